This is an optimization exercise on Yosys and OpenROAD, whose aim is small area, a short achievable clock period and few clock cycles per item, not a production implementation. The RTL was checked by simulation tests, not by an equivalence proof against the original design. Order is by start time. A run may have started before the one above it ended, and the first run may already hold edits. Some runs may be left out. An edit can pass the tests and still lose a function that they never use. No driver is modelled on the clock port, so clocking that relies on it looks cheaper here than on a real chip.

==> design.v <==
module cmu_assoc #(
    parameter int LINE_WORDS_WIDTH = 2,
    parameter int SET_WIDTH        = 4
) (
    input  logic        clk,
    input  logic        rst,
    input  logic [31:0] addr_rw,
    input  logic        en_r,
    input  logic        en_w,
    input  logic [31:0] data_w,
    output logic [31:0] data_r,
    output logic        stall,
    output logic        mem_cs_o,
    output logic        mem_we_o,
    output logic [31:0] mem_addr_o,
    output logic [31:0] mem_data_o,
    input  logic [31:0] mem_data_i,
    input  logic        mem_ack_i,
    output logic [31:0] hit_cnt,
    output logic [31:0] miss_cnt
);
    localparam int TAG_BITS = 32 - SET_WIDTH - LINE_WORDS_WIDTH - 2;
    localparam int SETS     = 1 << SET_WIDTH;
    localparam int LINE     = 1 << LINE_WORDS_WIDTH;
    localparam logic [2:0] S_IDLE      = 3'd0;
    localparam logic [2:0] S_BACK      = 3'd1;
    localparam logic [2:0] S_BACK_WAIT = 3'd2;
    localparam logic [2:0] S_FILL      = 3'd3;
    localparam logic [2:0] S_FILL_WAIT = 3'd4;
    logic [TAG_BITS-1:0] tag_q   [SETS][2];
    logic [31:0]         data_q  [SETS][2][LINE];
    logic [1:0]          valid_q [SETS];
    logic [1:0]          dirty_q [SETS];
    logic [SETS-1:0]     lru_q;        
    logic [2:0]                  state;
    logic [2:0]                  next_state;
    logic [LINE_WORDS_WIDTH-1:0] word_count;
    logic [LINE_WORDS_WIDTH-1:0] next_wc;
    logic                        victim_q;
    logic [LINE_WORDS_WIDTH-1:0] a_word;
    logic [SET_WIDTH-1:0]        a_set;
    logic [TAG_BITS-1:0]         a_tag;
    logic                        unused_addr_bits;
    assign a_word           = addr_rw[LINE_WORDS_WIDTH+1:2];
    assign a_set            = addr_rw[SET_WIDTH+LINE_WORDS_WIDTH+1:LINE_WORDS_WIDTH+2];
    assign a_tag            = addr_rw[31:32-TAG_BITS];
    assign unused_addr_bits = ^addr_rw[1:0];
    logic hit0, hit1, hit, hit_way, req, hit_acc, last_word;
    logic victim_sel, victim_cur;
    assign hit0      = valid_q[a_set][0] && (tag_q[a_set][0] == a_tag);
    assign hit1      = valid_q[a_set][1] && (tag_q[a_set][1] == a_tag);
    assign hit       = hit0 | hit1;
    assign hit_way   = hit1;
    assign req       = en_r | en_w;
    assign stall     = req & !((state == S_IDLE) & hit);
    assign hit_acc   = req & (state == S_IDLE) & hit;
    assign last_word = &word_count;
    assign victim_sel = !valid_q[a_set][0] ? 1'b0 :
                        !valid_q[a_set][1] ? 1'b1 : lru_q[a_set];
    assign victim_cur = (state == S_IDLE) ? victim_sel : victim_q;
    always_comb begin
        next_state = state;
        next_wc    = word_count;
        case (state)
            S_IDLE: begin
                if (req && !hit) begin
                    next_wc    = '0;
                    next_state = (valid_q[a_set][victim_sel] && dirty_q[a_set][victim_sel])
                                 ? S_BACK : S_FILL;
                end
            end
            S_BACK: begin
                if (mem_ack_i) begin
                    next_wc = word_count + LINE_WORDS_WIDTH'(1);
                    if (last_word) next_state = S_BACK_WAIT;
                end
            end
            S_BACK_WAIT: begin
                next_wc    = '0;
                next_state = S_FILL;
            end
            S_FILL: begin
                if (mem_ack_i) begin
                    next_wc = word_count + LINE_WORDS_WIDTH'(1);
                    if (last_word) next_state = S_FILL_WAIT;
                end
            end
            S_FILL_WAIT: next_state = S_IDLE;
            default:     next_state = S_IDLE;
        endcase
    end
    logic        mem_cs_n;
    logic        mem_we_n;
    logic [31:0] mem_addr_n;
    always_comb begin
        mem_cs_n   = (next_state == S_BACK) || (next_state == S_FILL);
        mem_we_n   = (next_state == S_BACK);
        mem_addr_n = '0;
        case (next_state)
            S_BACK:  mem_addr_n = {tag_q[a_set][victim_cur], a_set, next_wc, 2'b00};
            S_FILL:  mem_addr_n = {a_tag, a_set, next_wc, 2'b00};
            default: mem_addr_n = '0;
        endcase
    end
    always_ff @(posedge clk or posedge rst) begin
        if (rst) begin
            state      <= S_IDLE;
            word_count <= '0;
            victim_q   <= 1'b0;
            lru_q      <= '0;
            for (int s = 0; s < SETS; s++) begin
                valid_q[s] <= 2'b00;
                dirty_q[s] <= 2'b00;
            end
            hit_cnt    <= '0;
            miss_cnt   <= '0;
            data_r     <= '0;
            mem_cs_o   <= 1'b0;
            mem_we_o   <= 1'b0;
            mem_addr_o <= '0;
            mem_data_o <= '0;
        end else begin
            state      <= next_state;
            word_count <= next_wc;
            if ((state == S_IDLE) && req && !hit) begin
                victim_q <= victim_sel;
                miss_cnt <= miss_cnt + 32'd1;
            end
            if (hit_acc) begin
                lru_q[a_set] <= ~hit_way;
                hit_cnt      <= hit_cnt + 32'd1;
                if (en_w) dirty_q[a_set][hit_way] <= 1'b1;
                else      data_r <= data_q[a_set][hit_way][a_word];
            end
            if ((state == S_FILL) && mem_ack_i && last_word) begin
                valid_q[a_set][victim_q] <= 1'b1;
                dirty_q[a_set][victim_q] <= 1'b0;
            end
            mem_cs_o   <= mem_cs_n;
            mem_we_o   <= mem_we_n;
            mem_addr_o <= mem_addr_n;
            if (next_state == S_BACK) mem_data_o <= data_q[a_set][victim_cur][next_wc];
        end
    end
    always_ff @(posedge clk) begin
        if ((state == S_FILL) && mem_ack_i) begin
            data_q[a_set][victim_q][word_count] <= mem_data_i;
            if (last_word) tag_q[a_set][victim_q] <= a_tag;
        end
        if (hit_acc && en_w) data_q[a_set][hit_way][a_word] <= data_w;
    end
endmodule
==> run.sh <==
#!/bin/bash
# synth_recipe.tcl (not shown) runs the flow's synth.tcl, then flattens the netlist and writes it again
# the make line also repeats each setting of config.mk as NAME=value (left out here)
make -C /OpenROAD-flow-scripts/flow DESIGN_CONFIG=/design/flow/config.mk WORK_HOME=/design/flow/orfs CLKGATE_MAP_FILE= SYNTH_SCRIPT=/design/flow/synth_recipe.tcl finish
==> config.mk <==
export PLATFORM = sky130hd
export DESIGN_NAME = cmu_assoc
export DESIGN_NICKNAME = cmu_assoc
export VERILOG_FILES = /design/flow/design.v
export SDC_FILE = /design/flow/constraint.sdc
export NUM_CORES = 8
export LEC_CHECK = 0
export CAP_MARGIN = 20
export CORE_MARGIN = 2
export CORE_UTILIZATION = 40
export SLEW_MARGIN = 20
==> constraint.sdc <==
create_clock -name core_clock -period 9.0 [get_ports {clk}]
set_input_delay 1.8000 -clock core_clock [delete_from_list [all_inputs] [get_ports {clk}]]
set_output_delay 1.8000 -clock core_clock [all_outputs]
set_load 0.01 [all_outputs]
==> out/metrics.cfg, run 1 <==
[critical_path]
r2r_end = mem_data_o[16]$_DFFE_PP0P_
cp_slowest_cell = xnor2_1
reg2reg_slack_ps = 1960
worstPathRequired_ps = 7200
path_class = primary input to primary output
r2r_cells = 17
path_max_fanout = 36
worstPathArrival_ps = 6840
crit_chain = buf_8 > buf_4 > mux4_2 > mux4_2 > xnor2_1 > nand3b_1 > or4_1 > nor3_1 > a41oi_2 > buf_4 > nor2_1 > nor2_1 > clkdlybuf4s50_1
end_kind = primary output
reg2reg_from = tag_q[30][12]$_DFFE_PP_
start_kind = primary input
cp_slowest_stage_delay_ps = 630

[floorplanning]
die_area_um2 = 600000
ios = 264
row_count = 283
coreArea_um2 = 593000
initial_core_util_pct = 40.1
die_w_um = 775
die_h_um = 775

[min_path]
min_from = valid_q[7][1]$_DFFE_PP0P_
worstHoldEndpoint = valid_q[7][1]$_DFFE_PP0P_
holdPathStages = 1
hp-class = register to register

[logic_synthesis]
yosysMostFrequentCell = edfxtp_1
avgSynthCellArea_um2 = 14.5
ys.flop_type = edfxtp_1
synth_edf_count = 4864
ys_ff_latch = 5110
netlist_top_cells_count = 4864 x edfxtp_1, 3536 x nand2_1, 1501 x mux4_2
ys_seq_area_share_pct = 64.0
async_reset_ff_share_pct = 4.81
ys_warn_count = 3
yosysTopAreaCellShare_pct = 61.5
synth_area_leader_cell = edfxtp_1
syn_inst = 16390
synth_area_leaders = edfxtp_1 61%, mux4_2 14%, nand2_1 5.6%
synthesis.area_um2 = 238000
yosysUniqueCellTypes = 92

[timing]
fmax_mhz = 116
finalHoldViolCount = 0
timing.final.crit_share_pct = 96.0
tightest_slew_ps = 1310
finClkSkew_ps = 66.3
final.min_clock_period_ps = 8640
rsz0062_at_grt = false
setup_viol = 0
slew_headroom_pct = 12.7
drv_slew = 0
timing.final.ws_setup_ps = 361

[detailed_routing]
viasPerCell = 6.68
num_vias = 169682
dr.pass1.iters = 8
wire_per_inst_um = 38.3
drcViolationCount = 0
totalWireLength_um = 972000
detail-route-antenna-nets = 0
drt_iter0_markers = 29444

[cts]
cts-htree-levels = 6
cts_tree = done
clock-sinks = 5110
insertion_delay_ps = 1120
post_cts_resized = 0
cts_buffer_depth = 4
clkTransAtPathRegs_ps = 60
cts_root_buf = clkbuf_16
cts_hold_buf = 0
cts_buffers = 537
post_cts_buffers = 0

[final_layout]
area_growth_pct = 16.2
layout-drive-gt1-share_pct = 21.4
finalNetCount = 17183

[outcome]
outcome = timing/DRC/antenna clean

[global_routing]
antenna_found_initial = 67
grt_max_degree = 129
grt_pass1_wl_um = 1320000
grt_pass1_vias = 160072
grt-ovfl-total = 0
grt_usage_pct = 31.5

[placement]
dp_hpwl_um = 629000
numPortBuffers = 259
dpl_worst_slack_ps = 104
gp_congestion = 0.957

[job]
max_cap_violations = 0

-- critical path, delay by kind of cell --
kind	cells	cell delay [ps]
buffers and inverters	4	1600
AND/OR/NAND/NOR	5	1270
XOR/XNOR	1	630
AO/OA/AOI/OAI	1	400
multiplexers	2	1060
-- metrics by stage --
stage / utilization [%] / hold slack, ps / setup TNS [ps] / area (um^2) / cells
2_1_floorplan: - / 427 / -3014680 / 238000 / 16391
3_3_place_gp: 43.6 / 437 / -28.5 / 259000 / 24363
3_5_place_dp: 43.6 / 444 / 0 / 259000 / 24371
4_1_cts: 46.5 / 456 / 0 / 276000 / 25335
5_1_grt: 46.5 / 469 / 0 / 276000 / 25345
6_report: 46.6 / 457 / 0 / 276000 / 25389
-- flip-flops by register name, indices dropped and copies added, names as in the netlist, 30 cells and up --
signal and count:
data_q 4096, hit_cnt 32, mem_data_o 32, dirty_q 32, tag_q 768, valid_q 32, data_r 32, mem_addr_o 30
miss_cnt 32
-- worst max path at each step --
| stage | startpoint | end | slack (ps) |
|---|---|---|---|
| 2_1_floorplan | addr_rw[4] | data_q[112][0]$_DFFE_PP_ | -520 |
| 3_5_place_dp | addr_rw[4] | mem_data_o[23]$_DFFE_PP0P_ | 100 |
| 4_1_cts | addr_rw[4] | stall | 470 |
| 5_1_grt | addr_rw[4] | stall | 310 |
| 6_report | addr_rw[4] | stall | 360 |
| 3_3_place_gp | addr_rw[4] | mem_data_o[7]$_DFFE_PP0P_ | -30 |
-- cell usage in the layout (no fill, tap or decap), types with 38 or more instances in the layout --
| cell | Yosys | routed |
|---|---|---|
| buf_4 | 85 | 866 |
| nor3_1 | 80 | 79 |
| a21o_1 | 46 | 45 |
| o21ai_0 | 207 | 205 |
| edfxtp_1 | 4864 | 4864 |
| nand2_1 | 3536 | 3486 |
| a22oi_1 | 145 | 145 |
| a221oi_1 | 43 | 43 |
| a2111oi_0 | 45 | 38 |
| dfrtp_1 | 246 | 246 |
| and4_1 | 43 | 43 |
| clkinv_1 | 2 | 93 |
| a211oi_1 | 55 | 53 |
| nand4_1 | 136 | 136 |
| nor4_1 | 59 | 57 |
| buf_12 | 0 | 285 |
| o211ai_1 | 49 | 49 |
| a32o_1 | 46 | 46 |
| nor2_4 | 1 | 178 |
| nor2_1 | 478 | 291 |
| o2111ai_1 | 39 | 39 |
| and3_1 | 220 | 219 |
| nand3_1 | 1022 | 1021 |
| mux4_2 | 1501 | 1501 |
| a32oi_1 | 134 | 133 |
| clkdlybuf4s50_1 | 0 | 253 |
| clkbuf_1 | 655 | 136 |
| xnor2_1 | 66 | 66 |
| clkbuf_16 | 0 | 555 |
| mux2i_1 | 623 | 622 |
| bufinv_16 | 0 | 38 |
| diode_2 | 0 | 54 |
| a31oi_1 | 388 | 385 |
| mux2_2 | 43 | 43 |
| o22ai_1 | 206 | 206 |
| a311oi_1 | 71 | 71 |
| clkinv_2 | 0 | 64 |
| a21oi_1 | 372 | 367 |
-- area by class of cell --
type	instances	area [um^2]
repair buffers	1415	15000
well taps	7837	9810
diodes	54	135
clock buffers	714	14700
inverters	34	160
flip-flops and latches	5110	152000
multi-input cells	9975	81600
clock inverters	250	2550
fillers	51115	317000
-- layer usage --
layer	wire length, um	up-vias	GRT usage, %	part of all wire, %
met1	336000	86803	40.9	35
met2	412000	14083	45.3	42
met4	91600	32	24.3	9.4
met5	243	-	0	0.025
met3	132000	2702	8.20	14
li1	-	66062	-	-
-- cell families (layout without fill, tap and decap cells) --
logic type / after synthesis / after routing / synth area share (%)
XOR/XNOR: 85 / 85 / 0.313
AND/OR/NAND/NOR: 5694 / 5694 / 10.3
flip-flops: 5110 / 5110 / 64.0
multiplexers: 2172 / 2172 / 17.1
buffers and inverters: 1306 / 2413 / 2.48
adder cells (fa/ha/maj): 9 / 9 / 0.0474
other: 1 / 56 / 0.00158
AO/OA/AOI/OAI: 2013 / 2013 / 5.76
Testbench counts, summed over its fixed seeds: cycles 105,447, accesses 24,000.
Power of run 1 is not shown: the default activity estimate is doubtful for this run.
==> run 2: changes to the inputs <==
==> design.v (replaced) <==
module cmu_assoc #(
    parameter int LINE_WORDS_WIDTH = 2,
    parameter int SET_WIDTH        = 4
) (
    input  logic        clk,
    input  logic        rst,
    input  logic [31:0] addr_rw,
    input  logic        en_r,
    input  logic        en_w,
    input  logic [31:0] data_w,
    output logic [31:0] data_r,
    output logic        stall,
    output logic        mem_cs_o,
    output logic        mem_we_o,
    output logic [31:0] mem_addr_o,
    output logic [31:0] mem_data_o,
    input  logic [31:0] mem_data_i,
    input  logic        mem_ack_i,
    output logic [31:0] hit_cnt,
    output logic [31:0] miss_cnt
);
    localparam int TAG_BITS = 32 - SET_WIDTH - LINE_WORDS_WIDTH - 2;
    localparam int SETS     = 1 << SET_WIDTH;
    localparam int LINE     = 1 << LINE_WORDS_WIDTH;
    logic [TAG_BITS-1:0] tag_q    [SETS][2];
    logic [31:0]         data_q   [SETS][2][LINE];
    logic [LINE-1:0]     wvalid_q [SETS][2];    
    logic [LINE-1:0]     wdirty_q [SETS][2];    
    logic [1:0]          lvalid_q [SETS];       
    logic [SETS-1:0]     lru_q;                 
    logic                        wb_q;          
    logic                        wb_way_q;
    logic [LINE_WORDS_WIDTH-1:0] wb_word_q;
    logic [29:0]                 wb_addr_q;
    logic [LINE_WORDS_WIDTH-1:0] a_word;
    logic [SET_WIDTH-1:0]        a_set;
    logic [TAG_BITS-1:0]         a_tag;
    assign a_word = addr_rw[LINE_WORDS_WIDTH+1:2];
    assign a_set  = addr_rw[SET_WIDTH+LINE_WORDS_WIDTH+1:LINE_WORDS_WIDTH+2];
    assign a_tag  = addr_rw[31:32-TAG_BITS];
    logic            req, lh0, lh1, line_hit, word_ok, vic, vic_dirty, can_alloc;
    logic            use_way, fetch, complete, alloc, start_wb, wb_last;
    logic [LINE-1:0] vic_dirty_w, wb_rest;
    logic [LINE_WORDS_WIDTH-1:0] fdw, nxt_word;
    assign req      = en_r | en_w;
    assign lh0      = lvalid_q[a_set][0] && (tag_q[a_set][0] == a_tag);
    assign lh1      = lvalid_q[a_set][1] && (tag_q[a_set][1] == a_tag);
    assign line_hit = lh0 | lh1;
    assign word_ok  = (lh0 & wvalid_q[a_set][0][a_word]) | (lh1 & wvalid_q[a_set][1][a_word]);
    assign vic         = !lvalid_q[a_set][0] ? 1'b0 :
                         !lvalid_q[a_set][1] ? 1'b1 : lru_q[a_set];
    assign vic_dirty_w = lvalid_q[a_set][vic] ? wdirty_q[a_set][vic] : '0;
    assign vic_dirty   = |vic_dirty_w;
    assign can_alloc   = !vic_dirty;
    assign use_way  = line_hit ? lh1 : vic;
    logic go;
    assign go       = req && !wb_q && (line_hit || can_alloc);
    assign alloc    = go && !line_hit;
    assign fetch    = go && !en_w && !word_ok;
    assign complete = go && (en_w || word_ok || mem_ack_i);
    assign start_wb = req && !wb_q && !line_hit && vic_dirty;
    assign stall    = req && !complete;
    function automatic logic [LINE_WORDS_WIDTH-1:0] first_set(input logic [LINE-1:0] v);
        first_set = '0;
        for (int i = LINE - 1; i >= 0; i--) if (v[i]) first_set = LINE_WORDS_WIDTH'(i);
    endfunction
    assign fdw      = first_set(vic_dirty_w);
    assign wb_rest  = wdirty_q[a_set][wb_way_q] & ~(LINE'(1) << wb_word_q);
    assign nxt_word = first_set(wb_rest);
    assign wb_last  = ~|wb_rest;
    logic                        rd_way;
    logic [LINE_WORDS_WIDTH-1:0] rd_word;
    logic [31:0]                 rd_data;
    always_comb begin
        if (wb_q) begin
            rd_way  = wb_way_q;
            rd_word = nxt_word;
        end else if (line_hit) begin
            rd_way  = lh1;
            rd_word = a_word;
        end else begin
            rd_way  = vic;
            rd_word = fdw;
        end
    end
    assign rd_data = data_q[a_set][rd_way][rd_word];
    assign mem_cs_o   = !rst && (wb_q || fetch);
    assign mem_we_o   = wb_q;
    assign mem_addr_o = wb_q ? {wb_addr_q, 2'b00} : {addr_rw[31:2], 2'b00};
    logic        wr_en;
    logic [31:0] wr_data;
    assign wr_en   = complete && (en_w || !word_ok);
    assign wr_data = en_w ? data_w : mem_data_i;
    always_ff @(posedge clk or posedge rst) begin
        if (rst) begin
            lru_q      <= '0;
            for (int s = 0; s < SETS; s++) lvalid_q[s] <= 2'b00;
            hit_cnt    <= '0;
            miss_cnt   <= '0;
            data_r     <= '0;
            wb_q       <= 1'b0;
        end else begin
            if (alloc) begin
                lvalid_q[a_set][vic] <= 1'b1;
                miss_cnt             <= miss_cnt + 32'd1;
            end
            if (complete) begin
                lru_q[a_set] <= ~use_way;
                hit_cnt      <= hit_cnt + 32'd1;
                if (!en_w) data_r <= word_ok ? rd_data : mem_data_i;
            end
            if (start_wb) wb_q <= 1'b1;
            else if (wb_q && mem_ack_i && wb_last) wb_q <= 1'b0;
        end
    end
    always_ff @(posedge clk) begin
        if (alloc) begin
            tag_q[a_set][vic]    <= a_tag;
            wvalid_q[a_set][vic] <= '0;
            wdirty_q[a_set][vic] <= '0;
        end
        if (wr_en) begin
            data_q[a_set][use_way][a_word]   <= wr_data;
            wvalid_q[a_set][use_way][a_word] <= 1'b1;
            if (en_w) wdirty_q[a_set][use_way][a_word] <= 1'b1;
        end
        if (start_wb) begin
            wb_way_q   <= vic;
            wb_word_q  <= fdw;
            wb_addr_q  <= {tag_q[a_set][vic], a_set, fdw};
            mem_data_o <= rd_data;
        end else if (wb_q && mem_ack_i) begin
            wdirty_q[a_set][wb_way_q][wb_word_q] <= 1'b0;
            wb_word_q  <= nxt_word;
            wb_addr_q[LINE_WORDS_WIDTH-1:0] <= nxt_word;
            mem_data_o <= rd_data;
        end
    end
endmodule
==> run 2 against run 1 <==
Still clean. Wire length shrank 17%. Register-to-register slack lost 410 ps. Clock skew shrank 4.3 ps. Largest cell class unchanged.
==> out/metrics.cfg, run 2 <==
[critical_path]
cp_slowest_cell = or4_1
end_kind = primary output
worstPathRequired_ps = 7200
crit_path_frequent_cell = buf_4
crit_chain = buf_8 > buf_12 > buf_12 > mux2i_1 > o22ai_1 > nor4_1 > buf_4 > xnor2_1 > nor4_1 > buf_4 > nand4_1 > or4_1 > buf_12 > buf_4 > nand2b_1 > inv_1 > a211oi_1 > buf_4 > a31oi_1 > buf_4 > nor2_1 > clkdlybuf4s50_1
start_kind = primary input
worstPathArrival_ps = 6850
cp_slowest_stage_delay_ps = 660
path_max_fanout = 36
path_class = primary input to primary output

[global_routing]
grt_usage_pct = 28.6
antenna_found_initial = 70
grt_max_degree = 120
grt_pass1_wl_um = 1090000
grt-ovfl-total = 0
grt_pass1_vias = 131324

[logic_synthesis]
synth_area_leader_cell = edfxtp_1
async_reset_ff_share_pct = 2.72
synth_area_leaders = edfxtp_1 72%, mux2i_1 6.3%, mux4_2 4.1%
ys_ff_latch = 5328
ys_warn_count = 2
yosysUniqueCellTypes = 96
yosysTopAreaCellShare_pct = 72.0
avgSynthCellArea_um2 = 15.6
netlist_top_cells_count = 5183 x edfxtp_1, 2238 x nand2_1, 1360 x mux2i_1
syn_inst = 13826
yosysMostFrequentCell = edfxtp_1
ys_seq_area_share_pct = 73.7
ys.flop_type = edfxtp_1
synthesis.area_um2 = 216000
synth_edf_count = 5183

[cts]
cts-htree-levels = 6
cts_buffers = 569
clock-sinks = 5328
clkTransAtPathRegs_ps = 50
cts_hold_buf = 0
cts_tree = done
post_cts_buffers = 0
insertion_delay_ps = 1100
cts_buffer_depth = 4
cts_root_buf = clkbuf_16

[timing]
fmax_mhz = 116
timing.final.ws_setup_ps = 349
timing.final.crit_share_pct = 96.1
slew_headroom_pct = 18.1
drv_slew = 0
rsz0062_at_grt = false
tightest_slew_ps = 1230
finClkSkew_ps = 61.9
setup_viol = 0
hold_ws_ps = 454
final.min_clock_period_ps = 8650
finalHoldViolCount = 0

[final_layout]
final_common_cell = edfxtp_1
area_growth_pct = 19.3
reg.largest.list = data_q (4096), tag_q (768)
finalNetCount = 15318
final_cell_mix = 5183 x edfxtp_1, 2224 x nand2_1, 1360 x mux2i_1, 1099 x buf_4, 654 x nand3_1
largest_reg_flops = 4096
largest_register = data_q
layout-drive-gt1-share_pct = 18.6

[detailed_routing]
drt_iter0_markers = 22588
totalWireLength_um = 805000
detail-route-antenna-nets = 0
wire_per_inst_um = 35.2
num_vias = 140654
dr.pass1.iters = 6
viasPerCell = 6.15
drcViolationCount = 0

[placement]
numPortBuffers = 259
dpl_worst_slack_ps = -526
gp_congestion = 0.944
dp_hpwl_um = 507000

[floorplanning]
die_w_um = 739
die_h_um = 739
die_area_um2 = 546000
initial_core_util_pct = 40.2
ios = 264
coreArea_um2 = 538000
row_count = 269

[min_path]
hp-class = register to register

[outcome]
outcome = timing/DRC/antenna clean

[job]
max_cap_violations = 0

run 2: per-layer routing:
layer / up-vias / global-route usage [%] / part of all wire, %
met3: 1791 / 7.22 / 13
li1: 56732 / - / -
met2: 9737 / 43.3 / 44
met1: 72356 / 38.2 / 37
met4: 38 / 14.7 / 6.1
met5: - / 0 / 0.033
run 2: path summary, 6_finish.rpt:
kind | start | to | slack, ps | cells past startpoint
max in group asynchronous | rst | wb_q$_DFFE_PP0P_ | 6260 | 3
min | lvalid_q[3][0]$_DFFE_PP0P_ | lvalid_q[3][0]$_DFFE_PP0P_ | 450 | 1
max | addr_rw[4] | mem_cs_o | 350 | 22
min reg2reg | lvalid_q[3][0]$_DFFE_PP0P_ | lvalid_q[3][0]$_DFFE_PP0P_ | 450 | 1
min in group asynchronous | rst | lru_q[7]$_DFFE_PP0P_ | 1260 | 2
max reg2reg | tag_q[16][3]$_DFFE_PP_ | data_r[28]$_DFFE_PP0P_ | 1550 | 23
run 2: cell families (layout without fill, tap and decap cells):
| group | count (synthesis) | in the layout | share of synthesized area, % |
|---|---|---|---|
| adders and majority gates | 9 | 9 | 0.0521 |
| xor gates and xnor gates | 123 | 123 | 0.498 |
| buffers and inverters | 935 | 2766 | 2.02 |
| muxes | 1843 | 1843 | 10.9 |
| AOI/OAI and AO/OA | 1530 | 1530 | 4.64 |
| and+or+nand+nor | 4057 | 4057 | 8.21 |
| other | 1 | 49 | 0.00174 |
| DFF | 5328 | 5328 | 73.7 |
run 2: area by class of cell:
cell class              count  area, um^2
clock buffers             732       15100
repair buffers           1689       17500
well taps                7181        8980
flip-flops and latches   5328      159000
fillers                 45416      280000
diodes                     47         118
inverters                  56         224
multi-input cells        7564       53900
clock inverters           289        2670
run 2: what timing repair did:
item,in CTS,in global routing
endpoints found under the setup margin,1,1
pin swaps,0,0
gates resized for setup,1,3
cloned,0,0
run 2: critical path: cells and delay by family:
| family | cells | cell delay, ps |
|---|---|---|
| mux | 1 | 280 |
| simple gates | 6 | 1750 |
| xor+xnor | 1 | 80 |
| buf+inv | 11 | 2400 |
| compound gates | 3 | 430 |
run 2: per-stage QoR:
step	util, %	TNS (ps)	instance area [um^2]	std cells
floorplan	-	-1389940	216000	13827
global placement	44.6	-2090	240000	21811
detailed placement	44.6	-4200	240000	21818
CTS	47.9	0	258000	22839
global route	48.0	0	258000	22875
finish	48.0	0	258000	22886
Testbench counts for the RTL of run 2, summed over its fixed seeds: cycles 39,484, accesses 24,000.
Power of run 2 is not shown: the default activity estimate is doubtful for this run.
==> run 3: changes to the inputs <==
==> design.v (replaced) <==
module cmu_assoc #(
    parameter int LINE_WORDS_WIDTH = 2,
    parameter int SET_WIDTH        = 4
) (
    input  logic        clk,
    input  logic        rst,
    input  logic [31:0] addr_rw,
    input  logic        en_r,
    input  logic        en_w,
    input  logic [31:0] data_w,
    output logic [31:0] data_r,
    output logic        stall,
    output logic        mem_cs_o,
    output logic        mem_we_o,
    output logic [31:0] mem_addr_o,
    output logic [31:0] mem_data_o,
    input  logic [31:0] mem_data_i,
    input  logic        mem_ack_i,
    output logic [31:0] hit_cnt,
    output logic [31:0] miss_cnt
);
    localparam int TAG_BITS = 32 - SET_WIDTH - LINE_WORDS_WIDTH - 2;
    localparam int SETS     = 1 << SET_WIDTH;
    localparam int LINE     = 1 << LINE_WORDS_WIDTH;
    logic [TAG_BITS-1:0] tag_q    [SETS][2];
    logic [31:0]         data_q   [SETS][2][LINE];
    logic [LINE-1:0]     wvalid_q [SETS][2];    
    logic [LINE-1:0]     wdirty_q [SETS][2];    
    logic [1:0]          lvalid_q [SETS];       
    logic [SETS-1:0]     lru_q;                 
    logic [LINE_WORDS_WIDTH-1:0] a_word;
    logic [SET_WIDTH-1:0]        a_set;
    logic [TAG_BITS-1:0]         a_tag;
    assign a_word = addr_rw[LINE_WORDS_WIDTH+1:2];
    assign a_set  = addr_rw[SET_WIDTH+LINE_WORDS_WIDTH+1:LINE_WORDS_WIDTH+2];
    assign a_tag  = addr_rw[31:32-TAG_BITS];
    logic [TAG_BITS-1:0] s_tag    [2];
    logic [31:0]         s_data   [2][LINE];
    logic [LINE-1:0]     s_wvalid [2];
    logic [LINE-1:0]     s_dirty  [2];
    logic [1:0]          s_lvalid;
    logic                s_lru;
    always_comb begin
        s_lvalid = lvalid_q[a_set];
        s_lru    = lru_q[a_set];
        for (int w = 0; w < 2; w++) begin
            s_tag[w]    = tag_q[a_set][w];
            s_wvalid[w] = wvalid_q[a_set][w];
            s_dirty[w]  = s_lvalid[w] ? wdirty_q[a_set][w] : '0;
            for (int k = 0; k < LINE; k++) s_data[w][k] = data_q[a_set][w][k];
        end
    end
    logic req, lh0, lh1, line_hit, word_ok, use_way;
    assign req      = en_r | en_w;
    assign lh0      = s_lvalid[0] && (s_tag[0] == a_tag);
    assign lh1      = s_lvalid[1] && (s_tag[1] == a_tag);
    assign line_hit = lh0 | lh1;
    assign word_ok  = (lh0 & s_wvalid[0][a_word]) | (lh1 & s_wvalid[1][a_word]);
    logic vic, vic_dirty, oth_dirty;
    assign vic       = !s_lvalid[0] ? 1'b0 : !s_lvalid[1] ? 1'b1 : s_lru;
    assign vic_dirty = |s_dirty[vic];
    assign oth_dirty = |s_dirty[~vic];
    assign use_way   = line_hit ? lh1 : vic;
    function automatic logic [LINE_WORDS_WIDTH-1:0] first_set(input logic [LINE-1:0] v);
        first_set = '0;
        for (int i = LINE - 1; i >= 0; i--) if (v[i]) first_set = LINE_WORDS_WIDTH'(i);
    endfunction
    logic                        wb_any, wb_way;
    logic [LINE_WORDS_WIDTH-1:0] wb_word;
    assign wb_any  = vic_dirty | oth_dirty;
    assign wb_way  = vic_dirty ? vic : ~vic;
    assign wb_word = first_set(s_dirty[wb_way]);
    logic need_fetch, fetch, go, alloc, complete, wb_xfer;
    assign need_fetch = !en_w && !word_ok;
    assign go         = req && (line_hit || !vic_dirty);    
    assign fetch      = go && need_fetch;
    assign alloc      = go && !line_hit;
    assign complete   = go && (!need_fetch || mem_ack_i);
    assign wb_xfer    = req && !fetch && wb_any;
    assign stall      = req && !complete;
    assign mem_cs_o   = !rst && (fetch || wb_xfer);
    assign mem_we_o   = !fetch;
    assign mem_addr_o = fetch ? {addr_rw[31:2], 2'b00}
                              : {s_tag[wb_way], a_set, wb_word, 2'b00};
    assign mem_data_o = s_data[wb_way][wb_word];
    logic        wr_en;
    logic [31:0] wr_data;
    assign wr_en   = complete && (en_w || !word_ok);
    assign wr_data = en_w ? data_w : mem_data_i;
    always_ff @(posedge clk or posedge rst) begin
        if (rst) begin
            lru_q    <= '0;
            for (int s = 0; s < SETS; s++) lvalid_q[s] <= 2'b00;
            hit_cnt  <= '0;
            miss_cnt <= '0;
            data_r   <= '0;
        end else begin
            if (alloc) begin
                lvalid_q[a_set][vic] <= 1'b1;
                miss_cnt             <= miss_cnt + 32'd1;
            end
            if (complete) begin
                lru_q[a_set] <= ~use_way;
                hit_cnt      <= hit_cnt + 32'd1;
                if (!en_w) data_r <= word_ok ? s_data[lh1][a_word] : mem_data_i;
            end
        end
    end
    always_ff @(posedge clk) begin
        if (wb_xfer && mem_ack_i) wdirty_q[a_set][wb_way][wb_word] <= 1'b0;
        if (alloc) begin
            tag_q[a_set][vic]    <= a_tag;
            wvalid_q[a_set][vic] <= '0;
            wdirty_q[a_set][vic] <= '0;
        end
        if (wr_en) begin
            data_q[a_set][use_way][a_word]   <= wr_data;
            wvalid_q[a_set][use_way][a_word] <= 1'b1;
            if (en_w) wdirty_q[a_set][use_way][a_word] <= 1'b1;
        end
    end
endmodule
==> run 3 against run 2 <==
Now fails the layout checks on negative setup slack. Worst hold slack better by 2.8 ps. Fmax down 4.6%. Synthesized cell count down 18%. Largest cell class unchanged. Highest routed layer unchanged.
==> out/metrics.cfg, run 3 <==
[logic_synthesis]
yosysUniqueCellTypes = 92
syn_inst = 11330
ys.flop_type = edfxtp_1
yosysMostFrequentCell = edfxtp_1
yosysTopAreaCellShare_pct = 73.1
synth_area_leader_cell = edfxtp_1
avgSynthCellArea_um2 = 18.6
synth_area_leaders = edfxtp_1 73%, mux4_2 9.1%, mux2i_1 5.3%
ys_ff_latch = 5264
async_reset_ff_share_pct = 2.74
ys_seq_area_share_pct = 74.8
netlist_top_cells_count = 5120 x edfxtp_1, 1117 x mux2i_1, 847 x mux4_2
ys_warn_count = 6
synthesis.area_um2 = 210000
synth_edf_count = 5120

[cts]
clkTransAtPathRegs_ps = 50
cts_hold_buf = 0
post_cts_buffers = 0
cts_tree = done
cts_buffer_depth = 4
cts_root_buf = clkbuf_16
insertion_delay_ps = 1080
clock-sinks = 5264
cts_buffers = 558
cts-htree-levels = 6

[detailed_routing]
detail-route-antenna-nets = 0
drcViolationCount = 0
dr.pass1.iters = 6
drt_iter0_markers = 17212
wire_per_inst_um = 33.6
totalWireLength_um = 657000
num_vias = 117811
viasPerCell = 6.03

[timing]
finalHoldViolCount = 0
final.min_clock_period_ps = 9070
rsz0062_at_grt = false
tightest_slew_ps = 1230
fmax_mhz = 110
timing.final.crit_share_pct = 101
slew_headroom_pct = 17.1
timing.final.ws_setup_ps = -71.6
setup_viol = 1
drv_slew = 0
finClkSkew_ps = 71.1
hold_ws_ps = 457

[final_layout]
layout-drive-gt1-share_pct = 21.0
reg.largest.list = data_q (4096), tag_q (768)
final_common_cell = edfxtp_1
area_growth_pct = 15.5
largest_register = data_q
finalNetCount = 12236
final_cell_mix = 5120 x edfxtp_1, 1117 x mux2i_1, 847 x mux4_2, 683 x nor2_1, 649 x buf_4
largest_reg_flops = 4096
nFillCells = 43834

[critical_path]
worstPathRequired_ps = 7200
end_kind = primary output
r2r_cells = 16
cp_slowest_stage_delay_ps = 570
cp_slowest_cell = or4_1
worstPathArrival_ps = 7270
crit_chain = buf_8 > buf_4 > buf_4 > inv_8 > o221ai_1 > a311oi_1 > buf_4 > or4_1 > or2_2 > a31o_2 > nor3_4 > buf_4 > a22oi_1 > and3_1 > a21oi_2 > buf_4 > buf_12
start_kind = primary input
crit_path_frequent_cell = buf_4
path_class = primary input to primary output
path_max_fanout = 24

[min_path]
hp-class = register to register
holdPathStages = 1

[global_routing]
grt_max_degree = 118
top_usage_layer = met2
grt_pass1_wl_um = 905000
grtUsageMet1_pct = 32.6
grt_util_met3_pct = 5.60
grt_usage_pct = 24.1
grt-ovfl-total = 0
grt_pass1_vias = 114899
antenna_found_initial = 51
met2_usage_pct = 37.9

[placement]
gp_congestion = 0.936
numPortBuffers = 259
dp_hpwl_um = 400000

[outcome]
so_faults = negative setup slack
outcome = complete, but fails checks

[floorplanning]
initial_core_util_pct = 40.1
coreArea_um2 = 524000
die_h_um = 729
die_area_um2 = 532000
row_count = 266
die_w_um = 729
ios = 264

[job]
max_cap_violations = 0

-- run 3: changes by cell type after synthesis, sizes merged, moves of 109 or more --
| cell | before | now |
|---|---|---|
| o21ai | 192 | 366 |
| nand3 | 657 | 98 |
| clkbuf | 449 | 340 |
| a31oi | 250 | 20 |
| mux4 | 398 | 847 |
| mux2i | 1360 | 1117 |
| nor2 | 461 | 728 |
| nand2 | 2239 | 400 |
| nand4 | 255 | 36 |
-- run 3: kinds of logic after synthesis --
kind of cell	count (synthesis)	synth area share, %
AOI/OAI and AO/OA	1488	4.55
muxes	2016	14.7
xor gates and xnor gates	89	0.371
DFF	5264	74.8
other	1	0.00178
buffers and inverters	798	2.00
adders and majority gates	9	0.0535
and+or+nand+nor	1665	3.54
-- run 3: layer usage --
metal	wire, um	up-vias
li1	-	47692
met1	252000	62539
met2	303000	6449
met3	70800	1129
met4	30700	2
met5	9	-
-- run 3: critical path, delay by kind of cell --
kind,cells,cell delay (ps)
buf+inv,8,2330
simple gates,4,1490
compound gates,5,1460
-- run 3: worst paths after layout --
kind,slack (ps),end,start
setup / recovery,-70,mem_data_o[31],addr_rw[7]
hold / removal,460,lvalid_q[10][1]$_DFFE_PP0P_,lvalid_q[10][1]$_DFFE_PP0P_
setup reg to reg,2730,data_q[26][24]$_DFFE_PP_,tag_q[23][15]$_DFFE_PP_
hold reg to reg,460,lvalid_q[10][1]$_DFFE_PP0P_,lvalid_q[10][1]$_DFFE_PP0P_
max in group asynchronous,6110,data_r[24]$_DFFE_PP0P_,rst
min in group asynchronous,1380,hit_cnt[30]$_DFFE_PP0P_,rst
-- run 3: final cells by class --
cell class	count	area [um^2]	area share, %
Timing Repair Buffer	961	8840	3.64
Antenna cell	16	40.0	0.0165
Tap cell	6968	8720	3.59
Clock inverter	272	2310	0.950
Multi-Input combinational cell	5269	50400	20.8
Sequential cell	5264	157000	64.8
Clock buffer	730	14900	6.12
Inverter	72	290	0.120
-- run 3: through the flow --
stage	setup TNS [ps]	util (%)	std cells	setup WS (ps)	area (um^2)
6_report	-71.6	46.3	19552	-71.6	243000
2_1_floorplan	-354240	-	11331	-919	211000
5_1_grt	0	46.3	19538	6.43	243000
3_3_place_gp	-3990	43.0	18524	-246	225000
4_1_cts	0	46.3	19532	31.1	243000
3_5_place_dp	-375	43.0	18530	-146	225000
-- run 3: repair_timing --
| action | in CTS | in global routing |
|---|---|---|
| setup endpoints to repair | 4 | 21 |
| gates resized for setup | 4 | 8 |
| endpoints found under the hold margin | 0 | 0 |
Testbench counts for the RTL of run 3, summed over its fixed seeds: cycles 27,621, accesses 24,000.
Power of run 3 is not shown: the default activity estimate is doubtful for this run.
==> run 4: changes to the inputs <==
--- a/design.v
+++ b/design.v
@@ -30,2 +30,8 @@
     logic [SETS-1:0]     lru_q;                 
+    logic                        wbp_q;         
+    logic [SET_WIDTH-1:0]        wb_set_q;
+    logic                        wb_way_q;
+    logic [LINE_WORDS_WIDTH-1:0] wb_word_q;
+    logic [TAG_BITS-1:0]         wb_tag_q;
+    logic [31:0]                 wb_data_q;
     logic [LINE_WORDS_WIDTH-1:0] a_word;
@@ -52,23 +58,20 @@
     end
+    logic [SETS-1:0] match0, match1;
+    always_comb begin
+        for (int s = 0; s < SETS; s++) begin
+            match0[s] = lvalid_q[s][0] && (tag_q[s][0] == a_tag);
+            match1[s] = lvalid_q[s][1] && (tag_q[s][1] == a_tag);
+        end
+    end
     logic req, lh0, lh1, line_hit, word_ok, use_way;
     assign req      = en_r | en_w;
-    assign lh0      = s_lvalid[0] && (s_tag[0] == a_tag);
-    assign lh1      = s_lvalid[1] && (s_tag[1] == a_tag);
+    assign lh0      = match0[a_set];
+    assign lh1      = match1[a_set];
     assign line_hit = lh0 | lh1;
     assign word_ok  = (lh0 & s_wvalid[0][a_word]) | (lh1 & s_wvalid[1][a_word]);
-    logic vic, vic_dirty, oth_dirty;
+    logic vic, vic_dirty;
     assign vic       = !s_lvalid[0] ? 1'b0 : !s_lvalid[1] ? 1'b1 : s_lru;
     assign vic_dirty = |s_dirty[vic];
-    assign oth_dirty = |s_dirty[~vic];
     assign use_way   = line_hit ? lh1 : vic;
-    function automatic logic [LINE_WORDS_WIDTH-1:0] first_set(input logic [LINE-1:0] v);
-        first_set = '0;
-        for (int i = LINE - 1; i >= 0; i--) if (v[i]) first_set = LINE_WORDS_WIDTH'(i);
-    endfunction
-    logic                        wb_any, wb_way;
-    logic [LINE_WORDS_WIDTH-1:0] wb_word;
-    assign wb_any  = vic_dirty | oth_dirty;
-    assign wb_way  = vic_dirty ? vic : ~vic;
-    assign wb_word = first_set(s_dirty[wb_way]);
-    logic need_fetch, fetch, go, alloc, complete, wb_xfer;
+    logic need_fetch, fetch, go, alloc, complete;
     assign need_fetch = !en_w && !word_ok;
@@ -78,9 +81,3 @@
     assign complete   = go && (!need_fetch || mem_ack_i);
-    assign wb_xfer    = req && !fetch && wb_any;
     assign stall      = req && !complete;
-    assign mem_cs_o   = !rst && (fetch || wb_xfer);
-    assign mem_we_o   = !fetch;
-    assign mem_addr_o = fetch ? {addr_rw[31:2], 2'b00}
-                              : {s_tag[wb_way], a_set, wb_word, 2'b00};
-    assign mem_data_o = s_data[wb_way][wb_word];
     logic        wr_en;
@@ -89,2 +86,32 @@
     assign wr_data = en_w ? data_w : mem_data_i;
+    logic wb_xfer, wb_done, wb_hit_wr;
+    assign wb_xfer   = wbp_q && !fetch;
+    assign wb_done   = wb_xfer && mem_ack_i;
+    assign wb_hit_wr = wr_en && en_w && (wb_set_q == a_set) &&
+                       (wb_way_q == use_way) && (wb_word_q == a_word);
+    function automatic logic [LINE_WORDS_WIDTH-1:0] first_set(input logic [LINE-1:0] v);
+        first_set = '0;
+        for (int i = LINE - 1; i >= 0; i--) if (v[i]) first_set = LINE_WORDS_WIDTH'(i);
+    endfunction
+    logic [LINE-1:0]             cd [2];
+    logic                        cand_any, cand_way;
+    logic [LINE_WORDS_WIDTH-1:0] cand_word;
+    always_comb begin
+        for (int w = 0; w < 2; w++) begin
+            cd[w] = s_dirty[w];
+            if (wbp_q && wb_set_q == a_set && wb_way_q == w[0])
+                cd[w][wb_word_q] = 1'b0;
+        end
+    end
+    assign cand_way  = (|cd[vic]) ? vic : ~vic;
+    assign cand_any  = |(cd[0] | cd[1]);
+    assign cand_word = first_set(cd[cand_way]);
+    logic cand_wr, load_wb;
+    assign cand_wr = wr_en && en_w && (cand_way == use_way) && (cand_word == a_word);
+    assign load_wb = req && cand_any && !cand_wr && (!wbp_q || wb_done || wb_hit_wr);
+    assign mem_cs_o   = !rst && (fetch || wbp_q);
+    assign mem_we_o   = !fetch;
+    assign mem_addr_o = fetch ? {addr_rw[31:2], 2'b00}
+                              : {wb_tag_q, wb_set_q, wb_word_q, 2'b00};
+    assign mem_data_o = wb_data_q;
     always_ff @(posedge clk or posedge rst) begin
@@ -96,2 +123,3 @@
             data_r   <= '0;
+            wbp_q    <= 1'b0;
         end else begin
@@ -106,2 +134,4 @@
             end
+            if (load_wb) wbp_q <= 1'b1;
+            else if (wb_done || wb_hit_wr) wbp_q <= 1'b0;
         end
@@ -109,3 +139,3 @@
     always_ff @(posedge clk) begin
-        if (wb_xfer && mem_ack_i) wdirty_q[a_set][wb_way][wb_word] <= 1'b0;
+        if (wb_done) wdirty_q[wb_set_q][wb_way_q][wb_word_q] <= 1'b0;
         if (alloc) begin
@@ -120,2 +150,9 @@
         end
+        if (load_wb) begin
+            wb_set_q  <= a_set;
+            wb_way_q  <= cand_way;
+            wb_word_q <= cand_word;
+            wb_tag_q  <= s_tag[cand_way];
+            wb_data_q <= s_data[cand_way][cand_word];
+        end
     end
--- a/config.mk
+++ b/config.mk
@@ -10,2 +10,4 @@
 export CORE_UTILIZATION = 40
+export SETUP_SLACK_MARGIN = 3.5
 export SLEW_MARGIN = 20
+export TNS_END_PERCENT = 5
==> run 4 against run 3 <==
Wire length is 4.9% higher. Highest routed layer unchanged. Now clean on timing, DRC and antenna. First-iteration DRC count is 8.5% higher. Register-to-register slack better by 320 ps. Synthesized cell count is 3.6% lower. Final cell count is 1.1% lower. Setup slack better by 2100 ps. Non-clock buffer count is 101 lower. Final area is 4.8% higher. Fmax is 30% higher. Die area is 4.6% higher. Global-route usage hardly changed. Critical path depth is 1 lower.
==> out/metrics.cfg, run 4 <==
[cts]
cts_root_buf = clkbuf_16
cts_tree = done
insertion_delay_ps = 1110
cts_buffers = 559
cts-htree-levels = 6
clkTransAtPathRegs_ps = 60
cts_buffer_depth = 4
cts_hold_buf = 0
clock-sinks = 5328

[global_routing]
grt_usage_pct = 24.2
grt-ovfl-total = 0
antenna_found_initial = 62
grt_pass1_vias = 117518
grt_pass1_wl_um = 948000
grt_max_degree = 135

[floorplanning]
die_area_um2 = 556000
initial_core_util_pct = 40.1
row_count = 272
die_h_um = 746
die_w_um = 746
coreArea_um2 = 548000
ios = 264

[final_layout]
area_growth_pct = 15.6
final_common_cell = edfxtp_1
largest_reg_flops = 4096
final_cell_mix = 5183 x edfxtp_1, 1590 x mux4_2, 570 x clkbuf_16, 563 x xor2_1, 485 x buf_4
nFillCells = 45009
largest_register = data_q
layout-drive-gt1-share_pct = 28.5
final-seq-area_um2 = 159000
reg.largest.list = data_q (4096), tag_q (768)
finalNetCount = 11727
multi_input_area_um2 = 59300

[critical_path]
path_class = primary input to primary output
worstPathArrival_ps = 5190
start_kind = primary input
end_kind = primary output
path_max_fanout = 6
worstPathRequired_ps = 7200

[timing]
timing.final.ws_setup_ps = 2010
fmax_mhz = 143
finClkSkew_ps = 144
final.min_clock_period_ps = 6990
rsz0062_at_grt = true
drv_slew = 0
finalHoldViolCount = 0
tightest_slew_ps = 1190
slew_headroom_pct = 19.8
tns_ps = 0
setup_viol = 0
timing.final.crit_share_pct = 77.7

[placement]
dp_hpwl_um = 419000
numPortBuffers = 259
gp_congestion = 0.923
dpl_worst_slack_ps = 743

[logic_synthesis]
ys_seq_area_share_pct = 72.4
yosysUniqueCellTypes = 82
synth_edf_count = 5183
synthesis.area_um2 = 220000
ys.flop_type = edfxtp_1
synth_area_leaders = edfxtp_1 71%, mux4_2 16%, xor2_1 2.2%
ys_ff_latch = 5328
netlist_top_cells_count = 5183 x edfxtp_1, 1590 x mux4_2, 563 x xor2_1
synth_area_leader_cell = edfxtp_1
yosysMostFrequentCell = edfxtp_1
async_reset_ff_share_pct = 2.72
ys_warn_count = 7
avgSynthCellArea_um2 = 20.1
yosysTopAreaCellShare_pct = 70.7
syn_inst = 10924

[detailed_routing]
detail-route-antenna-nets = 0
drt_iter0_markers = 18670
totalWireLength_um = 689000
drcViolationCount = 0
viasPerCell = 6.13
dr.pass1.iters = 7
num_vias = 118545
wire_per_inst_um = 35.6

[outcome]
outcome = timing/DRC/antenna clean

[job]
max_cap_violations = 0

[min_path]
hp-class = register to register

==> run 4: changes by cell type in the layout (fill, tap and decap cells not counted), moves of 206 or more <==
cell / change
xnor2_1: +206
nor2_1: -368
mux2i_1: -1017
o22ai_1: -346
mux4_2: +743
xor2_1: +542
==> run 4: routing by layer <==
| metal | wire length, um | GRT usage (%) |
|---|---|---|
| met2 | 318000 | 37.4 |
| met3 | 76400 | 5.96 |
| met1 | 264000 | 33.1 |
| met5 | 177 | 0 |
| met4 | 30900 | 9.47 |
==> run 4: layout make-up <==
cell class,instances,share of cell area (%)
diodes,25,0.0246
clock inverters,302,1.23
flip-flops and latches,5328,62.6
multi-input cells,4820,23.3
repair buffers,860,3.36
inverters,48,0.0841
well taps,7261,3.57
clock buffers,702,5.80
==> run 4: repair_timing <==
item	CTS	global route
setup buffers	58	44
pin swaps	20	17
resized for setup	341	89
endpoints found under the setup margin	5579	4903
cloned	18	6
hold endpoints to repair	0	0
==> run 4: worst max-delay path: stages <==
cell and delay (ps):
buf_16 110, clkinvlp_4 150, ha_4 210, buf_6 120, or4_4 480, a222oi_1 460, a21oi_1 130, a22o_2 270
a2111oi_4 260, nand3_2 180, nand3_4 140, buf_12 160, buf_12 130, buf_16 120, mux2_4 310, buf_6 120
==> run 4: logic make-up after synthesis <==
logic type | synth area share (%)
other | 0.00170
and+or+nand+nor | 3.31
AOI/OAI and AO/OA | 2.11
xor gates and xnor gates | 3.33
DFF | 72.4
muxes | 17.2
adders and majority gates | 0.0512
buffers and inverters | 1.59
==> run 4: per-stage QoR <==
stage                     instances  hold slack, ps  cell area, um^2  utilization [%]
after detailed placement      18190             461           234000             42.6
after floorplan               10925             438           221000                -
final                         19346             467           254000             46.4
after CTS                     19270             471           253000             46.2
after global placement        18190             465           234000             42.6
after global routing          19323             477           254000             46.4
==> run 4: worst paths after layout <==
| path | slack [ps] | end | cells past startpoint | from |
|---|---|---|---|---|
| min reg2reg | 470 | hit_cnt[31]$_DFFE_PP0P_ | 1 | hit_cnt[31]$_DFFE_PP0P_ |
| min in group asynchronous | 1370 | lvalid_q[8][1]$_DFFE_PP0P_ | 2 | rst |
| max reg2reg | 3050 | data_q[89][21]$_DFFE_PP_ | 18 | tag_q[7][12]$_DFFE_PP_ |
| max | 2010 | mem_addr_o[26] | 16 | addr_rw[5] |
| max in group asynchronous | 6050 | lru_q[2]$_DFFE_PP0P_ | 3 | rst |
| min | 470 | hit_cnt[31]$_DFFE_PP0P_ | 1 | hit_cnt[31]$_DFFE_PP0P_ |
Testbench counts for the RTL of run 4, summed over its fixed seeds: cycles 27,736, accesses 24,000.
Power of run 4 is not shown: the default activity estimate is doubtful for this run.
==> run 5: changes to the inputs <==
--- a/design.v
+++ b/design.v
@@ -48,2 +48,6 @@
     logic                s_lru;
+    logic [SETS-1:0] set_dec;
+    always_comb begin
+        for (int s = 0; s < SETS; s++) set_dec[s] = (a_set == SET_WIDTH'(s));
+    end
     always_comb begin
@@ -52,6 +56,15 @@
         for (int w = 0; w < 2; w++) begin
-            s_tag[w]    = tag_q[a_set][w];
-            s_wvalid[w] = wvalid_q[a_set][w];
-            s_dirty[w]  = s_lvalid[w] ? wdirty_q[a_set][w] : '0;
-            for (int k = 0; k < LINE; k++) s_data[w][k] = data_q[a_set][w][k];
+            s_tag[w]    = '0;
+            s_wvalid[w] = '0;
+            s_dirty[w]  = '0;
+            for (int s = 0; s < SETS; s++) begin
+                s_tag[w]    = s_tag[w]    | (tag_q[s][w]    & {TAG_BITS{set_dec[s]}});
+                s_wvalid[w] = s_wvalid[w] | (wvalid_q[s][w] & {LINE{set_dec[s]}});
+                s_dirty[w]  = s_dirty[w]  | (wdirty_q[s][w] & {LINE{set_dec[s] & lvalid_q[s][w]}});
+            end
+            for (int k = 0; k < LINE; k++) begin
+                s_data[w][k] = '0;
+                for (int s = 0; s < SETS; s++)
+                    s_data[w][k] = s_data[w][k] | (data_q[s][w][k] & {32{set_dec[s]}});
+            end
         end
@@ -75,8 +88,30 @@
     assign use_way   = line_hit ? lh1 : vic;
-    logic need_fetch, fetch, go, alloc, complete;
+    function automatic logic [LINE_WORDS_WIDTH-1:0] first_set(input logic [LINE-1:0] v);
+        first_set = '0;
+        for (int i = LINE - 1; i >= 0; i--) if (v[i]) first_set = LINE_WORDS_WIDTH'(i);
+    endfunction
+    logic                        cand_any, cand_way;
+    logic                        vic_one;      
+    logic [LINE_WORDS_WIDTH-1:0] cand_word;
+    assign cand_way  = vic_dirty ? vic : ~vic;
+    assign cand_any  = |(s_dirty[0] | s_dirty[1]);
+    assign cand_word = first_set(s_dirty[cand_way]);
+    always_comb begin
+        vic_one = 1'b0;
+        for (int i = 0; i < LINE; i++) vic_one = vic_one | (s_dirty[vic] == LINE'(1) << i);
+    end
+    logic wb_xfer, wb_done, load_wb;
+    assign wb_xfer = wbp_q && !fetch;
+    assign wb_done = wb_xfer && mem_ack_i;
+    assign load_wb = req && cand_any && (!wbp_q || wb_done);
+    logic wb_same;
+    assign wb_same = wbp_q && (wb_set_q == a_set) && (wb_word_q == a_word) &&
+                     (wb_tag_q == a_tag);
+    logic need_fetch, fetch, go, alloc, complete, vic_free;
+    assign vic_free   = !vic_dirty || (vic_one && req && !wbp_q);
     assign need_fetch = !en_w && !word_ok;
-    assign go         = req && (line_hit || !vic_dirty);    
-    assign fetch      = go && need_fetch;
+    assign go         = req && (line_hit || vic_free);      
+    assign fetch      = go && need_fetch && !wb_same;
     assign alloc      = go && !line_hit;
-    assign complete   = go && (!need_fetch || mem_ack_i);
+    assign complete   = go && (!need_fetch || (mem_ack_i && !wb_same));
     assign stall      = req && !complete;
@@ -86,27 +121,2 @@
     assign wr_data = en_w ? data_w : mem_data_i;
-    logic wb_xfer, wb_done, wb_hit_wr;
-    assign wb_xfer   = wbp_q && !fetch;
-    assign wb_done   = wb_xfer && mem_ack_i;
-    assign wb_hit_wr = wr_en && en_w && (wb_set_q == a_set) &&
-                       (wb_way_q == use_way) && (wb_word_q == a_word);
-    function automatic logic [LINE_WORDS_WIDTH-1:0] first_set(input logic [LINE-1:0] v);
-        first_set = '0;
-        for (int i = LINE - 1; i >= 0; i--) if (v[i]) first_set = LINE_WORDS_WIDTH'(i);
-    endfunction
-    logic [LINE-1:0]             cd [2];
-    logic                        cand_any, cand_way;
-    logic [LINE_WORDS_WIDTH-1:0] cand_word;
-    always_comb begin
-        for (int w = 0; w < 2; w++) begin
-            cd[w] = s_dirty[w];
-            if (wbp_q && wb_set_q == a_set && wb_way_q == w[0])
-                cd[w][wb_word_q] = 1'b0;
-        end
-    end
-    assign cand_way  = (|cd[vic]) ? vic : ~vic;
-    assign cand_any  = |(cd[0] | cd[1]);
-    assign cand_word = first_set(cd[cand_way]);
-    logic cand_wr, load_wb;
-    assign cand_wr = wr_en && en_w && (cand_way == use_way) && (cand_word == a_word);
-    assign load_wb = req && cand_any && !cand_wr && (!wbp_q || wb_done || wb_hit_wr);
     assign mem_cs_o   = !rst && (fetch || wbp_q);
@@ -135,3 +145,3 @@
             if (load_wb) wbp_q <= 1'b1;
-            else if (wb_done || wb_hit_wr) wbp_q <= 1'b0;
+            else if (wb_done) wbp_q <= 1'b0;
         end
@@ -139,3 +149,3 @@
     always_ff @(posedge clk) begin
-        if (wb_done) wdirty_q[wb_set_q][wb_way_q][wb_word_q] <= 1'b0;
+        if (load_wb) wdirty_q[a_set][cand_way][cand_word] <= 1'b0;
         if (alloc) begin
--- a/config.mk
+++ b/config.mk
@@ -9,3 +9,6 @@
 export CORE_MARGIN = 2
-export CORE_UTILIZATION = 40
+export CORE_UTILIZATION = 55
+export CTS_BUF_LIST = sky130_fd_sc_hd__clkbuf_8
+export CTS_CLUSTER_DIAMETER = 50
+export CTS_CLUSTER_SIZE = 16
 export SETUP_SLACK_MARGIN = 3.5
==> run 5 against run 4 <==
Still clean. Register-to-register slack gained 420 ps. Worst hold slack gained 6.2 ps. Clock-buffer cell count shrank 137. First-iteration DRC count up 39%. Via count grew 19%. Flip-flop and latch count down 1. Critical path depth fell by 1. Synthesized cell count up 21%. Clock skew fell by 7.7 ps. Core utilization is 17 points higher. Sequential share of layout area is 3.1 points higher. Largest cell class unchanged.
==> out/metrics.cfg, run 5 <==
[logic_synthesis]
ys_ff_latch = 5327
synth_xor_area_share_pct = 3.58
synthMuxAreaShare_pct = 0.824
synth-simple-area-share_pct = 5.99
netlist_top_cells_count = 5182 x edfxtp_1, 1338 x a22oi_1, 789 x nor2_1
avgSynthCellArea_um2 = 16.0
yosysUniqueCellTypes = 97
synth_fa_ha_area_share_pct = 0.0415
synth_comb_area_leader = compound AO/OA/AOI/OAI gates
syn_inst = 13215
ys_seq_area_share_pct = 75.5
async_reset_ff_share_pct = 2.72
ys.flop_type = edfxtp_1
synth_compound_area_share_pct = 12.1
synthesis.area_um2 = 211000
synth_area_leader_cell = edfxtp_1
yosysMostFrequentCell = edfxtp_1
synth_edf_count = 5182
synth_area_leaders = edfxtp_1 74%, a22oi_1 4.8%, xor2_1 2.8%
ys_warn_count = 6
yosysTopAreaCellShare_pct = 73.8

[critical_path]
end_kind = primary output
cp_slowest_stage_delay_ps = 510
start_kind = primary input
worstPathArrival_ps = 5390
crit_chain = buf_16 > buf_4 > xor2_1 > nor3_1 > nand3_2 > o22ai_4 > o22ai_2 > nor4_2 > buf_4 > nor4_4 > o21a_4 > or3_4 > buf_6 > mux2_4 > buf_6
critical-path-top-delay-family = simple AND/OR/NAND/NOR gates
path_buf_inv = 5
cp_slowest_cell = nor3_1
path_max_fanout = 18
worstPathRequired_ps = 7200
path_class = primary input to primary output

[min_path]
hp-class = register to register

[cts]
cts_root_buf = clkbuf_8
clkTransAtPathRegs_ps = 80
clock-sinks = 5327
cts_buffers = 540
cts_tree = done
cts_hold_buf = 0
insertion_delay_ps = 1340
cts_buffer_depth = 4
cts-htree-levels = 6

[placement]
gp_congestion = 1.02
place_area_um2 = 224000
dp_hpwl_um = 524000
numPortBuffers = 259

[timing]
fmax_mhz = 139
tightest_slew_ps = 1310
timing.final.crit_share_pct = 79.9
final.min_clock_period_ps = 7190
drv_slew = 0
hold_ws_ps = 474
finalHoldViolCount = 0
rsz0062_at_grt = true
setup_viol = 0
tns_ps = 0
finClkSkew_ps = 136
slew_headroom_pct = 12.6

[final_layout]
layout-drive-gt1-share_pct = 17.0
area_growth_pct = 15.0
fin_area_um2 = 242000
final-seq-area_um2 = 159000
largest_reg_flops = 4096
final_cell_mix = 5182 x edfxtp_1, 1334 x a22oi_1, 701 x buf_4, 660 x xor2_1, 625 x nor2_1
post-route-util_pct = 63.5
nFillCells = 27368
reg.largest.list = data_q (4096), tag_q (768)
final_common_cell = edfxtp_1
multi_input_area_um2 = 50800
finalNetCount = 14148
largest_register = data_q

[floorplanning]
die_w_um = 623
coreArea_um2 = 382000
initial_core_util_pct = 55.2
die_h_um = 623
die_area_um2 = 388000
row_count = 227
ios = 264

[detailed_routing]
drcViolationCount = 0
detail-route-antenna-nets = 0
dr.pass1.iters = 7
num_vias = 140983
drt_iter0_markers = 25977
wire_per_inst_um = 44.2
totalWireLength_um = 864000
viasPerCell = 7.22

[global_routing]
grt_pass1_vias = 129582
grt_pass1_wl_um = 1150000
grt_max_degree = 93
grt-ovfl-total = 0
antenna_found_initial = 73
grt_usage_pct = 43.7

[outcome]
outcome = timing/DRC/antenna clean

[job]
max_cap_violations = 0

## run 5: layout make-up
class	count	area share, %
timing repair buffer	1224	5.66
antenna	34	0.0351
clock inverter	383	1.72
tap	5038	2.60
inverter	86	0.142
clock buffer	565	3.21
sequential	5327	65.7
multi-input combinational	6861	21.0
## run 5: path summary, 6_finish.rpt
kind	from	slack, ps	endpoint	cells past startpoint
worst max-delay path	addr_rw[16]	1810	mem_addr_o[25]	15
min in group asynchronous	rst	1280	lvalid_q[11][1]$_DFFE_PP0P_	2
worst min-delay path	hit_cnt[31]$_DFFE_PP0P_	470	hit_cnt[31]$_DFFE_PP0P_	1
max in group asynchronous	rst	6150	miss_cnt[1]$_DFFE_PP0P_	3
worst min register to register	hit_cnt[31]$_DFFE_PP0P_	470	hit_cnt[31]$_DFFE_PP0P_	1
worst max register to register	lvalid_q[0][0]$_DFFE_PP0P_	3470	wvalid_q[20][3]$_SDFFCE_PN0P_	16
## run 5: cells by family after synthesis
logic type / Yosys count
fa+ha+maj: 7
compound gates: 3305
mux: 141
simple gates: 2539
other cells: 1
buf+inv: 1033
flops: 5327
xor+xnor: 862
## run 5: per-stage QoR
stage	cells	setup slack [ps]
6_report	19518	1810
5_1_grt	19491	1870
4_1_cts	19418	1930
3_5_place_dp	18261	487
3_3_place_gp	18259	499
2_1_floorplan	13216	1860
## run 5: layer usage
metal  part of all wire (%)  track usage (%)  wire (um)  up-vias
li1                       -                -          -    55223
met1                     35             56.9     300000    71932
met2                     43             63.8     374000    11567
met3                     13             11.9     114000     2225
met4                    8.7             30.6      75400       36
met5                  0.028                0        241        -
## run 5: what timing repair did
action	4_1_cts	5_1_grt
pin swaps	92	45
gates cloned	42	0
setup buffers	167	62
gates resized for setup	587	54
endpoints found under the setup margin	4987	2441
Testbench counts for the RTL of run 5, summed over its fixed seeds: cycles 26,583, accesses 24,000.
Power of run 5 is not shown: the default activity estimate is doubtful for this run.
==> run 6: changes to the inputs <==
--- a/design.v
+++ b/design.v
@@ -45,5 +45,2 @@
     logic [LINE-1:0]     s_wvalid [2];
-    logic [LINE-1:0]     s_dirty  [2];
-    logic [1:0]          s_lvalid;
-    logic                s_lru;
     logic [SETS-1:0] set_dec;
@@ -53,4 +50,2 @@
     always_comb begin
-        s_lvalid = lvalid_q[a_set];
-        s_lru    = lru_q[a_set];
         for (int w = 0; w < 2; w++) begin
@@ -58,3 +53,2 @@
             s_wvalid[w] = '0;
-            s_dirty[w]  = '0;
             for (int s = 0; s < SETS; s++) begin
@@ -62,3 +56,2 @@
                 s_wvalid[w] = s_wvalid[w] | (wvalid_q[s][w] & {LINE{set_dec[s]}});
-                s_dirty[w]  = s_dirty[w]  | (wdirty_q[s][w] & {LINE{set_dec[s] & lvalid_q[s][w]}});
             end
@@ -84,6 +77,2 @@
     assign word_ok  = (lh0 & s_wvalid[0][a_word]) | (lh1 & s_wvalid[1][a_word]);
-    logic vic, vic_dirty;
-    assign vic       = !s_lvalid[0] ? 1'b0 : !s_lvalid[1] ? 1'b1 : s_lru;
-    assign vic_dirty = |s_dirty[vic];
-    assign use_way   = line_hit ? lh1 : vic;
     function automatic logic [LINE_WORDS_WIDTH-1:0] first_set(input logic [LINE-1:0] v);
@@ -92,12 +81,29 @@
     endfunction
+    logic [SETS-1:0]             vic_s, vd_s, le1_s, cway_s, cany_s;
+    logic [LINE_WORDS_WIDTH-1:0] cword_s [SETS];
+    always_comb begin
+        for (int s = 0; s < SETS; s++) begin
+            logic [LINE-1:0] d0, d1, dv, dc;
+            d0 = lvalid_q[s][0] ? wdirty_q[s][0] : '0;
+            d1 = lvalid_q[s][1] ? wdirty_q[s][1] : '0;
+            vic_s[s]   = !lvalid_q[s][0] ? 1'b0 : !lvalid_q[s][1] ? 1'b1 : lru_q[s];
+            dv         = vic_s[s] ? d1 : d0;
+            vd_s[s]    = |dv;
+            le1_s[s]   = (dv & (dv - LINE'(1))) == '0;      
+            cway_s[s]  = vd_s[s] ? vic_s[s] : ~vic_s[s];
+            dc         = cway_s[s] ? d1 : d0;
+            cany_s[s]  = |(d0 | d1);
+            cword_s[s] = first_set(dc);
+        end
+    end
+    logic vic, vic_dirty, vic_le1;
+    assign vic       = vic_s[a_set];
+    assign vic_dirty = vd_s[a_set];
+    assign vic_le1   = le1_s[a_set];
+    assign use_way   = line_hit ? lh1 : vic;
     logic                        cand_any, cand_way;
-    logic                        vic_one;      
     logic [LINE_WORDS_WIDTH-1:0] cand_word;
-    assign cand_way  = vic_dirty ? vic : ~vic;
-    assign cand_any  = |(s_dirty[0] | s_dirty[1]);
-    assign cand_word = first_set(s_dirty[cand_way]);
-    always_comb begin
-        vic_one = 1'b0;
-        for (int i = 0; i < LINE; i++) vic_one = vic_one | (s_dirty[vic] == LINE'(1) << i);
-    end
+    assign cand_way  = cway_s[a_set];
+    assign cand_any  = cany_s[a_set];
+    assign cand_word = cword_s[a_set];
     logic wb_xfer, wb_done, load_wb;
@@ -110,3 +116,3 @@
     logic need_fetch, fetch, go, alloc, complete, vic_free;
-    assign vic_free   = !vic_dirty || (vic_one && req && !wbp_q);
+    assign vic_free   = !vic_dirty || (vic_le1 && req && (!wbp_q || (en_w && mem_ack_i)));
     assign need_fetch = !en_w && !word_ok;
--- a/config.mk
+++ b/config.mk
@@ -9,3 +9,3 @@
 export CORE_MARGIN = 2
-export CORE_UTILIZATION = 55
+export CORE_UTILIZATION = 40
 export CTS_BUF_LIST = sky130_fd_sc_hd__clkbuf_8
==> run 6 against run 5 <==
Clock-buffer cell count shrank 70. Sequential share of layout area shrank 0.69 points. Flip-flop and latch count is the same. Area after synthesis grew 1.2%. Die area grew 39%. Still clean. Setup slack gained 41 ps. Final cell count grew 11%. Highest routed layer unchanged.
==> out/metrics.cfg, run 6 <==
[final_layout]
largest_register = data_q
final_common_cell = edfxtp_1
reg.largest.list = data_q (4096), tag_q (768)
finalNetCount = 14342
final_cell_mix = 5182 x edfxtp_1, 1510 x a22oi_1, 721 x buf_4, 704 x nor2_1, 495 x clkbuf_8
layout-drive-gt1-share_pct = 16.6
area_growth_pct = 14.8
nFillCells = 45827
largest_reg_flops = 4096
fin_area_um2 = 245000

[critical_path]
worstPathArrival_ps = 5350
start_kind = primary input
path_class = primary input to primary output
critical-path-top-delay-family = simple AND/OR/NAND/NOR gates
path_max_fanout = 9
crit_path_frequent_cell = buf_12
crit_chain = buf_16 > buf_4 > xor2_1 > nor3_1 > nand3_1 > o22ai_2 > nand2_1 > o2111a_4 > o2bb2ai_4 > or3b_4 > nor2_4 > buf_12 > buf_12 > mux2_4 > buf_6
cp_slowest_stage_delay_ps = 730
end_kind = primary output
path_buf_inv = 5
cp_slowest_cell = nor3_1
worstPathRequired_ps = 7200

[timing]
finClkSkew_ps = 210
hold_ws_ps = 470
final.min_clock_period_ps = 7150
timing.final.crit_share_pct = 79.5
slew_headroom_pct = 15.2
setup_viol = 0
finalHoldViolCount = 0
fmax_mhz = 140
tns_ps = 0
tightest_slew_ps = 1240
rsz0062_at_grt = true
drv_slew = 0

[floorplanning]
row_count = 268
die_h_um = 734
ios = 264
die_area_um2 = 539000
initial_core_util_pct = 40.1
coreArea_um2 = 532000
die_w_um = 734

[cts]
cts_root_buf = clkbuf_8
cts-htree-levels = 5
cts_buffers = 483
cts_buffer_depth = 4
cts_hold_buf = 0
clock-sinks = 5327
clkTransAtPathRegs_ps = 90
insertion_delay_ps = 1390
cts_tree = done

[logic_synthesis]
synthMuxAreaShare_pct = 1.48
netlist_top_cells_count = 5182 x edfxtp_1, 1516 x a22oi_1, 848 x nor2_1
yosysMostFrequentCell = edfxtp_1
ys_ff_latch = 5327
yosysUniqueCellTypes = 100
synth_edf_count = 5182
ys.flop_type = edfxtp_1
synth_compound_area_share_pct = 12.1
synth_fa_ha_area_share_pct = 0.0410
syn_inst = 13501
yosysTopAreaCellShare_pct = 72.9
synth-simple-area-share_pct = 6.04
ys_seq_area_share_pct = 74.6
avgSynthCellArea_um2 = 15.8
synthesis.area_um2 = 213000
synth_area_leaders = edfxtp_1 73%, a22oi_1 5.3%, xor2_1 2.3%
synth_xor_area_share_pct = 3.56
synth_area_leader_cell = edfxtp_1
ys_warn_count = 6
synth_comb_area_leader = compound AO/OA/AOI/OAI gates
async_reset_ff_share_pct = 2.72

[placement]
place_area_um2 = 228000
gp_congestion = 1.00
numPortBuffers = 259
dp_hpwl_um = 515000

[global_routing]
grt-ovfl-total = 0
grt_pass1_wl_um = 1140000
antenna_found_initial = 51
grt_pass1_vias = 129410
grt_usage_pct = 30.3
grt_max_degree = 97

[detailed_routing]
totalWireLength_um = 850000
wire_per_inst_um = 39.3
drt_iter0_markers = 25618
drcViolationCount = 0
num_vias = 142135
viasPerCell = 6.57
detail-route-antenna-nets = 0
dr.pass1.iters = 10

[min_path]
hp-class = register to register

[job]
max_cap_violations = 0

[outcome]
outcome = timing/DRC/antenna clean

## run 6: cell count changes in the layout (fill, tap and decap cells not counted), sizes merged, moves of 83 or more
cell and change:
nand3 +83, mux2i +90, a22o -102, xor2 -110, a221oi -120, a22oi +178, o21ai +100, xnor2 +116
a21oi -106
## run 6: per-layer routing
layer	vias to the layer above	part of all wire, %	track usage [%]
met2	11011	42	43.6
met3	1944	14	9.40
met5	-	0.014	0
met4	18	6.3	15.9
met1	73188	37	41.4
li1	55974	-	-
## run 6: cell type report
class	count	area [um^2]	share of cell area (%)
clock buffer	495	6810	2.78
antenna	31	77.6	0.0317
clock inverter	355	3780	1.54
multi-input combinational	7144	53400	21.8
tap	7020	8780	3.58
inverter	109	458	0.187
sequential	5327	159000	65.0
timing repair buffer	1169	12500	5.08
## run 6: worst paths after layout
check / slack (ps) / cells past startpoint / startpoint / end
worst max-delay path: 1850 / 15 / addr_rw[10] / mem_addr_o[20]
worst min-delay path: 470 / 1 / miss_cnt[31]$_DFFE_PP0P_ / miss_cnt[31]$_DFFE_PP0P_
worst max register to register: 3230 / 17 / tag_q[3][6]$_DFFE_PP_ / data_q[73][7]$_DFFE_PP_
worst min register to register: 470 / 1 / miss_cnt[31]$_DFFE_PP0P_ / miss_cnt[31]$_DFFE_PP0P_
max in group asynchronous: 6620 / 3 / rst / data_r[9]$_DFFE_PP0P_
min in group asynchronous: 990 / 2 / rst / lru_q[6]$_DFFE_PP0P_
## run 6: timing repair
action,in CTS,in global routing
pin swaps,52,50
endpoints found under the setup margin,5045,3371
cloned,46,10
resized for setup,524,216
setup buffers,95,82
## run 6: cell families after synthesis
| group | after synthesis |
|---|---|
| buffers and inverters | 1032 |
| AOI/OAI and AO/OA | 3355 |
| muxes | 258 |
| other | 1 |
| adders and majority gates | 7 |
| xor gates and xnor gates | 868 |
| and+or+nand+nor | 2653 |
| DFF | 5327 |
## run 6: worst register-to-register path: stages (launching register included)
cell and delay, ps:
edfxtp_1 580, xnor2_4 230, nand4_1 260, nor4_4 360, a22oi_2 110, mux4_2 580, o2111a_4 380, nand2b_4 110
o22ai_4 110, buf_4 210, buf_4 160, nor3_4 160, buf_12 180, buf_4 310, nand2_2 80, buf_4 280
nor2_4 610, buf_4 500
## run 6: stage by stage
step | cells | worst slack [ps] | utilization, %
after floorplan | 13502 | 2300 | -
after global placement | 20530 | 501 | 42.8
after detailed placement | 20535 | 457 | 42.8
after CTS | 21526 | 1750 | 45.7
after global routing | 21621 | 1960 | 46.0
final | 21650 | 1850 | 46.1
Testbench counts for the RTL of run 6, summed over its fixed seeds: cycles 26,355, accesses 24,000.
Power of run 6 is not shown: the default activity estimate is doubtful for this run.
==> run 7: changes to the inputs <==
==> flow/run.sh (new file) <==
#!/bin/bash
# Own layout flow: the standard ORFS flow (standard.sh) with three extra
# make settings:
#   * DONT_USE_CELLS: the platform's list plus the OR cells, whose stacked
#     PMOS makes them slow; synthesis then builds ORs from NAND/NOR.
#   * MATCH_CELL_FOOTPRINT=0: timing repair may swap a cell for any cell
#     with the same function, not only one with the same footprint.
#   * BUFFER_PORTS_ARGS: every port still gets its buffer, a buf_1 (repair
#     sizes it up where timing needs) instead of the default delay cell.
# Registers, their names and cell types are those of the standard synthesis.
# The make output of every step is kept in flow_make.log here; ORFS keeps
# each tool's own log under orfs/logs.
set -euo pipefail

PLATFORM_DONT_USE="sky130_fd_sc_hd__probe_p_8 sky130_fd_sc_hd__probec_p_8
sky130_fd_sc_hd__lpflow_bleeder_1
sky130_fd_sc_hd__lpflow_clkbufkapwr_1 sky130_fd_sc_hd__lpflow_clkbufkapwr_16
sky130_fd_sc_hd__lpflow_clkbufkapwr_2 sky130_fd_sc_hd__lpflow_clkbufkapwr_4
sky130_fd_sc_hd__lpflow_clkbufkapwr_8
sky130_fd_sc_hd__lpflow_clkinvkapwr_1 sky130_fd_sc_hd__lpflow_clkinvkapwr_16
sky130_fd_sc_hd__lpflow_clkinvkapwr_2 sky130_fd_sc_hd__lpflow_clkinvkapwr_4
sky130_fd_sc_hd__lpflow_clkinvkapwr_8
sky130_fd_sc_hd__lpflow_decapkapwr_12 sky130_fd_sc_hd__lpflow_decapkapwr_3
sky130_fd_sc_hd__lpflow_decapkapwr_4 sky130_fd_sc_hd__lpflow_decapkapwr_6
sky130_fd_sc_hd__lpflow_decapkapwr_8
sky130_fd_sc_hd__lpflow_inputiso0n_1 sky130_fd_sc_hd__lpflow_inputiso0p_1
sky130_fd_sc_hd__lpflow_inputiso1n_1 sky130_fd_sc_hd__lpflow_inputiso1p_1
sky130_fd_sc_hd__lpflow_inputisolatch_1
sky130_fd_sc_hd__lpflow_isobufsrc_1 sky130_fd_sc_hd__lpflow_isobufsrc_16
sky130_fd_sc_hd__lpflow_isobufsrc_2 sky130_fd_sc_hd__lpflow_isobufsrc_4
sky130_fd_sc_hd__lpflow_isobufsrc_8 sky130_fd_sc_hd__lpflow_isobufsrckapwr_16
sky130_fd_sc_hd__lpflow_lsbuf_lh_hl_isowell_tap_1
sky130_fd_sc_hd__lpflow_lsbuf_lh_hl_isowell_tap_2
sky130_fd_sc_hd__lpflow_lsbuf_lh_hl_isowell_tap_4
sky130_fd_sc_hd__lpflow_lsbuf_lh_isowell_4
sky130_fd_sc_hd__lpflow_lsbuf_lh_isowell_tap_1
sky130_fd_sc_hd__lpflow_lsbuf_lh_isowell_tap_2
sky130_fd_sc_hd__lpflow_lsbuf_lh_isowell_tap_4"

SLOW_OR="sky130_fd_sc_hd__or2_0 sky130_fd_sc_hd__or2_1 sky130_fd_sc_hd__or2_2
sky130_fd_sc_hd__or2_4 sky130_fd_sc_hd__or3_1 sky130_fd_sc_hd__or3_2
sky130_fd_sc_hd__or3_4 sky130_fd_sc_hd__or4_1 sky130_fd_sc_hd__or4_2
sky130_fd_sc_hd__or4_4 sky130_fd_sc_hd__or3b_1 sky130_fd_sc_hd__or3b_2
sky130_fd_sc_hd__or3b_4 sky130_fd_sc_hd__or4b_1 sky130_fd_sc_hd__or4b_2
sky130_fd_sc_hd__or4b_4 sky130_fd_sc_hd__or4bb_1 sky130_fd_sc_hd__or4bb_2
sky130_fd_sc_hd__or4bb_4"

DONT_USE=$(echo $PLATFORM_DONT_USE $SLOW_OR)

bash standard.sh "DONT_USE_CELLS=$DONT_USE" MATCH_CELL_FOOTPRINT=0 \
    "BUFFER_PORTS_ARGS=-buffer_cell sky130_fd_sc_hd__buf_1" finish \
    > flow_make.log 2>&1
test -s out/final.def
==> standard.sh (new file) <==
#!/bin/bash
# synth_recipe.tcl (not shown) runs the flow's synth.tcl, then flattens the netlist and writes it again
# the make line also repeats each setting of config.mk as NAME=value (left out here)
make -C /OpenROAD-flow-scripts/flow DESIGN_CONFIG=/design/flow/config.mk WORK_HOME=/design/flow/orfs CLKGATE_MAP_FILE= SYNTH_SCRIPT=/design/flow/synth_recipe.tcl "${@:-finish}"
removed: run.sh
==> run 7 against run 6 <==
Still clean on timing, DRC and antenna. Critical path depth increased by 1. Register-to-register slack improved by 260 ps. Worst hold slack improved by 7.1 ps. Critical path type unchanged.
==> out/metrics.cfg, run 7 <==
[final_layout]
reg.largest.list = data_q (4096), tag_q (768)
layout-drive-gt1-share_pct = 14.9
area_growth_pct = 13.1
largest_register = data_q
final_common_cell = edfxtp_1
nFillCells = 46035
finalNetCount = 14289
largest_reg_flops = 4096
final_cell_mix = 5182 x edfxtp_1, 1505 x a22oi_1, 701 x nor2_1, 576 x buf_4, 541 x xor2_1

[cts]
cts_buffers = 469
cts-htree-levels = 5
clkTransAtPathRegs_ps = 90
cts_tree = done
cts_hold_buf = 0
cts_root_buf = clkbuf_8
cts_buffer_depth = 4
clock-sinks = 5327
insertion_delay_ps = 1390

[min_path]
holdPathStages = 1
hp-class = register to register
min_from = hit_cnt[31]$_DFFE_PP0P_
worstHoldEndpoint = hit_cnt[31]$_DFFE_PP0P_

[timing]
finClkSkew_ps = 202
tns_ps = 0
setup_viol = 0
finalHoldViolCount = 0
fmax_mhz = 140
timing.final.crit_share_pct = 79.5
tightest_slew_ps = 1320
drv_slew = 0
slew_headroom_pct = 11.5
rsz0062_at_grt = true
final.min_clock_period_ps = 7160

[critical_path]
path_max_fanout = 34
worstPathArrival_ps = 5360
reg2reg_from = lvalid_q[2][0]$_DFFE_PP0P_
path_buf_inv = 6
cp_slowest_cell = nor3_1
path_class = primary input to primary output
end_kind = primary output
start_kind = primary input
reg2reg_slack_ps = 3490
cp_slowest_stage_delay_ps = 480
crit_chain = buf_16 > buf_16 > buf_4 > xor2_1 > nor3_1 > nand3_1 > o22ai_2 > nand2_1 > o2111a_2 > nand2b_4 > o21ai_4 > nor2_4 > buf_12 > buf_12 > mux2_4 > buf_6
critical-path-top-delay-family = simple AND/OR/NAND/NOR gates
r2r_cells = 13
r2r_end = wb_data_q[29]$_DFFE_PN_
worstPathRequired_ps = 7200

[floorplanning]
initial_core_util_pct = 40.1
row_count = 268
die_area_um2 = 540000
coreArea_um2 = 532000
die_h_um = 735
ios = 264
die_w_um = 735

[logic_synthesis]
yosysMostFrequentCell = edfxtp_1
synth_edf_count = 5182
ys_ff_latch = 5327
yosysTopAreaCellShare_pct = 72.9
ys_seq_area_share_pct = 74.6
synth_xor_area_share_pct = 3.56
synth_fa_ha_area_share_pct = 0.0410
avgSynthCellArea_um2 = 15.8
syn_inst = 13532
ys_warn_count = 6
synth-simple-area-share_pct = 6.10
synthesis.area_um2 = 214000
synthMuxAreaShare_pct = 1.35
yosysUniqueCellTypes = 94
netlist_top_cells_count = 5182 x edfxtp_1, 1513 x a22oi_1, 848 x nor2_1
synth_compound_area_share_pct = 12.2
ys.flop_type = edfxtp_1
synth_area_leader_cell = edfxtp_1
synth_comb_area_leader = compound AO/OA/AOI/OAI gates
async_reset_ff_share_pct = 2.72
synth_area_leaders = edfxtp_1 73%, a22oi_1 5.3%, xor2_1 2.3%

[global_routing]
grt_max_degree = 96
antenna_found_initial = 69
grt_pass1_vias = 127927
grt_usage_pct = 29.8
grt_pass1_wl_um = 1120000
grt-ovfl-total = 0

[outcome]
outcome = timing/DRC/antenna clean

[detailed_routing]
num_vias = 141510
wire_per_inst_um = 39.0
drt_iter0_markers = 25357
viasPerCell = 6.56
drcViolationCount = 0
totalWireLength_um = 841000
dr.pass1.iters = 8
detail-route-antenna-nets = 0

[job]
max_cap_violations = 0

[placement]
dp_hpwl_um = 509000
numPortBuffers = 259
gp_congestion = 0.986

-- run 7: routing by layer --
layer | vias to the layer above | wire (um) | GRT usage [%]
met4 | 34 | 51600 | 14.9
met2 | 10932 | 353000 | 42.7
met5 | - | 228 | 0
li1 | 55934 | - | -
met3 | 1893 | 122000 | 9.18
met1 | 72717 | 314000 | 41.0
-- run 7: cell families (layout without fill, tap and decap cells) --
logic type | count (synthesis) | in the layout
other cells | 1 | 46
xor+xnor | 869 | 869
mux | 227 | 227
simple gates | 2693 | 2694
flops | 5327 | 5327
compound gates | 3380 | 3380
fa+ha+maj | 7 | 7
buf+inv | 1028 | 2009
-- run 7: timing repair --
action / 4_1_cts / 5_1_grt
endpoints found under the setup margin: 5095 / 2626
resized for setup: 294 / 125
cloned: 10 / 15
endpoints found under the hold margin: 0 / 0
setup buffers: 35 / 32
pin swaps: 24 / 32
-- run 7: area by class of cell --
| type | instances | area, um^2 | share of cell area [%] |
|---|---|---|---|
| diodes | 44 | 110 | 0.0456 |
| clock buffers | 472 | 6500 | 2.69 |
| clock inverters | 333 | 3460 | 1.43 |
| inverters | 117 | 463 | 0.192 |
| multi-input cells | 7179 | 52200 | 21.6 |
| flip-flops and latches | 5327 | 159000 | 65.9 |
| well taps | 7020 | 8780 | 3.64 |
| repair buffers | 1087 | 10800 | 4.49 |
-- run 7: how the worst max path moves through the flow --
stage / endpoint / slack [ps] / from / depth (start not counted)
detailed placement: mem_addr_o[5] / 840 / addr_rw[22] / 15
global placement: mem_addr_o[5] / 850 / addr_rw[22] / 15
floorplan: mem_addr_o[20] / 2490 / addr_rw[5] / 18
global route: mem_addr_o[11] / 1940 / addr_rw[14] / 16
CTS: mem_addr_o[11] / 2020 / tag_q[3][20]$_DFFE_PP_ / 13
finish: mem_addr_o[11] / 1840 / addr_rw[31] / 16
-- run 7: stage by stage --
stage	area (um^2)	hold WS (ps)	utilization, %	setup WS (ps)	instances
floorplan	214000	495	-	2490	13533
global placement	228000	460	42.9	854	20632
detailed placement	228000	469	42.9	839	20635
CTS	240000	481	45.1	2020	21485
global route	242000	514	45.4	1940	21545
finish	242000	477	45.4	1840	21579
Power of run 7 is not shown: the default activity estimate is doubtful for this run.
==> run 8: changes to the inputs <==
--- a/config.mk
+++ b/config.mk
@@ -7,3 +7,3 @@
 export LEC_CHECK = 0
-export CAP_MARGIN = 20
+export CAP_MARGIN = 10
 export CORE_MARGIN = 2
@@ -13,4 +13,4 @@
 export CTS_CLUSTER_SIZE = 16
-export SETUP_SLACK_MARGIN = 3.5
-export SLEW_MARGIN = 20
+export SETUP_SLACK_MARGIN = 2.5
+export SLEW_MARGIN = 10
 export TNS_END_PERCENT = 5
==> run 8 against run 7 <==
Final area decreased by 0.30%. Via count increased by 0.33%. Clock skew increased by 41 ps. Critical endpoint is now mem_addr_o[16]. Still clean on timing, DRC and antenna. Critical path type unchanged.
==> out/metrics.cfg, run 8 <==
[critical_path]
crit_path_frequent_cell = buf_12
cp_slowest_stage_delay_ps = 480
path_max_fanout = 45
crit_chain = buf_16 > xor2_1 > nor4_1 > nand3_1 > o22ai_2 > a22oi_1 > nand4_1 > buf_12 > buf_4 > a22oi_2 > nand3_2 > nor2_4 > buf_12 > clkbuf_16 > mux2_2 > buf_1
start_kind = primary input
worstPathArrival_ps = 5380
end_kind = primary output
path_class = primary input to primary output
cp_slowest_cell = xor2_1
worstPathRequired_ps = 7200

[final_layout]
final-seq-area_um2 = 159000
largest_reg_flops = 4096
largest_register = data_q
final_cell_mix = 5182 x edfxtp_1, 1504 x a22oi_1, 711 x nor2_1, 660 x buf_4, 537 x xor2_1
finalNetCount = 14323
final_common_cell = edfxtp_1
multi_input_area_um2 = 52100
reg.largest.list = data_q (4096), tag_q (768)
layout-drive-gt1-share_pct = 14.8
area_growth_pct = 12.8
nFillCells = 46287

[logic_synthesis]
ys_ff_latch = 5327
synth_area_leader_cell = edfxtp_1
netlist_top_cells_count = 5182 x edfxtp_1, 1513 x a22oi_1, 848 x nor2_1
synth_area_leaders = edfxtp_1 73%, a22oi_1 5.3%, xor2_1 2.3%
ys_warn_count = 6
avgSynthCellArea_um2 = 15.8
ys.flop_type = edfxtp_1
async_reset_ff_share_pct = 2.72
yosysUniqueCellTypes = 94
yosysTopAreaCellShare_pct = 72.9
synthesis.area_um2 = 214000
synth_edf_count = 5182
syn_inst = 13532
ys_seq_area_share_pct = 74.6
yosysMostFrequentCell = edfxtp_1

[global_routing]
antenna_found_initial = 73
grt_max_degree = 129
grt_pass1_wl_um = 1130000
grt-ovfl-total = 0
grt_pass1_vias = 128325
grt_usage_pct = 30.2

[detailed_routing]
wire_per_inst_um = 39.4
totalWireLength_um = 852000
drt_iter0_markers = 27450
viasPerCell = 6.57
dr.pass1.iters = 8
drcViolationCount = 0
wl_met3_um = 124000
route.met2.wl_um = 364000
detail-route-antenna-nets = 0
routed.top_layer = met5
num_vias = 141973
wl_met1_um = 317000

[cts]
clock-sinks = 5327
cts_hold_buf = 0
cts_root_buf = clkbuf_8
cts_buffers = 470
cts_buffer_depth = 4
clkTransAtPathRegs_ps = 90
insertion_delay_ps = 1380
cts-htree-levels = 5
cts_tree = done

[min_path]
hp-class = register to register

[timing]
slew_headroom_pct = 3.32
timing.final.crit_share_pct = 79.8
final.min_clock_period_ps = 7180
rsz0062_at_grt = true
tightest_slew_ps = 1450
tns_ps = 0
drv_slew = 0
setup_viol = 0
finClkSkew_ps = 243
fmax_mhz = 139
finalHoldViolCount = 0

[floorplanning]
initial_core_util_pct = 40.1
row_count = 268
ios = 264
die_h_um = 735
coreArea_um2 = 532000
die_w_um = 735
die_area_um2 = 540000

[placement]
numPortBuffers = 259
gp_congestion = 0.997
dp_hpwl_um = 521000

[outcome]
outcome = timing/DRC/antenna clean

[job]
max_cap_violations = 0

==> run 8: changes by cell type in the layout (fill, tap and decap cells not counted), sizes merged <==
cell      previous run  this run
clkinv             137       125
diode               44        60
and3                83        85
buf               1049      1088
clkinvlp            43        37
inv                229       246
bufinv              41        34
clkbuf             510       507
==> run 8: repair_timing <==
action,4_1_cts,5_1_grt
endpoints found under the setup margin,52,33
endpoints found under the hold margin,0,0
cloned,10,15
pin swaps,17,33
gates resized for setup,291,152
setup buffers,54,41
==> run 8: path summary, 6_finish.rpt <==
check / start / end / slack (ps) / depth (start not counted)
max in group asynchronous: rst / data_r[24]$_DFFE_PP0P_ / 6710 / 3
min in group asynchronous: rst / data_r[27]$_DFFE_PP0P_ / 620 / 2
setup reg to reg: wdirty_q[9][3]$_SDFFCE_PN0P_ / wb_data_q[22]$_DFFE_PN_ / 2670 / 12
hold reg to reg: hit_cnt[31]$_DFFE_PP0P_ / hit_cnt[31]$_DFFE_PP0P_ / 470 / 1
setup / recovery: addr_rw[20] / mem_addr_o[16] / 1820 / 16
hold / removal: hit_cnt[31]$_DFFE_PP0P_ / hit_cnt[31]$_DFFE_PP0P_ / 470 / 1
==> run 8: worst max-delay path: cells and delay by family <==
family / cells / cell delay (ps)
AO/OA/AOI/OAI: 3 / 710
buffers and inverters: 6 / 1040
AND/OR/NAND/NOR: 5 / 830
multiplexers: 1 / 380
XOR/XNOR: 1 / 480
==> run 8: kinds of logic after synthesis <==
family | share of synthesized area, %
adder cells (fa/ha/maj) | 0.0410
XOR/XNOR | 3.56
other | 0.00176
AO/OA/AOI/OAI | 12.2
AND/OR/NAND/NOR | 6.10
buffers and inverters | 2.20
flip-flops | 74.6
multiplexers | 1.35
==> run 8: final cells by class <==
cell class | count | share of cell area [%]
tap | 7020 | 3.65
multi-input combinational | 7181 | 21.6
sequential | 5327 | 66.1
antenna | 60 | 0.0623
timing repair buffer | 1118 | 4.34
clock buffer | 477 | 2.73
inverter | 117 | 0.198
clock inverter | 325 | 1.29
==> run 8: through the flow <==
stage	hold WS [ps]	cell area [um^2]	utilization, %	instances	setup WS, ps
3_5_place_dp	465	228000	42.8	20643	411
2_1_floorplan	495	214000	-	13533	547
6_report	470	241000	45.3	21625	1820
4_1_cts	478	239000	45.0	21509	1920
5_1_grt	494	241000	45.3	21596	1890
3_3_place_gp	462	228000	42.8	20642	527
==> run 8: per-layer routing <==
metal,up-vias,track usage [%]
met2,11193,44.0
met3,1716,8.85
met5,-,0
met1,73006,42.0
met4,44,13.3
li1,56014,-
Power of run 8 is not shown: the default activity estimate is doubtful for this run.
==> run 9: changes to the inputs <==
--- a/flow/run.sh
+++ b/flow/run.sh
@@ -1,3 +1,3 @@
 #!/bin/bash
-# Own layout flow: the standard ORFS flow (standard.sh) with three extra
+# Own layout flow: the standard ORFS flow (standard.sh) with four extra
 # make settings:
@@ -9,2 +9,4 @@
 #     sizes it up where timing needs) instead of the default delay cell.
+#   * POST_CTS_TCL: flow/post_cts.tcl, two more setup repair passes over all
+#     violating endpoints after the clock tree is built.
 # Registers, their names and cell types are those of the standard synthesis.
@@ -50,2 +52,3 @@
 bash standard.sh "DONT_USE_CELLS=$DONT_USE" MATCH_CELL_FOOTPRINT=0 \
+    "POST_CTS_TCL=$PWD/flow/post_cts.tcl" \
     "BUFFER_PORTS_ARGS=-buffer_cell sky130_fd_sc_hd__buf_1" finish \
==> flow/post_cts.tcl (new file) <==
# Extra setup repair after CTS (run by ORFS through POST_CTS_TCL): all
# violating endpoints, twice, then legalize the placement again.
estimate_parasitics -placement
repair_timing -setup -setup_margin 2.6 -repair_tns 100 -verbose
repair_timing -setup -setup_margin 2.6 -repair_tns 100 -verbose
detailed_placement
check_placement -verbose
--- a/config.mk
+++ b/config.mk
@@ -7,3 +7,3 @@
 export LEC_CHECK = 0
-export CAP_MARGIN = 10
+export CAP_MARGIN = 20
 export CORE_MARGIN = 2
@@ -14,3 +14,3 @@
 export SETUP_SLACK_MARGIN = 2.5
-export SLEW_MARGIN = 10
+export SLEW_MARGIN = 20
 export TNS_END_PERCENT = 5
==> run 9 against run 8 <==
Worst hold slack about the same. Clock skew fell by 39 ps. Final cell count rose by 0.26%. Final area grew 0.59%.
==> out/metrics.cfg, run 9 <==
[logic_synthesis]
avgSynthCellArea_um2 = 15.8
synthesis.area_um2 = 214000
syn_inst = 13532
yosysMostFrequentCell = edfxtp_1
ys_warn_count = 6
netlist_top_cells_count = 5182 x edfxtp_1, 1513 x a22oi_1, 848 x nor2_1
yosysUniqueCellTypes = 94
ys_ff_latch = 5327
synth_area_leaders = edfxtp_1 73%, a22oi_1 5.3%, xor2_1 2.3%
synth_edf_count = 5182
yosysTopAreaCellShare_pct = 72.9
async_reset_ff_share_pct = 2.72
synth_area_leader_cell = edfxtp_1
ys_seq_area_share_pct = 74.6
ys.flop_type = edfxtp_1

[floorplanning]
die_h_um = 735
ios = 264
die_area_um2 = 540000
row_count = 268
coreArea_um2 = 532000
initial_core_util_pct = 40.1
die_w_um = 735

[global_routing]
grt_usage_pct = 30.7
top_usage_layer = met2
met2_usage_pct = 44.3
grt-ovfl-total = 0
grtUsageMet1_pct = 42.3
grt_max_degree = 129
grt_util_met3_pct = 9.79
grt_pass1_wl_um = 1150000
antenna_found_initial = 64
grt_pass1_vias = 129298

[critical_path]
worstPathRequired_ps = 7200
path_class = primary input to primary output
r2r_cells = 12
path_max_fanout = 16
crit_chain = buf_12 > clkinvlp_4 > buf_4 > nand2_1 > nor3_1 > o21ai_0 > a21oi_1 > a311oi_1 > a41o_4 > o21ai_4 > nor2_4 > buf_12 > clkbuf_16 > mux2_4 > buf_6
start_kind = primary input
end_kind = primary output
cp_slowest_stage_delay_ps = 550
path_buf_inv = 6
crit_end = mem_addr_o[27]
critical-path-top-delay-family = compound AO/OA/AOI/OAI gates
path_depth = 15
r2r_end = wb_data_q[22]$_DFFE_PN_
critPathLaunch = addr_rw[7]
crit_path_frequent_cell = buf_12
reg2reg_from = wdirty_q[9][3]$_SDFFCE_PN0P_
worstPathArrival_ps = 5330
reg2reg_slack_ps = 2750
cp_slowest_cell = a21oi_1

[final_layout]
final_common_cell = edfxtp_1
largest_register = data_q
multi_input_area_um2 = 52500
layout-drive-gt1-share_pct = 15.7
final-seq-area_um2 = 159000
area_growth_pct = 13.4
reg.largest.list = data_q (4096), tag_q (768)
largest_reg_flops = 4096
finalNetCount = 14382
final_cell_mix = 5182 x edfxtp_1, 1504 x a22oi_1, 697 x nor2_1, 680 x buf_4, 536 x xor2_1
nFillCells = 46138

[timing]
final.min_clock_period_ps = 7130
tightest_slew_ps = 1300
fmax_mhz = 140
drv_slew = 0
timing.final.crit_share_pct = 79.3
finalHoldViolCount = 0
rsz0062_at_grt = true
finClkSkew_ps = 204
tns_ps = 0
slew_headroom_pct = 12.5
setup_viol = 0

[placement]
gp_congestion = 0.997
dp_hpwl_um = 521000
numPortBuffers = 259

[detailed_routing]
viasPerCell = 6.56
totalWireLength_um = 859000
dr.pass1.iters = 9
wire_per_inst_um = 39.6
drcViolationCount = 0
drt_iter0_markers = 27160
num_vias = 142309
detail-route-antenna-nets = 0

[cts]
clock-sinks = 5327
cts_tree = done
insertion_delay_ps = 1390
clkTransAtPathRegs_ps = 90

[outcome]
outcome = timing/DRC/antenna clean

[min_path]
hp-class = register to register

[job]
max_cap_violations = 0

==> run 9: kinds of logic (layout without fill, tap and decap cells) <==
| logic type | count (synthesis) | count (layout) | synth area share, % |
|---|---|---|---|
| AO/OA/AOI/OAI | 3380 | 3380 | 12.2 |
| XOR/XNOR | 869 | 869 | 3.56 |
| adder cells (fa/ha/maj) | 7 | 7 | 0.0410 |
| buffers and inverters | 1028 | 2091 | 2.20 |
| flip-flops | 5327 | 5327 | 74.6 |
| multiplexers | 227 | 227 | 1.35 |
| other | 1 | 64 | 0.00176 |
| AND/OR/NAND/NOR | 2693 | 2697 | 6.10 |
==> run 9: worst min path at each step <==
stage / endpoint / depth (start not counted) / startpoint
final: hit_cnt[31]$_DFFE_PP0P_ / 1 / hit_cnt[31]$_DFFE_PP0P_
after global routing: hit_cnt[31]$_DFFE_PP0P_ / 1 / hit_cnt[31]$_DFFE_PP0P_
after detailed placement: miss_cnt[31]$_DFFE_PP0P_ / 1 / miss_cnt[31]$_DFFE_PP0P_
after global placement: hit_cnt[31]$_DFFE_PP0P_ / 1 / hit_cnt[31]$_DFFE_PP0P_
after floorplan: lvalid_q[7][1]$_DFFE_PP0P_ / 2 / lvalid_q[7][1]$_DFFE_PP0P_
==> run 9: final cells by class <==
type | count | share of cell area (%)
clock inverter | 323 | 1.27
tap | 7020 | 3.62
multi-input combinational | 7182 | 21.7
clock buffer | 476 | 2.70
sequential | 5327 | 65.7
antenna | 62 | 0.0640
timing repair buffer | 1175 | 4.74
inverter | 117 | 0.203
==> run 9: metrics by stage <==
step	setup WS, ps	cells	hold WS (ps)	util, %	cell area (um^2)
floorplan	547	13533	495	-	214000
global placement	527	20642	462	42.8	228000
detailed placement	503	20644	465	42.8	228000
global route	1910	21649	494	45.5	242000
finish	1870	21682	470	45.5	242000
==> run 9: layer usage <==
| layer | share of wire (%) | routed length, um | vias up |
|---|---|---|---|
| met1 | 37 | 319000 | 73195 |
| met5 | 0.033 | 283 | - |
| met2 | 42 | 364000 | 11159 |
| li1 | - | - | 56119 |
| met3 | 15 | 127000 | 1794 |
| met4 | 5.6 | 48500 | 42 |
Power of run 9 is not shown: the default activity estimate is doubtful for this run.
==> run 10: changes to the inputs <==
==> run.sh (new file) <==
#!/bin/bash
# synth_recipe.tcl (not shown) runs the flow's synth.tcl, then flattens the netlist and writes it again
# the make line also repeats each setting of config.mk as NAME=value (left out here)
make -C /OpenROAD-flow-scripts/flow DESIGN_CONFIG=/design/flow/config.mk WORK_HOME=/design/flow/orfs CLKGATE_MAP_FILE= SYNTH_SCRIPT=/design/flow/synth_recipe.tcl finish
removed: flow/run.sh
removed: flow/post_cts.tcl
removed: standard.sh
==> run 10 against run 9 <==
Still clean. Critical path type unchanged. Core utilization about the same. Synthesized cell count down 0.23%. Wire length down 0.83%. Final cell count down 0.40%. Global-route usage down 0.43 points. Fmax up 0.65%.
==> out/metrics.cfg, run 10 <==
[detailed_routing]
drcViolationCount = 0
wire_per_inst_um = 39.5
viasPerCell = 6.56
drt_iter0_markers = 26286
dr.pass1.iters = 9
totalWireLength_um = 852000
num_vias = 141579
detail-route-antenna-nets = 0

[placement]
gp_congestion = 1.01
placedCellCount = 20555
numPortBuffers = 259
dp_hpwl_um = 525000

[cts]
insertion_delay_ps = 1370
clkTransAtPathRegs_ps = 90
cts_hold_buf = 0
cts_buffers = 525
clock-sinks = 5327
cts_tree = done
cts_root_buf = clkbuf_8
cts-htree-levels = 6
cts_buffer_depth = 4

[logic_synthesis]
avgSynthCellArea_um2 = 15.8
syn_inst = 13501
yosysUniqueCellTypes = 100
synth_area_leaders = edfxtp_1 73%, a22oi_1 5.3%, xor2_1 2.3%
ys.flop_type = edfxtp_1
synth_edf_count = 5182
synthesis.area_um2 = 213000
yosysMostFrequentCell = edfxtp_1
netlist_top_cells_count = 5182 x edfxtp_1, 1516 x a22oi_1, 848 x nor2_1
ys_warn_count = 6
synth_area_leader_cell = edfxtp_1
async_reset_ff_share_pct = 2.72
ys_ff_latch = 5327
ys_seq_area_share_pct = 74.6
yosysTopAreaCellShare_pct = 72.9

[floorplanning]
coreArea_um2 = 532000
die_w_um = 734
ios = 264
die_area_um2 = 539000
die_h_um = 734
initial_core_util_pct = 40.1
row_count = 268

[timing]
tns_ps = 0
final.min_clock_period_ps = 7090
timing.final.crit_share_pct = 78.8
finalHoldViolCount = 0
finClkSkew_ps = 181
slew_headroom_pct = 16.3
fmax_mhz = 141
setup_viol = 0
rsz0062_at_grt = true
tightest_slew_ps = 1250
drv_slew = 0

[final_layout]
area_growth_pct = 13.5
reg.largest.list = data_q (4096), tag_q (768)
final_common_cell = edfxtp_1
largest_register = data_q
finalNetCount = 14259
fin_cells = 21595
layout-drive-gt1-share_pct = 15.2
final_cell_mix = 5182 x edfxtp_1, 1510 x a22oi_1, 703 x nor2_1, 661 x buf_4, 553 x xor2_1
largest_reg_flops = 4096

[global_routing]
grt-ovfl-total = 0
grtUsageMet1_pct = 41.4
grt_usage_pct = 30.3
met2_usage_pct = 44.1
grt_max_degree = 129
grt_pass1_vias = 128571
grt_pass1_wl_um = 1130000
antenna_found_initial = 77
top_usage_layer = met2
grt_util_met3_pct = 8.65

[min_path]
min_from = miss_cnt[31]$_DFFE_PP0P_
hp-class = register to register
holdPathStages = 1

[critical_path]
start_kind = primary input
path_depth = 15
cp_slowest_cell = mux4_2
critical-path-top-delay-family = simple AND/OR/NAND/NOR gates
r2r_cells = 12
critPathLaunch = addr_rw[31]
reg2reg_from = lru_q[10]$_DFFE_PP0P_
cp_slowest_stage_delay_ps = 550
path_buf_inv = 5
crit_chain = buf_16 > xnor2_2 > nand4_1 > nor4_4 > a22oi_2 > mux4_2 > o2111a_4 > o2bb2ai_4 > or3b_4 > nor2_4 > buf_6 > buf_12 > buf_16 > mux2_4 > buf_6
path_class = primary input to primary output
worstPathRequired_ps = 7200
end_kind = primary output
path_max_fanout = 9
worstPathArrival_ps = 5290

[outcome]
outcome = timing/DRC/antenna clean

[job]
max_cap_violations = 0

run 10: cell count changes after synthesis, sizes merged, moves of 16 or more:
cell    change
nand2      -63
mux2i      +51
a21oi      -16
mux2       -19
and2       -26
clkbuf    +170
or3        +32
o221ai     -18
buf       -158
run 10: worst paths after layout:
kind | to | slack (ps)
max | mem_addr_o[25] | 1910
min | miss_cnt[31]$_DFFE_PP0P_ | 470
max reg2reg | wb_data_q[12]$_DFFE_PN_ | 2530
min reg2reg | miss_cnt[31]$_DFFE_PP0P_ | 470
max in group asynchronous | data_r[9]$_DFFE_PP0P_ | 6710
min in group asynchronous | data_r[17]$_DFFE_PP0P_ | 980
run 10: area by class of cell:
type | instances | area [um^2]
Fill cell | 45994 | 290000
Sequential cell | 5327 | 159000
Multi-Input combinational cell | 7143 | 52200
Timing Repair Buffer | 1045 | 10500
Tap cell | 7020 | 8780
Clock buffer | 540 | 7430
Clock inverter | 378 | 3560
Inverter | 109 | 443
Antenna cell | 33 | 82.6
run 10: worst reg2reg max path: stages (launching register included):
cell and delay [ps]:
dfrtp_2 580, mux2i_1 340, a31oi_1 200, nor3_1 410, nor3_1 100, o21ai_0 800
nor4bb_1 970, and3_4 550, buf_4 520, nand2_2 360, nor2_2 510, inv_1 350
o221a_2 500
run 10: timing repair:
item,in CTS,in global routing
setup buffers,47,15
pin swaps,36,32
resized for setup,428,79
cloned,20,7
endpoints found under the setup margin,423,33
run 10: cell families (layout without fill, tap and decap cells):
family                   count (synthesis)  in the layout  share of synthesized area [%]
AO/OA/AOI/OAI                         3355           3355                           12.1
XOR/XNOR                               868            868                           3.56
adder cells (fa/ha/maj)                  7              7                         0.0410
buffers and inverters                 1032           2072                           2.18
flip-flops                            5327           5327                           74.6
multiplexers                           258            258                           1.48
other                                    1             35                        0.00176
AND/OR/NAND/NOR                       2653           2653                           6.04
run 10: per-stage QoR:
stage / hold slack [ps] / setup slack (ps) / cell area (um^2) / utilization [%]
after global routing: 503 / 1970 / 242000 / 45.5
after CTS: 482 / 1980 / 241000 / 45.3
after global placement: 453 / 517 / 228000 / 42.8
final: 474 / 1910 / 242000 / 45.5
after floorplan: 489 / 356 / 213000 / -
after detailed placement: 466 / 501 / 228000 / 42.8
run 10: routing by layer:
layer  share of wire (%)  vias up
li1                    -    55911
met1                  37    72916
met2                  43    10856
met3                  14     1874
met4                 6.3       22
met5               0.019        -
Power of run 10 is not shown: the default activity estimate is doubtful for this run.
==> run 11: changes to the inputs <==
--- a/config.mk
+++ b/config.mk
@@ -7,3 +7,3 @@
 export LEC_CHECK = 0
-export CAP_MARGIN = 20
+export CAP_MARGIN = 10
 export CORE_MARGIN = 2
@@ -14,3 +14,3 @@
 export SETUP_SLACK_MARGIN = 2.5
-export SLEW_MARGIN = 20
+export SLEW_MARGIN = 10
 export TNS_END_PERCENT = 5
==> run 11 against run 10 <==
Critical endpoint is now mem_addr_o[22]. Global-route usage about the same. Clock-buffer cell count grew 6. The layout now fails its checks (max-capacitance violations, max-slew violations). Die area stayed put. Synthesized cell count unchanged.
==> out/metrics.cfg, run 11 <==
[global_routing]
grt_usage_pct = 30.3
antenna_found_initial = 60
grt_max_degree = 129
grt-ovfl-total = 0
grt_pass1_wl_um = 1130000
grt_pass1_vias = 128521

[placement]
dp_hpwl_um = 525000
gp_congestion = 1.01
numPortBuffers = 259
dpl_worst_slack_ps = 416

[cts]
cts_buffers = 526
cts_hold_buf = 0
clock-sinks = 5327
cts_root_buf = clkbuf_8
insertion_delay_ps = 1370
clkTransAtPathRegs_ps = 80
cts_buffer_depth = 4
cts_tree = done
cts-htree-levels = 6

[floorplanning]
coreArea_um2 = 532000
initial_core_util_pct = 40.1
die_h_um = 734
row_count = 268
die_area_um2 = 539000
die_w_um = 734
ios = 264

[timing]
setup_viol = 0
finalHoldViolCount = 0
timing.final.ws_setup_ps = 1830
tightest_slew_ps = 1510
final.min_clock_period_ps = 7170
timing.final.crit_share_pct = 79.7
fmax_mhz = 139
slew_headroom_pct = -0.724
finClkSkew_ps = 197
rsz0062_at_grt = true
hold_ws_ps = 479
drv_slew = 2
tns_ps = 0

[logic_synthesis]
netlist_top_cells_count = 5182 x edfxtp_1, 1516 x a22oi_1, 848 x nor2_1
yosysUniqueCellTypes = 100
ys.flop_type = edfxtp_1
synth_area_leaders = edfxtp_1 73%, a22oi_1 5.3%, xor2_1 2.3%
ys_ff_latch = 5327
syn_inst = 13501
ys_warn_count = 6
yosysTopAreaCellShare_pct = 72.9
async_reset_ff_share_pct = 2.72
synth_area_leader_cell = edfxtp_1
synth_edf_count = 5182
avgSynthCellArea_um2 = 15.8
ys_seq_area_share_pct = 74.6
yosysMostFrequentCell = edfxtp_1
synthesis.area_um2 = 213000

[final_layout]
largest_reg_flops = 4096
reg.largest.list = data_q (4096), tag_q (768)
nFillCells = 46081
layout-drive-gt1-share_pct = 14.8
final_common_cell = edfxtp_1
finalNetCount = 14238
area_growth_pct = 13.2
largest_register = data_q
final_cell_mix = 5182 x edfxtp_1, 1511 x a22oi_1, 707 x nor2_1, 656 x buf_4, 559 x xor2_1

[detailed_routing]
totalWireLength_um = 849000
wire_per_inst_um = 39.4
drt_iter0_markers = 25656
viasPerCell = 6.54
detail-route-antenna-nets = 0
drcViolationCount = 0
dr.pass1.iters = 6
num_vias = 140987

[job]
max_cap_violations = 1

[critical_path]
path_max_fanout = 14
start_kind = primary input
worstPathRequired_ps = 7200
path_class = primary input to primary output
worstPathArrival_ps = 5370
end_kind = primary output

[min_path]
hp-class = register to register

[outcome]
outcome = complete, but fails checks
so_faults = max-capacitance violations, max-slew violations

-- run 11: through the flow --
step	instance area (um^2)	utilization [%]	std cells
2_1_floorplan	213000	-	13502
6_report	242000	45.4	21563
5_1_grt	242000	45.4	21547
3_3_place_gp	228000	42.8	20553
3_5_place_dp	228000	42.8	20553
4_1_cts	241000	45.3	21529
-- run 11: cell type report --
type                            instances  area [um^2]  share of cell area, %
Antenna cell                           19         47.5                 0.0197
Sequential cell                      5327       159000                   65.9
Clock buffer                          546         7510                   3.11
Inverter                              109          443                  0.183
Tap cell                             7020         8780                   3.64
Clock inverter                        376         3610                   1.49
Multi-Input combinational cell       7143        51800                   21.4
Timing Repair Buffer                 1023        10100                   4.18
-- run 11: path summary, 6_finish.rpt --
kind,start,endpoint,slack (ps),cells after the start
worst min-delay path,hit_cnt[31]$_DFFE_PP0P_,hit_cnt[31]$_DFFE_PP0P_,480,1
max in group asynchronous,rst,data_r[9]$_DFFE_PP0P_,6660,3
worst min register to register,hit_cnt[31]$_DFFE_PP0P_,hit_cnt[31]$_DFFE_PP0P_,480,1
worst max-delay path,addr_rw[21],mem_addr_o[22],1830,16
worst max register to register,lru_q[10]$_DFFE_PP0P_,wb_data_q[12]$_DFFE_PN_,2320,12
min in group asynchronous,rst,lvalid_q[0][0]$_DFFE_PP0P_,970,2
-- run 11: logic make-up (layout without fill, tap and decap cells) --
family / after synthesis / in the layout / share of synthesized area [%]
XOR/XNOR: 868 / 868 / 3.56
buffers and inverters: 1032 / 2054 / 2.18
multiplexers: 258 / 258 / 1.48
other: 1 / 21 / 0.00176
AND/OR/NAND/NOR: 2653 / 2653 / 6.04
AO/OA/AOI/OAI: 3355 / 3355 / 12.1
adder cells (fa/ha/maj): 7 / 7 / 0.0410
flip-flops: 5327 / 5327 / 74.6
-- run 11: worst max-delay path: stages --
cell and delay [ps]:
buf_6 230, buf_4 320, xor2_1 140, nor4_2 450, nand4_1 220, o22ai_1 470, a22oi_2 210, o2111a_4 270
o2bb2ai_4 200, or3b_4 190, nor2_4 50, buf_6 150, buf_16 140, buf_12 120, mux2_2 270, buf_6 130
-- run 11: repair_timing --
action | 4_1_cts | 5_1_grt
gates resized for setup | 439 | 34
endpoints found under the hold margin | 0 | 0
setup buffers | 36 | 14
setup endpoints to repair | 686 | 33
gates cloned | 18 | 1
pin swaps | 23 | 16
-- run 11: per-layer routing --
layer	global-route usage [%]	wire length, um	up-vias
li1	-	-	55840
met1	41.4	316000	72489
met2	44.5	364000	10798
met3	8.78	117000	1824
met4	14.8	51100	36
met5	0	268	-
Power of run 11 is not shown: the default activity estimate is doubtful for this run.
==> run 12: changes to the inputs <==
--- a/design.v
+++ b/design.v
@@ -30,8 +30,5 @@
     logic [SETS-1:0]     lru_q;                 
-    logic                        wbp_q;         
-    logic [SET_WIDTH-1:0]        wb_set_q;
-    logic                        wb_way_q;
-    logic [LINE_WORDS_WIDTH-1:0] wb_word_q;
-    logic [TAG_BITS-1:0]         wb_tag_q;
-    logic [31:0]                 wb_data_q;
+    logic [1:0]                  wbv_q;                   
+    logic [29:0]                 wba_q [2];               
+    logic [31:0]                 wbd_q [2];               
     logic [LINE_WORDS_WIDTH-1:0] a_word;
@@ -108,11 +105,12 @@
     assign cand_word = cword_s[a_set];
-    logic wb_xfer, wb_done, load_wb;
-    assign wb_xfer = wbp_q && !fetch;
+    logic wb_xfer, wb_done, load_wb, wb_room;
+    assign wb_xfer = wbv_q[0] && !fetch;
     assign wb_done = wb_xfer && mem_ack_i;
-    assign load_wb = req && cand_any && (!wbp_q || wb_done);
+    assign wb_room = !wbv_q[1] || wb_done;                  
+    assign load_wb = req && cand_any && wb_room;
     logic wb_same;
-    assign wb_same = wbp_q && (wb_set_q == a_set) && (wb_word_q == a_word) &&
-                     (wb_tag_q == a_tag);
+    assign wb_same = (wbv_q[0] && wba_q[0] == addr_rw[31:2]) ||
+                     (wbv_q[1] && wba_q[1] == addr_rw[31:2]);
     logic need_fetch, fetch, go, alloc, complete, vic_free;
-    assign vic_free   = !vic_dirty || (vic_le1 && req && (!wbp_q || (en_w && mem_ack_i)));
+    assign vic_free   = !vic_dirty || (vic_le1 && req && (!wbv_q[1] || (en_w && mem_ack_i)));
     assign need_fetch = !en_w && !word_ok;
@@ -127,7 +125,6 @@
     assign wr_data = en_w ? data_w : mem_data_i;
-    assign mem_cs_o   = !rst && (fetch || wbp_q);
+    assign mem_cs_o   = !rst && (fetch || wbv_q[0]);
     assign mem_we_o   = !fetch;
-    assign mem_addr_o = fetch ? {addr_rw[31:2], 2'b00}
-                              : {wb_tag_q, wb_set_q, wb_word_q, 2'b00};
-    assign mem_data_o = wb_data_q;
+    assign mem_addr_o = {fetch ? addr_rw[31:2] : wba_q[0], 2'b00};
+    assign mem_data_o = wbd_q[0];
     always_ff @(posedge clk or posedge rst) begin
@@ -139,3 +136,3 @@
             data_r   <= '0;
-            wbp_q    <= 1'b0;
+            wbv_q    <= 2'b00;
         end else begin
@@ -150,4 +147,7 @@
             end
-            if (load_wb) wbp_q <= 1'b1;
-            else if (wb_done) wbp_q <= 1'b0;
+            if (wb_done) wbv_q <= {1'b0, wbv_q[1]};
+            if (load_wb) begin
+                if (wb_done ? !wbv_q[1] : !wbv_q[0]) wbv_q[0] <= 1'b1;
+                else                                 wbv_q[1] <= 1'b1;
+            end
         end
@@ -166,8 +166,14 @@
         end
+        if (wb_done) begin
+            wba_q[0] <= wba_q[1];
+            wbd_q[0] <= wbd_q[1];
+        end
         if (load_wb) begin
-            wb_set_q  <= a_set;
-            wb_way_q  <= cand_way;
-            wb_word_q <= cand_word;
-            wb_tag_q  <= s_tag[cand_way];
-            wb_data_q <= s_data[cand_way][cand_word];
+            if (wb_done ? !wbv_q[1] : !wbv_q[0]) begin
+                wba_q[0] <= {s_tag[cand_way], a_set, cand_word};
+                wbd_q[0] <= s_data[cand_way][cand_word];
+            end else begin
+                wba_q[1] <= {s_tag[cand_way], a_set, cand_word};
+                wbd_q[1] <= s_data[cand_way][cand_word];
+            end
         end
--- a/config.mk
+++ b/config.mk
@@ -7,3 +7,3 @@
 export LEC_CHECK = 0
-export CAP_MARGIN = 10
+export CAP_MARGIN = 20
 export CORE_MARGIN = 2
@@ -14,3 +14,3 @@
 export SETUP_SLACK_MARGIN = 2.5
-export SLEW_MARGIN = 10
+export SLEW_MARGIN = 20
 export TNS_END_PERCENT = 5
==> run 12 against run 11 <==
Now clean on timing, DRC and antenna. Sequential share of layout area down 0.16 points. Via count up 1.9%. Synthesized cell count up 3.3%. Register-to-register slack better by 470 ps. Clock-buffer cell count down 81. Core utilization down 0.18 points.
==> out/metrics.cfg, run 12 <==
[detailed_routing]
viasPerCell = 6.51
num_vias = 143663
drt_iter0_markers = 24499
dr.pass1.iters = 10
wire_per_inst_um = 38.4
drcViolationCount = 0
totalWireLength_um = 848000
detail-route-antenna-nets = 0

[floorplanning]
row_count = 270
coreArea_um2 = 540000
die_w_um = 740
die_area_um2 = 547000
die_h_um = 740
initial_core_util_pct = 40.1
ios = 264

[final_layout]
post-route-util_pct = 45.2
nFillCells = 47133
layout-drive-gt1-share_pct = 14.6
final_cell_mix = 5182 x edfxtp_1, 1728 x a22oi_1, 796 x nor2_1, 667 x buf_4, 607 x xor2_1
reg.largest.list = data_q (4096), tag_q (768)
final-seq-area_um2 = 161000
largest_reg_flops = 4096
area_growth_pct = 12.7
largest_register = data_q
finalNetCount = 14638
final_common_cell = edfxtp_1
multi_input_area_um2 = 53600

[job]
max_cap_violations = 0

[logic_synthesis]
synthesis.area_um2 = 217000
yosysMostFrequentCell = edfxtp_1
avgSynthCellArea_um2 = 15.5
ys_warn_count = 8
ys.flop_type = edfxtp_1
netlist_top_cells_count = 5182 x edfxtp_1, 1733 x a22oi_1, 822 x nor2_1
ys_seq_area_share_pct = 74.1
ys_ff_latch = 5390
synth_area_leaders = edfxtp_1 72%, a22oi_1 6.0%, xor2_1 2.5%
async_reset_ff_share_pct = 2.71
syn_inst = 13943
synth_area_leader_cell = edfxtp_1
synth_edf_count = 5182
yosysTopAreaCellShare_pct = 71.9
yosysUniqueCellTypes = 107

[timing]
hold_ws_ps = 483
final.min_clock_period_ps = 6930
rsz0062_at_grt = true
tns_ps = 0
fmax_mhz = 144
timing.final.crit_share_pct = 77.0
finalHoldViolCount = 0
drv_slew = 0
slew_headroom_pct = 11.3
finClkSkew_ps = 237
setup_viol = 0
tightest_slew_ps = 1320

[cts]
cts-htree-levels = 5
clock-sinks = 5390
cts_root_buf = clkbuf_8
cts_buffer_depth = 4
cts_buffers = 460
clkTransAtPathRegs_ps = 90
insertion_delay_ps = 1360
cts_tree = done

[global_routing]
grt_usage_pct = 29.9
grt_pass1_wl_um = 1140000
antenna_found_initial = 58
grt_max_degree = 97
grt-ovfl-total = 0
grt_pass1_vias = 131494

[placement]
numPortBuffers = 259
dp_hpwl_um = 511000
gp_congestion = 1.00

[critical_path]
worstPathArrival_ps = 5130
path_class = primary input to primary output
worstPathRequired_ps = 7200
path_max_fanout = 39
end_kind = primary output
start_kind = primary input

[min_path]
hp-class = register to register

[outcome]
outcome = timing/DRC/antenna clean

## run 12: changes by cell type after synthesis, sizes merged, moves of 54 or more
cell / before / now
dfxtp: 0 / 62
nand4: 330 / 396
nand3: 506 / 410
a22oi: 1516 / 1733
a22o: 488 / 386
o21ai: 235 / 181
nor3: 180 / 328
nand2: 375 / 499
mux2: 78 / 177
a221oi: 447 / 364
## run 12: critical path, stage by stage
cell and delay, ps:
buf_16 220, xor2_1 210, nor4_1 690, nand4_1 210
nor4_2 280, o21ai_0 120, nand4_1 160, buf_12 160
nor2_1 80, nand3_4 140, and4_4 340, inv_8 70
buf_12 130, buf_16 130, o21ai_1 140, buf_2 150
## run 12: per-layer routing
metal,track usage [%],wire [um],up-vias
met1,40.3,313000,73592
li1,-,-,57209
met3,9.80,122000,1911
met2,43.4,361000,10913
met4,14.6,50800,38
met5,0.0262,306,-
## run 12: path summary, 6_finish.rpt
check                                            from                         end  slack, ps  cells after the start
hold reg to reg              miss_cnt[31]$_DFFE_PP0P_    miss_cnt[31]$_DFFE_PP0P_        480                      1
min in group asynchronous                         rst      data_r[12]$_DFFE_PP0P_       1020                      2
setup / recovery                          addr_rw[16]               mem_addr_o[4]       2070                     16
setup reg to reg           lvalid_q[5][0]$_DFFE_PP0P_        wbd_q[0][23]$_DFF_P_       2790                     13
max in group asynchronous                         rst  lvalid_q[2][1]$_DFFE_PP0P_       6380                      3
hold / removal               miss_cnt[31]$_DFFE_PP0P_    miss_cnt[31]$_DFFE_PP0P_        480                      1
## run 12: area by class of cell
class / instances / share of cell area [%]
Sequential cell: 5390 / 65.8
Multi-Input combinational cell: 7496 / 22.0
Timing Repair Buffer: 1083 / 4.55
Tap cell: 7208 / 3.70
Clock buffer: 465 / 2.62
Clock inverter: 283 / 1.20
Inverter: 98 / 0.165
Antenna cell: 44 / 0.0451
Timing Repair inverter: 1 / 0.00359
## run 12: cells by family (layout without fill, tap and decap cells)
logic type | count (synthesis) | count (layout) | share of synthesized area, %
compound gates | 3378 | 3378 | 11.9
xor+xnor | 900 | 900 | 3.64
fa+ha+maj | 9 | 9 | 0.0497
buf+inv | 1066 | 1930 | 2.11
flops | 5390 | 5390 | 74.1
mux | 300 | 300 | 1.58
other cells | 1 | 46 | 0.00173
simple gates | 2899 | 2907 | 6.55
## run 12: through the flow
stage          std cells  setup slack (ps)  instance area (um^2)
6_report           22068              2070                244000
4_1_cts            22017              2310                244000
5_1_grt            22031              2050                244000
2_1_floorplan      13944              1520                217000
3_3_place_gp       21116               840                231000
3_5_place_dp       21117               909                231000
## run 12: what timing repair did
item / in CTS / in global routing
hold buffers: 0 / 0
cloned: 29 / 0
pin swaps: 71 / 8
gates resized for setup: 475 / 11
endpoints found under the setup margin: 33 / 33
setup buffers: 123 / 2
Testbench counts for the RTL of run 12, summed over its fixed seeds: cycles 25,824, accesses 24,000.
Power of run 12 is not shown: the default activity estimate is doubtful for this run.
==> run 13: changes to the inputs <==
==> flow/run.sh: back to that of run 7 <==
==> standard.sh (new file) <==
#!/bin/bash
# synth_recipe.tcl (not shown) runs the flow's synth.tcl, then flattens the netlist and writes it again
# the make line also repeats each setting of config.mk as NAME=value (left out here)
make -C /OpenROAD-flow-scripts/flow DESIGN_CONFIG=/design/flow/config.mk WORK_HOME=/design/flow/orfs CLKGATE_MAP_FILE= SYNTH_SCRIPT=/design/flow/synth_recipe.tcl "${@:-finish}"
removed: run.sh
==> run 13 against run 12 <==
Non-clock buffer count up 7. Core utilization down 0.076 points. Clock-buffer cell count up 13. Register-to-register slack better by 300 ps. Highest routed layer unchanged. Flip-flop and latch count unchanged. Fmax down 0.96%. Final area down 0.23%. Setup slack worse by 67 ps.
==> out/metrics.cfg, run 13 <==
[cts]
cts_tree = done
cts_hold_buf = 0
cts_root_buf = clkbuf_8
cts-htree-levels = 5
cts_buffers = 472
clock-sinks = 5390
insertion_delay_ps = 1460
clkTransAtPathRegs_ps = 90
cts_buffer_depth = 4

[detailed_routing]
dr.pass1.iters = 8
viasPerCell = 6.55
drcViolationCount = 0
num_vias = 144327
detail-route-antenna-nets = 0
totalWireLength_um = 852000
wire_per_inst_um = 38.6
drt_iter0_markers = 25777

[final_layout]
area_growth_pct = 12.6
largest_register = data_q
largest_reg_flops = 4096
reg.largest.list = data_q (4096), tag_q (768)
layout-drive-gt1-share_pct = 14.8
finalNetCount = 14570
final_common_cell = edfxtp_1
nFillCells = 46981
final_cell_mix = 5182 x edfxtp_1, 1694 x a22oi_1, 807 x nor2_1, 677 x buf_4, 673 x xor2_1

[floorplanning]
ios = 264
die_area_um2 = 546000
coreArea_um2 = 540000
die_w_um = 739
row_count = 270
initial_core_util_pct = 40.1
die_h_um = 739

[timing]
tightest_slew_ps = 1370
tns_ps = 0
setup_viol = 0
finClkSkew_ps = 300
timing.final.crit_share_pct = 77.8
final.min_clock_period_ps = 7000
rsz0062_at_grt = true
drv_slew = 0
fmax_mhz = 143
finalHoldViolCount = 0
slew_headroom_pct = 8.43

[critical_path]
worstPathArrival_ps = 5200
crit_chain = mux2i_2 > nor2_2 > maj3_2 > o211ai_1 > nand4_1 > nor4_2 > a211o_2 > nand3b_4 > nand4_4 > buf_12 > buf_6 > buf_6 > o21ai_2 > buf_4
start_kind = register
path_class = register to primary output
cp_slowest_stage_delay_ps = 570
end_kind = primary output
cp_slowest_cell = o211ai_1
path_max_fanout = 6
crit_path_frequent_cell = buf_6
worstPathRequired_ps = 7200

[logic_synthesis]
syn_inst = 13852
netlist_top_cells_count = 5182 x edfxtp_1, 1697 x a22oi_1, 844 x nor2_1
ys_ff_latch = 5390
ys_warn_count = 8
ys.flop_type = edfxtp_1
synth_area_leader_cell = edfxtp_1
yosysMostFrequentCell = edfxtp_1
synthesis.area_um2 = 216000
synth_edf_count = 5182
yosysTopAreaCellShare_pct = 72.0
avgSynthCellArea_um2 = 15.6
synth_area_leaders = edfxtp_1 72%, a22oi_1 5.9%, xor2_1 2.8%
yosysUniqueCellTypes = 96
ys_seq_area_share_pct = 74.2
async_reset_ff_share_pct = 2.71

[global_routing]
antenna_found_initial = 60
grt_pass1_wl_um = 1140000
grt_usage_pct = 30.0
grt_max_degree = 99
grt-ovfl-total = 0
grt_pass1_vias = 131533

[min_path]
hp-class = register to register

[job]
max_cap_violations = 0

[placement]
gp_congestion = 1.02
dp_hpwl_um = 505000
numPortBuffers = 259

[outcome]
outcome = timing/DRC/antenna clean

[run 13: cell types whose count changed in the layout (fill, tap and decap cells not counted), moves of 31 or more]
cell / before / now
a22oi_1: 1728 / 1694
xnor2_1: 270 / 216
nor4_1: 134 / 101
mux2_2: 135 / 74
clkdlybuf4s50_1: 195 / 0
o21ai_0: 172 / 207
buf_1: 0 / 199
clkbuf_16: 0 / 31
nand2_1: 474 / 432
or3_1: 40 / 0
xor2_1: 607 / 673
[run 13: layout make-up]
type	count	area [um^2]	share of cell area, %
diodes	42	105	0.0432
clock buffers	478	6580	2.70
clock inverters	333	3380	1.39
inverters	90	367	0.151
multi-input cells	7418	53600	22.0
flip-flops and latches	5390	161000	65.9
well taps	7208	9020	3.70
repair buffers	1090	9900	4.07
[run 13: path summary, 6_finish.rpt]
check                      slack (ps)                startpoint  cells after the start                  endpoint
min reg2reg                       480  miss_cnt[31]$_DFFE_PP0P_                      1  miss_cnt[31]$_DFFE_PP0P_
min                               480  miss_cnt[31]$_DFFE_PP0P_                      1  miss_cnt[31]$_DFFE_PP0P_
min in group asynchronous         590                       rst                      2   miss_cnt[0]$_DFFE_PP0P_
max in group asynchronous        6900                       rst                      3    data_r[19]$_DFFE_PP0P_
max                              2000      lru_q[7]$_DFFE_PP0P_                     14             mem_addr_o[2]
max reg2reg                      3090     lru_q[15]$_DFFE_PP0P_                     13      wbd_q[0][13]$_DFF_P_
[run 13: timing repair]
item | in CTS | in global routing
pin swaps | 86 | 17
cloned | 37 | 0
setup endpoints to repair | 556 | 33
resized for setup | 568 | 35
setup buffers | 129 | 10
hold endpoints to repair | 0 | 0
[run 13: cells by family (layout without fill, tap and decap cells)]
logic type / Yosys count / in the layout / share of synthesized area, %
DFF: 5390 / 5390 / 74.2
xor gates and xnor gates: 910 / 910 / 3.69
AOI/OAI and AO/OA: 3404 / 3404 / 12.1
buffers and inverters: 1048 / 1991 / 2.15
other: 1 / 44 / 0.00173
adders and majority gates: 10 / 10 / 0.0544
and+or+nand+nor: 2793 / 2796 / 6.27
muxes: 296 / 296 / 1.55
[run 13: through the flow]
| step | hold WS [ps] | std cells | worst slack (ps) | utilization [%] | cell area (um^2) |
|---|---|---|---|---|---|
| after detailed placement | 463 | 21018 | 671 | 42.4 | 229000 |
| after global placement | 454 | 21015 | 749 | 42.4 | 229000 |
| after global routing | 490 | 22014 | 2070 | 45.1 | 243000 |
| after CTS | 479 | 21995 | 2270 | 45.1 | 243000 |
| after floorplan | 485 | 13853 | 1220 | - | 216000 |
| final | 476 | 22049 | 2000 | 45.1 | 244000 |
[run 13: worst max-delay path: cells and delay by family (launching register included)]
kind | cells | cell delay, ps
adders and majority gates | 1 | 300
AOI/OAI and AO/OA | 3 | 1120
muxes | 1 | 300
buffers and inverters | 4 | 630
and+or+nand+nor | 5 | 940
DFF | 1 | 500
[run 13: per-layer routing]
metal,wire length [um],vias to the layer above,global-route usage [%]
met5,575,-,0.367
met1,306000,73778,39.1
li1,-,57042,-
met3,132000,2093,11.8
met2,358000,11380,43.1
met4,55400,34,15.8
Power of run 13 is not shown: the default activity estimate is doubtful for this run.

what the ideal ports hide:
No port has a modelled driver above. Below, the same layouts with a new extraction and two added sets of constraints. Step 1, drivers: a clkbuf_16 drives clk and a buf_2 each remaining input, both assumed. Step 2, shift: input delay + t, output delay - t, t = (earliest + latest rising clock arrival at the registers) / 2. This alone moves slack from input paths to output paths. Three values: ideal ports, drivers, drivers and shift; two values: the first two.
run	shift t [ns]	slack for setup (ns)	worst setup path at the end	slew at the worst register clock pin (ns)	pins driven straight from the clock port
run 1	1.217	0.361 / 0.308 / -0.287	input to register	0.07 / 0.07	1
run 2	1.203	0.349 / 0.294 / -0.575	input to register	0.07 / 0.07	1
run 3	1.181	-0.072 / -0.157 / -0.157	input to output	0.08 / 0.08	1
run 4	1.163	2.007 / 1.686 / 1.057	input to register	0.07 / 0.07	1
run 5	1.385	1.806 / 1.557 / 1.557	input to output	0.11 / 0.11	1
run 6	1.402	1.847 / 1.543 / 1.446	input to register	0.11 / 0.11	1
run 7	1.407	1.841 / 1.582 / 1.582	input to output	0.11 / 0.11	1
run 8	1.376	1.822 / 1.529 / 1.069	input to register	0.11 / 0.11	1
run 9	1.420	1.866 / 1.591 / 1.108	input to register	0.11 / 0.11	1
run 10	1.397	1.912 / 1.646 / 1.178	input to register	0.10 / 0.10	1
run 11	1.385	1.827 / 1.577 / 1.086	input to register	0.10 / 0.10	1
run 12	1.352	2.069 / 1.899 / 1.209	input to register	0.11 / 0.11	1
run 13	1.415	2.002 / 1.697 / 1.214	input to register	0.11 / 0.11	1
With both steps, setup timing fails in run 1 and run 2, where it was met with ideal ports. The setup slack of run 4, which loses most, moves by -0.321 ns with the drivers and by -0.950 ns with both steps.
